This design comes from an exercise in tuning for small area and a short achievable clock period on the open sky130 flow, not from production work.
In this exercise RTL edits were held to simulation tests only and were not proved equivalent to the original.
Runs are listed by start time; runs that overlapped did not see each other's results, and the first one shown may already differ from the original design.
The series may have gaps, and a smaller design here may also do less where the tests do not look.
No activity file was given, so power comes from the tool's default toggle rates.

==> design.v <==
`timescale 1ns/10ps
module md4_block_load
(
    input  logic        clk,
    input  logic        rst_n,
    input  logic [31:0] msg,
    output logic [31:0] out_a,
    output logic [31:0] out_b,
    output logic [31:0] out_c,
    output logic [31:0] out_d,
    output logic [31:0] out_msg
);
    logic [31:0] msg_le;
    assign msg_le = {msg[7:0], msg[15:8], msg[23:16], msg[31:24]};
    always_ff @(posedge clk)
    begin
        if (!rst_n)
        begin
            out_a   <= '0;
            out_b   <= '0;
            out_c   <= '0;
            out_d   <= '0;
            out_msg <= '0;
        end
        else
        begin
            out_a   <= 32'h67452301;
            out_b   <= 32'hefcdab89;
            out_c   <= 32'h98badcfe;
            out_d   <= 32'h10325476;
            out_msg <= msg_le;
        end
    end
endmodule
`timescale 1ns/10ps
module md4_step
#(
    parameter int STEP = 0
)
(
    input  logic        clk,
    input  logic        rst_n,
    input  logic [31:0] in_a,
    input  logic [31:0] in_b,
    input  logic [31:0] in_c,
    input  logic [31:0] in_d,
    input  logic [31:0] in_msg,
    output logic [31:0] out_a,
    output logic [31:0] out_b,
    output logic [31:0] out_c,
    output logic [31:0] out_d,
    output logic [31:0] out_msg
);
    localparam int ROUND = STEP / 16;
    localparam int POS   = STEP % 16;
    localparam int SHIFT = (ROUND == 0) ? ((POS % 4 == 0) ? 3 : (POS % 4 == 1) ? 7 :
                                           (POS % 4 == 2) ? 11 : 19) :
                           (ROUND == 1) ? ((POS % 4 == 0) ? 3 : (POS % 4 == 1) ? 5 :
                                           (POS % 4 == 2) ? 9 : 13) :
                                          ((POS % 4 == 0) ? 3 : (POS % 4 == 1) ? 9 :
                                           (POS % 4 == 2) ? 11 : 15);
    localparam int X_IDX = (ROUND == 0) ? POS :
                           (ROUND == 1) ? ((POS % 4) * 4 + POS / 4) :
                           (((POS & 1) << 3) | ((POS & 2) << 1) | ((POS & 4) >> 1) | ((POS & 8) >> 3));
    localparam logic [31:0] K_ADD = (ROUND == 0) ? 32'h0 :
                                    (ROUND == 1) ? 32'h5a827999 : 32'h6ed9eba1;
    logic [31:0] f_val;
    logic [31:0] x_val;
    logic [31:0] sum;
    logic [31:0] rot;
    always_comb
    begin
        case (ROUND)
            0:       f_val = in_d ^ (in_b & (in_c ^ in_d));           
            1:       f_val = (in_b & (in_c | in_d)) | (in_c & in_d);  
            default: f_val = in_b ^ in_c ^ in_d;                      
        endcase
    end
    always_comb
    begin
        case (X_IDX)
            0:       x_val = in_msg;
            1:       x_val = 32'h00000080;
            14:      x_val = 32'd32;
            default: x_val = '0;
        endcase
    end
    assign sum = in_a + f_val + x_val + K_ADD;
    assign rot = (sum << SHIFT) | (sum >> (32 - SHIFT));
    always_ff @(posedge clk)
    begin
        if (!rst_n)
        begin
            out_a   <= '0;
            out_b   <= '0;
            out_c   <= '0;
            out_d   <= '0;
            out_msg <= '0;
        end
        else
        begin
            out_a   <= in_d;
            out_b   <= rot;
            out_c   <= in_b;
            out_d   <= in_c;
            out_msg <= in_msg;    
        end
    end
endmodule
`timescale 1ns/10ps
module md4_round
#(
    parameter int ROUND = 0
)
(
    input  logic        clk,
    input  logic        rst_n,
    input  logic [31:0] in_a,
    input  logic [31:0] in_b,
    input  logic [31:0] in_c,
    input  logic [31:0] in_d,
    input  logic [31:0] in_msg,
    output logic [31:0] out_a,
    output logic [31:0] out_b,
    output logic [31:0] out_c,
    output logic [31:0] out_d,
    output logic [31:0] out_msg
);
    localparam int N = 16;
    logic [N:0][31:0] link_a;
    logic [N:0][31:0] link_b;
    logic [N:0][31:0] link_c;
    logic [N:0][31:0] link_d;
    logic [N:0][31:0] link_msg;
    assign link_a[0]   = in_a;
    assign link_b[0]   = in_b;
    assign link_c[0]   = in_c;
    assign link_d[0]   = in_d;
    assign link_msg[0] = in_msg;
    genvar i;
    generate
        for (i = 0; i < N; i++)
        begin : g_step
            md4_step
            #(
                .STEP (ROUND * N + i)
            )
            u_step
            (
                .clk     (clk),
                .rst_n   (rst_n),
                .in_a    (link_a[i]),
                .in_b    (link_b[i]),
                .in_c    (link_c[i]),
                .in_d    (link_d[i]),
                .in_msg  (link_msg[i]),
                .out_a   (link_a[i+1]),
                .out_b   (link_b[i+1]),
                .out_c   (link_c[i+1]),
                .out_d   (link_d[i+1]),
                .out_msg (link_msg[i+1])
            );
        end
    endgenerate
    assign out_a   = link_a[N];
    assign out_b   = link_b[N];
    assign out_c   = link_c[N];
    assign out_d   = link_d[N];
    assign out_msg = link_msg[N];
endmodule
`timescale 1ns/10ps
module md4_digest_out
(
    input  logic         clk,
    input  logic         rst_n,
    input  logic [31:0]  in_a,
    input  logic [31:0]  in_b,
    input  logic [31:0]  in_c,
    input  logic [31:0]  in_d,
    output logic [127:0] digest
);
    logic [31:0] sum_a;
    logic [31:0] sum_b;
    logic [31:0] sum_c;
    logic [31:0] sum_d;
    assign sum_a = in_a + 32'h67452301;
    assign sum_b = in_b + 32'hefcdab89;
    assign sum_c = in_c + 32'h98badcfe;
    assign sum_d = in_d + 32'h10325476;
    always_ff @(posedge clk)
    begin
        if (!rst_n)
        begin
            digest <= '0;
        end
        else
        begin
            digest <= {sum_a[7:0], sum_a[15:8], sum_a[23:16], sum_a[31:24],
                       sum_b[7:0], sum_b[15:8], sum_b[23:16], sum_b[31:24],
                       sum_c[7:0], sum_c[15:8], sum_c[23:16], sum_c[31:24],
                       sum_d[7:0], sum_d[15:8], sum_d[23:16], sum_d[31:24]};
        end
    end
endmodule
`timescale 1ns/10ps
module md4_core
(
    input  logic         clk,
    input  logic         rst_n,
    input  logic [31:0]  msg,
    output logic [127:0] digest
);
    logic [31:0] ld_a, ld_b, ld_c, ld_d, ld_msg;
    logic [31:0] r0_a, r0_b, r0_c, r0_d, r0_msg;
    logic [31:0] r1_a, r1_b, r1_c, r1_d, r1_msg;
    logic [31:0] r2_a, r2_b, r2_c, r2_d, r2_msg;
    md4_block_load u_load
    (
        .clk     (clk),
        .rst_n   (rst_n),
        .msg     (msg),
        .out_a   (ld_a),
        .out_b   (ld_b),
        .out_c   (ld_c),
        .out_d   (ld_d),
        .out_msg (ld_msg)
    );
    md4_round
    #(
        .ROUND (0)
    )
    u_round0
    (
        .clk (clk), .rst_n (rst_n),
        .in_a  (ld_a), .in_b  (ld_b), .in_c  (ld_c), .in_d  (ld_d), .in_msg  (ld_msg),
        .out_a (r0_a), .out_b (r0_b), .out_c (r0_c), .out_d (r0_d), .out_msg (r0_msg)
    );
    md4_round
    #(
        .ROUND (1)
    )
    u_round1
    (
        .clk (clk), .rst_n (rst_n),
        .in_a  (r0_a), .in_b  (r0_b), .in_c  (r0_c), .in_d  (r0_d), .in_msg  (r0_msg),
        .out_a (r1_a), .out_b (r1_b), .out_c (r1_c), .out_d (r1_d), .out_msg (r1_msg)
    );
    md4_round
    #(
        .ROUND (2)
    )
    u_round2
    (
        .clk (clk), .rst_n (rst_n),
        .in_a  (r1_a), .in_b  (r1_b), .in_c  (r1_c), .in_d  (r1_d), .in_msg  (r1_msg),
        .out_a (r2_a), .out_b (r2_b), .out_c (r2_c), .out_d (r2_d), .out_msg (r2_msg)
    );
    md4_digest_out u_out
    (
        .clk    (clk),
        .rst_n  (rst_n),
        .in_a   (r2_a),
        .in_b   (r2_b),
        .in_c   (r2_c),
        .in_d   (r2_d),
        .digest (digest)
    );
endmodule
==> run.sh <==
#!/bin/bash
# synth_recipe.tcl (not shown) runs the flow's synth.tcl, then flattens the netlist and writes it again
# the make line also repeats each setting of config.mk as NAME=value (left out here)
make -C /OpenROAD-flow-scripts/flow DESIGN_CONFIG=/design/flow/config.mk WORK_HOME=/design/flow/orfs CLKGATE_MAP_FILE= SYNTH_SCRIPT=/design/flow/synth_recipe.tcl finish
==> config.mk <==
export PLATFORM = sky130hd
export DESIGN_NAME = md4_core
export DESIGN_NICKNAME = md4_core
export VERILOG_FILES = /design/flow/design.v
export SDC_FILE = /design/flow/constraint.sdc
export NUM_CORES = 4
export LEC_CHECK = 0
export CAP_MARGIN = 20
export CORE_MARGIN = 2
export CORE_UTILIZATION = 40
export SLEW_MARGIN = 20
==> constraint.sdc <==
create_clock -name core_clock -period 5.5 [get_ports {clk}]
set_input_delay 1.1000 -clock core_clock [delete_from_list [all_inputs] [get_ports {clk}]]
set_output_delay 1.1000 -clock core_clock [all_outputs]
set_load 0.01 [all_outputs]
==> out/qor.csv, run 1 <==
metric,value,unit
run_status,"complete, no violations",
grt_pass1_wl,1320000,microns
multiInputGateArea,0.142,sq mm
yosysTopAreaCell,dfxtp_1,
async_flop_share,0,
synth_area,0.296,sq mm
fmax,195,MHz
row_count,316,
synth_cells,29734,
hold_class,register to register,
worst_pin_slew,1.31,ns
yosys.area_share.simple,0.182,
netlist.area_leader.share,0.483,
power_density,468,mW/mm^2
coreArea,0.739,sq mm
yosys_warnings,50,
htree_levels,6,
ant_nets,0,
critPathArrivalTime,6.02,ns
finClkSkew,0.0685,ns
antenna_found_initial,60,
final-setup-viol-count,0,
cts_buffers,739,
crit_fanout,4,
final_max_slew_viol_count,0,
portBuffers,161,
synth_xor_area_frac,0.0681,
wl_per_cell,22.6,microns
fillers,70205,
track_usage,0.236,
routed_wl,914000,microns
synth.yosys.seq_area_share,0.483,
cts.sinks,7140,
ys_types,105,
slew_headroom,0.126,
clockBufferDepth,4,
synth.avg_cell_area,9.96,sq um
crit_path_start_kind,register,
seq_area,0.143,sq mm
post-route-util,0.452,
place.gp.congestion,0.968,
total_power,156,mW
ios,162,
synthAdderAreaFrac,0.119,
synth_compound_area_frac,0.0928,
max_cap_viol_count,0,
synth_seq_cells,7140,
yosys-mux-area-fraction,0.0168,
cts_root_buf,clkbuf_16,
synth_ff_type,dfxtp_1,
crit_type,register to register,
grt_pass1_vias,196299,
synth.most_common_cell,dfxtp_1,
setup.worst_path.end_class,register,
worstSkewPairLatency,1.15,ns
fp.dieH,864,microns
tns,0,ns
synthTopCellsByArea,"dfxtp_1 48%, and2_1 12%, ha_1 10%",
synthTopCellsByCount,"7140 x dfxtp_1, 5660 x and2_1, 2431 x ha_1",
gr-total-overflow,0,
via_per_inst,4.91,
final-hold-violation-count,0,
clkTransAtPathRegs,0.06,ns
synth_comb_area_leader,simple AND/OR/NAND/NOR gates,
cts_hold_buf,0,
period_share,0.932,
ir_worst_vdd,401,uV
synth_edf_count,0,
drc,0,
rsz0062_at_grt,no,
areaGrowthSynthToFinish,12.8,%
layout.nets,32417,
grt_max_degree,284,
syn_nets,32305,
post_cts_buffers,0,
start_util,0.401,
via_count,198312,
drt_iter0_drc,12237,
die_width,864,microns
period_needed,5.12,ns
required,6.40,ns
cts_tree,built,
drt-pass1-iter-count,6,
dp_hpwl,730000,microns
leakage,151,nW
ctsResizeCount,0,
dieArea,0.747,sq mm
drive_above_1_share,0.0608,
cell usage in the layout (no fill, tap or decap), types with 120 or more instances in the layout:
cell / n
nand2b_1: 195
inv_1: 2103
a21oi_1: 1180
xnor2_1: 1427
o21ai_0: 685
ha_1: 2431
and2_1: 5660
nor3_1: 265
nand2_1: 745
xor2_1: 877
nand3_1: 264
nor2b_1: 227
o21bai_1: 190
o21ai_1: 231
clkdlybuf4s50_1: 160
a21o_1: 978
o21a_1: 149
and3_1: 162
clkinv_2: 120
nand4_1: 121
clkbuf_8: 147
dfxtp_1: 7140
mux2_2: 383
nor2_1: 1827
a31oi_1: 147
maj3_1: 263
clkbuf_16: 742
sequential cells by signal, indices dropped and copies added, names as in the netlist:
name,cells
u_round1.g_step.u_step.out_d,512
u_round0.g_step.u_step.out_a,418
u_round0.g_step.u_step.out_d,449
u_round1.g_step.u_step.out_c,512
u_round1.g_step.u_step.out_b,512
u_out.digest,128
u_round2.g_step.u_step.out_b,512
u_round1.g_step.u_step.out_a,512
u_round0.g_step.u_step.out_c,480
u_round2.g_step.u_step.out_d,512
u_round2.g_step.u_step.out_a,512
u_round1.g_step.u_step.out_msg,512
u_load.out_msg,32
u_load.out_a,1
u_round0.g_step.u_step.out_msg,512
u_round2.g_step.u_step.out_c,512
u_round0.g_step.u_step.out_b,512
path summary, 6_finish.rpt:
kind | startpoint | end | slack (ns) | cells after the start
setup / recovery | u_round1.g_step[0].u_step.out_b[1] | u_round1.g_step[1].u_step.out_b[0] | 0.38 | 16
hold / removal | u_round1.g_step[6].u_step.out_msg[3] | u_round1.g_step[7].u_step.out_msg[3] | 0.41 | 1
setup reg to reg | u_round1.g_step[0].u_step.out_b[1] | u_round1.g_step[1].u_step.out_b[0] | 0.38 | 16
hold reg to reg | u_round1.g_step[6].u_step.out_msg[3] | u_round1.g_step[7].u_step.out_msg[3] | 0.41 | 1
layout make-up:
class,instances,area share
diodes,36,0.000270
clock buffers,1005,0.0630
clock inverters,348,0.0144
inverters,2104,0.0237
multi-input cells,19566,0.425
flip-flops and latches,7140,0.428
well taps,9858,0.0369
repair buffers,295,0.00910
layer usage:
layer | up-vias | GRT usage | part of all wire
met1 | 94758 | 0.292 | 0.43
met3 | 1470 | 0.0287 | 0.040
met4 | 12 | 0.101 | 0.049
met5 | - | 0 | 0.000090
met2 | 4374 | 0.412 | 0.48
li1 | 97698 | - | -
worst max-delay path, cell delays in order, from the launching register on:
cell and delay [ns]:
dfxtp_1 0.42, maj3_1 0.40, ha_1 0.28, ha_1 0.16, inv_1 0.06, fa_1 0.43
nor2b_1 0.17, o21ai_1 0.10, a21oi_1 0.24, a41oi_1 0.21, a21oi_1 0.33, a31o_2 0.26
a21oi_1 0.11, o31ai_1 0.62, or2_1 0.22, a21oi_1 0.08, mux2i_1 0.79
metrics by stage:
stage          setup slack [ns]  area (sq um)  instances  hold WS, ns
3_5_place_dp              0.508        308000      38962        0.417
4_1_cts                   0.467        334000      40315        0.407
2_1_floorplan              1.51        296000      29734        0.412
6_report                  0.377        334000      40352        0.408
3_3_place_gp              0.172        308000      38960        0.413
5_1_grt                  0.0971        334000      40326        0.422
cells by family (layout without fill, tap and decap cells):
| kind of cell | Yosys count | in the layout |
|---|---|---|
| simple gates | 9731 | 9731 |
| mux | 450 | 450 |
| other cells | 0 | 36 |
| flops | 7140 | 7140 |
| fa+ha+maj | 2800 | 2800 |
| compound gates | 4281 | 4281 |
| xor+xnor | 2304 | 2304 |
| buf+inv | 3028 | 3752 |
power breakdown:
group / leakage [nW] / switching [mW] / internal, mW
clock: 12.6 / 21.7 / 30.8
sequential: 58.1 / 4.25 / 55.8
combinational: 80.4 / 25.4 / 18.4
==> run 2: changes to the inputs <==
==> design.v (replaced) <==
`timescale 1ns/10ps
module md4_core
(
    input  logic         clk,
    input  logic         rst_n,
    input  logic [31:0]  msg,
    output logic [127:0] digest
);
    logic [31:0] m_q, s0, b0_q, f1, s1, b1_q, c1_q, f2, s2, b2_q, c2_q, d2_q, f3, s3, b3_q, c3_q, d3_q, a3_q, f4, s4, b4_q, c4_q, d4_q, a4_q, w4_q, f5, s5, b5_q, c5_q, d5_q, a5_q, w5_q, f6, s6, b6_q, c6_q, d6_q, a6_q, w6_q, f7, s7, b7_q, c7_q, d7_q, a7_q, w7_q, f8, s8, b8_q, c8_q, d8_q, a8_q, w8_q, f9, s9, b9_q, c9_q, d9_q, a9_q, w9_q, f10, s10, b10_q, c10_q, d10_q, a10_q, w10_q, f11, s11, b11_q, c11_q, d11_q, a11_q, w11_q, f12, s12, b12_q, c12_q, d12_q, a12_q, w12_q, f13, s13, b13_q, c13_q, d13_q, a13_q, w13_q, f14, s14, b14_q, c14_q, d14_q, a14_q, w14_q, f15, s15, b15_q, c15_q, d15_q, a15_q, w15_q, f16, s16, b16_q, c16_q, d16_q, a16_q, w16_q, f17, s17, b17_q, c17_q, d17_q, a17_q, w17_q, f18, s18, b18_q, c18_q, d18_q, a18_q, w18_q, f19, s19, b19_q, c19_q, d19_q, a19_q, w19_q, f20, s20, b20_q, c20_q, d20_q, a20_q, w20_q, f21, s21, b21_q, c21_q, d21_q, a21_q, w21_q, f22, s22, b22_q, c22_q, d22_q, a22_q, w22_q, f23, s23, b23_q, c23_q, d23_q, a23_q, w23_q, f24, s24, b24_q, c24_q, d24_q, a24_q, w24_q, f25, s25, b25_q, c25_q, d25_q, a25_q, w25_q, f26, s26, b26_q, c26_q, d26_q, a26_q, w26_q, f27, s27, b27_q, c27_q, d27_q, a27_q, w27_q, f28, s28, b28_q, c28_q, d28_q, a28_q, w28_q, f29, s29, b29_q, c29_q, d29_q, a29_q, w29_q, f30, s30, b30_q, c30_q, d30_q, a30_q, w30_q, f31, s31, b31_q, c31_q, d31_q, a31_q, f32, s32, b32_q, c32_q, d32_q, a32_q, f33, s33, b33_q, c33_q, d33_q, a33_q, f34, s34, b34_q, c34_q, d34_q, a34_q, f35, s35, b35_q, c35_q, d35_q, a35_q, f36, s36, b36_q, c36_q, d36_q, a36_q, f37, s37, b37_q, c37_q, d37_q, a37_q, f38, s38, b38_q, c38_q, d38_q, a38_q, f39, s39, b39_q, c39_q, d39_q, a39_q, f40, s40, b40_q, c40_q, d40_q, a40_q, f41, s41, b41_q, c41_q, d41_q, a41_q, f42, s42, b42_q, c42_q, d42_q, a42_q, f43, s43, b43_q, c43_q, d43_q, a43_q, f44, s44, b44_q, c44_q, d44_q, a44_q, f45, s45, b45_q, c45_q, d45_q, a45_q, f46, s46, b46_q, c46_q, d46_q, a46_q, f47, s47, b47_q, c47_q, d47_q, a47_q, oa, ob, oc, od;
    assign s0 = m_q + 32'hffffffff;
    assign f1 = (32'h98badcfe ^ (b0_q & (32'hefcdab89 ^ 32'h98badcfe)));
    assign s1 = f1 + 32'h103254f6;
    assign f2 = (32'hefcdab89 ^ (b1_q & (c1_q ^ 32'hefcdab89)));
    assign s2 = f2 + 32'h98badcfe;
    assign f3 = (d2_q ^ (b2_q & (c2_q ^ d2_q)));
    assign s3 = f3 + 32'hefcdab89;
    assign f4 = (d3_q ^ (b3_q & (c3_q ^ d3_q)));
    assign s4 = a3_q + f4;
    assign f5 = (d4_q ^ (b4_q & (c4_q ^ d4_q)));
    assign s5 = a4_q + f5;
    assign f6 = (d5_q ^ (b5_q & (c5_q ^ d5_q)));
    assign s6 = a5_q + f6;
    assign f7 = (d6_q ^ (b6_q & (c6_q ^ d6_q)));
    assign s7 = a6_q + f7;
    assign f8 = (d7_q ^ (b7_q & (c7_q ^ d7_q)));
    assign s8 = a7_q + f8;
    assign f9 = (d8_q ^ (b8_q & (c8_q ^ d8_q)));
    assign s9 = a8_q + f9;
    assign f10 = (d9_q ^ (b9_q & (c9_q ^ d9_q)));
    assign s10 = a9_q + f10;
    assign f11 = (d10_q ^ (b10_q & (c10_q ^ d10_q)));
    assign s11 = a10_q + f11;
    assign f12 = (d11_q ^ (b11_q & (c11_q ^ d11_q)));
    assign s12 = a11_q + f12;
    assign f13 = (d12_q ^ (b12_q & (c12_q ^ d12_q)));
    assign s13 = a12_q + f13;
    assign f14 = (d13_q ^ (b13_q & (c13_q ^ d13_q)));
    assign s14 = a13_q + f14;
    assign f15 = (d14_q ^ (b14_q & (c14_q ^ d14_q)));
    assign s15 = a14_q + f15;
    assign f16 = ((b15_q & (c15_q | d15_q)) | (c15_q & d15_q));
    assign s16 = a15_q + f16;
    assign f17 = ((b16_q & (c16_q | d16_q)) | (c16_q & d16_q));
    assign s17 = a16_q + f17;
    assign f18 = ((b17_q & (c17_q | d17_q)) | (c17_q & d17_q));
    assign s18 = a17_q + f18;
    assign f19 = ((b18_q & (c18_q | d18_q)) | (c18_q & d18_q));
    assign s19 = a18_q + f19;
    assign f20 = ((b19_q & (c19_q | d19_q)) | (c19_q & d19_q));
    assign s20 = a19_q + f20;
    assign f21 = ((b20_q & (c20_q | d20_q)) | (c20_q & d20_q));
    assign s21 = a20_q + f21;
    assign f22 = ((b21_q & (c21_q | d21_q)) | (c21_q & d21_q));
    assign s22 = a21_q + f22;
    assign f23 = ((b22_q & (c22_q | d22_q)) | (c22_q & d22_q));
    assign s23 = a22_q + f23;
    assign f24 = ((b23_q & (c23_q | d23_q)) | (c23_q & d23_q));
    assign s24 = a23_q + f24;
    assign f25 = ((b24_q & (c24_q | d24_q)) | (c24_q & d24_q));
    assign s25 = a24_q + f25;
    assign f26 = ((b25_q & (c25_q | d25_q)) | (c25_q & d25_q));
    assign s26 = a25_q + f26;
    assign f27 = ((b26_q & (c26_q | d26_q)) | (c26_q & d26_q));
    assign s27 = a26_q + f27;
    assign f28 = ((b27_q & (c27_q | d27_q)) | (c27_q & d27_q));
    assign s28 = a27_q + f28;
    assign f29 = ((b28_q & (c28_q | d28_q)) | (c28_q & d28_q));
    assign s29 = a28_q + f29;
    assign f30 = ((b29_q & (c29_q | d29_q)) | (c29_q & d29_q));
    assign s30 = a29_q + f30;
    assign f31 = ((b30_q & (c30_q | d30_q)) | (c30_q & d30_q));
    assign s31 = a30_q + f31;
    assign f32 = (b31_q ^ c31_q ^ d31_q);
    assign s32 = a31_q + f32;
    assign f33 = (b32_q ^ c32_q ^ d32_q);
    assign s33 = a32_q + f33;
    assign f34 = (b33_q ^ c33_q ^ d33_q);
    assign s34 = a33_q + f34;
    assign f35 = (b34_q ^ c34_q ^ d34_q);
    assign s35 = a34_q + f35;
    assign f36 = (b35_q ^ c35_q ^ d35_q);
    assign s36 = a35_q + f36;
    assign f37 = (b36_q ^ c36_q ^ d36_q);
    assign s37 = a36_q + f37;
    assign f38 = (b37_q ^ c37_q ^ d37_q);
    assign s38 = a37_q + f38;
    assign f39 = (b38_q ^ c38_q ^ d38_q);
    assign s39 = a38_q + f39;
    assign f40 = (b39_q ^ c39_q ^ d39_q);
    assign s40 = a39_q + f40;
    assign f41 = (b40_q ^ c40_q ^ d40_q);
    assign s41 = a40_q + f41;
    assign f42 = (b41_q ^ c41_q ^ d41_q);
    assign s42 = a41_q + f42;
    assign f43 = (b42_q ^ c42_q ^ d42_q);
    assign s43 = a42_q + f43;
    assign f44 = (b43_q ^ c43_q ^ d43_q);
    assign s44 = a43_q + f44;
    assign f45 = (b44_q ^ c44_q ^ d44_q);
    assign s45 = a44_q + f45;
    assign f46 = (b45_q ^ c45_q ^ d45_q);
    assign s46 = a45_q + f46;
    assign f47 = (b46_q ^ c46_q ^ d46_q);
    assign s47 = a46_q + f47;
    assign oa = a47_q + 32'h67452301;
    assign ob = b47_q + 32'hefcdab89;
    assign oc = c47_q + 32'h98badcfe;
    assign od = d47_q + 32'h10325476;
    always_ff @(posedge clk)
    begin
        m_q <= {msg[7:0], msg[15:8], msg[23:16], msg[31:24]};
        b0_q <= {s0[28:0], s0[31:29]};
        b1_q <= {s1[24:0], s1[31:25]};
        c1_q <= b0_q;
        b2_q <= {s2[20:0], s2[31:21]};
        c2_q <= b1_q;
        d2_q <= c1_q;
        b3_q <= {s3[12:0], s3[31:13]};
        c3_q <= b2_q;
        d3_q <= c2_q;
        a3_q <= d2_q;
        b4_q <= {s4[28:0], s4[31:29]};
        c4_q <= b3_q;
        d4_q <= c3_q;
        a4_q <= d3_q;
        w4_q <= {a3_q[2:0], a3_q[31:3]} + 32'h5a82799a;
        b5_q <= {s5[24:0], s5[31:25]};
        c5_q <= b4_q;
        d5_q <= c4_q;
        a5_q <= d4_q;
        w5_q <= w4_q;
        b6_q <= {s6[20:0], s6[31:21]};
        c6_q <= b5_q;
        d6_q <= c5_q;
        a6_q <= d5_q;
        w6_q <= w5_q;
        b7_q <= {s7[12:0], s7[31:13]};
        c7_q <= b6_q;
        d7_q <= c6_q;
        a7_q <= d6_q;
        w7_q <= w6_q;
        b8_q <= {s8[28:0], s8[31:29]};
        c8_q <= b7_q;
        d8_q <= c7_q;
        a8_q <= d7_q;
        w8_q <= w7_q;
        b9_q <= {s9[24:0], s9[31:25]};
        c9_q <= b8_q;
        d9_q <= c8_q;
        a9_q <= d8_q;
        w9_q <= w8_q;
        b10_q <= {s10[20:0], s10[31:21]};
        c10_q <= b9_q;
        d10_q <= c9_q;
        a10_q <= d9_q;
        w10_q <= w9_q;
        b11_q <= {s11[12:0], s11[31:13]};
        c11_q <= b10_q;
        d11_q <= c10_q;
        a11_q <= d10_q;
        w11_q <= w10_q;
        b12_q <= {s12[28:0], s12[31:29]};
        c12_q <= b11_q;
        d12_q <= c11_q;
        a12_q <= d11_q;
        w12_q <= w11_q;
        b13_q <= {s13[24:0], s13[31:25]};
        c13_q <= b12_q;
        d13_q <= c12_q;
        a13_q <= d12_q + 32'h00000020;
        w13_q <= w12_q;
        b14_q <= {s14[20:0], s14[31:21]};
        c14_q <= b13_q;
        d14_q <= c13_q;
        a14_q <= d13_q;
        w14_q <= w13_q;
        b15_q <= {s15[12:0], s15[31:13]};
        c15_q <= b14_q;
        d15_q <= c14_q;
        a15_q <= d14_q + w14_q;
        w15_q <= w14_q;
        b16_q <= {s16[28:0], s16[31:29]};
        c16_q <= b15_q;
        d16_q <= c15_q;
        a16_q <= d15_q + 32'h5a827999;
        w16_q <= w15_q;
        b17_q <= {s17[26:0], s17[31:27]};
        c17_q <= b16_q;
        d17_q <= c16_q;
        a17_q <= d16_q + 32'h5a827999;
        w17_q <= w16_q;
        b18_q <= {s18[22:0], s18[31:23]};
        c18_q <= b17_q;
        d18_q <= c17_q;
        a18_q <= d17_q + 32'h5a827999;
        w18_q <= w17_q;
        b19_q <= {s19[18:0], s19[31:19]};
        c19_q <= b18_q;
        d19_q <= c18_q;
        a19_q <= d18_q + 32'h5a827a19;
        w19_q <= w18_q;
        b20_q <= {s20[28:0], s20[31:29]};
        c20_q <= b19_q;
        d20_q <= c19_q;
        a20_q <= d19_q + 32'h5a827999;
        w20_q <= w19_q;
        b21_q <= {s21[26:0], s21[31:27]};
        c21_q <= b20_q;
        d21_q <= c20_q;
        a21_q <= d20_q + 32'h5a827999;
        w21_q <= w20_q;
        b22_q <= {s22[22:0], s22[31:23]};
        c22_q <= b21_q;
        d22_q <= c21_q;
        a22_q <= d21_q + 32'h5a827999;
        w22_q <= w21_q;
        b23_q <= {s23[18:0], s23[31:19]};
        c23_q <= b22_q;
        d23_q <= c22_q;
        a23_q <= d22_q + 32'h5a827999;
        w23_q <= w22_q;
        b24_q <= {s24[28:0], s24[31:29]};
        c24_q <= b23_q;
        d24_q <= c23_q;
        a24_q <= d23_q + 32'h5a827999;
        w24_q <= w23_q;
        b25_q <= {s25[26:0], s25[31:27]};
        c25_q <= b24_q;
        d25_q <= c24_q;
        a25_q <= d24_q + 32'h5a827999;
        w25_q <= w24_q;
        b26_q <= {s26[22:0], s26[31:23]};
        c26_q <= b25_q;
        d26_q <= c25_q;
        a26_q <= d25_q + 32'h5a8279b9;
        w26_q <= w25_q;
        b27_q <= {s27[18:0], s27[31:19]};
        c27_q <= b26_q;
        d27_q <= c26_q;
        a27_q <= d26_q + 32'h5a827999;
        w27_q <= w26_q;
        b28_q <= {s28[28:0], s28[31:29]};
        c28_q <= b27_q;
        d28_q <= c27_q;
        a28_q <= d27_q + 32'h5a827999;
        w28_q <= w27_q;
        b29_q <= {s29[26:0], s29[31:27]};
        c29_q <= b28_q;
        d29_q <= c28_q;
        a29_q <= d28_q + 32'h5a827999;
        w29_q <= w28_q;
        b30_q <= {s30[22:0], s30[31:23]};
        c30_q <= b29_q;
        d30_q <= c29_q;
        a30_q <= d29_q + 32'h5a827999;
        w30_q <= w29_q;
        b31_q <= {s31[18:0], s31[31:19]};
        c31_q <= b30_q;
        d31_q <= c30_q;
        a31_q <= d30_q + w30_q + 32'h14577208;
        b32_q <= {s32[28:0], s32[31:29]};
        c32_q <= b31_q;
        d32_q <= c31_q;
        a32_q <= d31_q + 32'h6ed9eba1;
        b33_q <= {s33[22:0], s33[31:23]};
        c33_q <= b32_q;
        d33_q <= c32_q;
        a33_q <= d32_q + 32'h6ed9eba1;
        b34_q <= {s34[20:0], s34[31:21]};
        c34_q <= b33_q;
        d34_q <= c33_q;
        a34_q <= d33_q + 32'h6ed9eba1;
        b35_q <= {s35[16:0], s35[31:17]};
        c35_q <= b34_q;
        d35_q <= c34_q;
        a35_q <= d34_q + 32'h6ed9eba1;
        b36_q <= {s36[28:0], s36[31:29]};
        c36_q <= b35_q;
        d36_q <= c35_q;
        a36_q <= d35_q + 32'h6ed9eba1;
        b37_q <= {s37[22:0], s37[31:23]};
        c37_q <= b36_q;
        d37_q <= c36_q;
        a37_q <= d36_q + 32'h6ed9eba1;
        b38_q <= {s38[20:0], s38[31:21]};
        c38_q <= b37_q;
        d38_q <= c37_q;
        a38_q <= d37_q + 32'h6ed9ebc1;
        b39_q <= {s39[16:0], s39[31:17]};
        c39_q <= b38_q;
        d39_q <= c38_q;
        a39_q <= d38_q + 32'h6ed9ec21;
        b40_q <= {s40[28:0], s40[31:29]};
        c40_q <= b39_q;
        d40_q <= c39_q;
        a40_q <= d39_q + 32'h6ed9eba1;
        b41_q <= {s41[22:0], s41[31:23]};
        c41_q <= b40_q;
        d41_q <= c40_q;
        a41_q <= d40_q + 32'h6ed9eba1;
        b42_q <= {s42[20:0], s42[31:21]};
        c42_q <= b41_q;
        d42_q <= c41_q;
        a42_q <= d41_q + 32'h6ed9eba1;
        b43_q <= {s43[16:0], s43[31:17]};
        c43_q <= b42_q;
        d43_q <= c42_q;
        a43_q <= d42_q + 32'h6ed9eba1;
        b44_q <= {s44[28:0], s44[31:29]};
        c44_q <= b43_q;
        d44_q <= c43_q;
        a44_q <= d43_q + 32'h6ed9eba1;
        b45_q <= {s45[22:0], s45[31:23]};
        c45_q <= b44_q;
        d45_q <= c44_q;
        a45_q <= d44_q + 32'h6ed9eba1;
        b46_q <= {s46[20:0], s46[31:21]};
        c46_q <= b45_q;
        d46_q <= c45_q;
        a46_q <= d45_q + 32'h6ed9eba1;
        b47_q <= {s47[16:0], s47[31:17]};
        c47_q <= b46_q;
        d47_q <= c46_q;
        a47_q <= d46_q;
    end
    always_ff @(posedge clk)
    begin
        if (!rst_n)
            digest <= '0;
        else
            digest <= {oa[7:0], oa[15:8], oa[23:16], oa[31:24], ob[7:0], ob[15:8], ob[23:16], ob[31:24], oc[7:0], oc[15:8], oc[23:16], oc[31:24], od[7:0], od[15:8], od[23:16], od[31:24]};
    end
endmodule
==> run 2 against run 1 <==
  * Still clean
  * Critical path depth decreased by 4
  * Count of clock-buffer cells in the layout decreased by 75
  * Cell count down 21%
  * Clock skew is 0.023 ns higher
  * Utilization increased by 0.69 points
  * First-iteration DRC count down 8.3%
  * Register-to-register slack improved by 0.25 ns
  * Synthesized area shrank 16%
  * Sequential share of layout area grew 6.0 points
  * Global-route usage is 0.15 points lower
  * Non-clock buffer count shrank 117
  * Critical path type unchanged
  * Critical endpoint is now b12_q[0]
==> out/qor.csv, run 2 <==
metric,value,unit,change
layout.nets,24460,,-25%
synth.most_common_cell,dfxtp_1,,
netlist.area_leader.share,0.559,,+0.0761
synth_seq_cells,6970,,-2.4%
worstSkewPairLatency,1.13,ns,-0.02 ns
synth.yosys.seq_area_share,0.559,,+0.0761
htree_levels,6,,unchanged
grt_pass1_vias,158292,,-19%
grt_max_degree,64,,-77%
die_width,794,microns,-8.1%
gr-total-overflow,0,,unchanged
largest_reg_flops,128,,
track_usage,0.234,,-0.00151
ctsResizeCount,0,,unchanged
setup.worst_path.end_class,register,,
synthTopCellsByArea,"dfxtp_1 56%, xnor2_1 8.5%, ha_1 7.8%",,
post_cts_buffers,0,,unchanged
final-hold-violation-count,0,,unchanged
clkTransAtPathRegs,0.07,ns,about the same
dp_hpwl,635000,microns,-13%
yosys_warnings,1,,-98%
crit_fanout,6,,+2
fmax,205,MHz,+5.2%
synth.avg_cell_area,11.3,sq um,+13%
max_cap_viol_count,0,,unchanged
via_per_inst,5.04,,+2.6%
yosysTopAreaCell,dfxtp_1,,
drt-pass1-iter-count,7,,+1
place.gp.congestion,0.965,,-0.30%
final_cell_mix,"6970 x dfxtp_1, 2436 x xnor2_1, 1547 x ha_1, 1365 x a21oi_1, 1144 x nor2_1",,
run_status,"complete, no violations",,
areaGrowthSynthToFinish,14.5,%,
critPathArrivalTime,5.76,ns,-0.26 ns
cts_tree,built,,
syn_nets,23743,,-27%
required,6.39,ns,about the same
row_count,290,,-8.2%
drt_iter0_drc,11226,,-8.3%
ios,162,,unchanged
ys_types,98,,-6.7%
drive_above_1_share,0.0741,,+0.0133
synthTopCellsByCount,"6970 x dfxtp_1, 2436 x xnor2_1, 1547 x ha_1",,
coreArea,0.623,sq mm,-16%
rsz0062_at_grt,no,,
cts_hold_buf,0,,unchanged
synth_edf_count,0,,unchanged
final-setup-viol-count,0,,unchanged
synth_cells,22116,,-26%
routed_wl,768000,microns,-16%
synth_ff_type,dfxtp_1,,
crit_path_start_kind,register,,
regMostFlops,digest,,
via_count,160154,,-19%
cts.sinks,6970,,-2.4%
grt_pass1_wl,1090000,microns,-17%
final_max_slew_viol_count,0,,unchanged
final_common_cell,dfxtp_1,,
ant_nets,0,,unchanged
wl_per_cell,24.2,microns,+6.7%
worst_pin_slew,1.06,ns,-0.246 ns
cts_root_buf,clkbuf_16,,
clockBufferDepth,4,,unchanged
antenna_found_initial,77,,+28%
dieArea,0.631,sq mm,-16%
slew_headroom,0.284,,+0.158
async_flop_share,0,,unchanged
tns,0,ns,unchanged
hold_class,register to register,,
period_share,0.885,,-0.0461
start_util,0.401,,about the same
period_needed,4.87,ns,-0.253 ns
crit_type,register to register,,
portBuffers,161,,unchanged
fp.dieH,794,microns,-8.1%
drc,0,,unchanged
cts_buffers,687,,-7.0%
whs,0.268,ns,-0.140 ns
synth_area,0.250,sq mm,-16%
finClkSkew,0.0916,ns,+0.0230 ns
run 2: layout make-up:
| class | instances | area, sq um |
|---|---|---|
| tap | 8322 | 10400 |
| sequential | 6970 | 140000 |
| clock inverter | 329 | 4830 |
| inverter | 638 | 2400 |
| clock buffer | 930 | 19700 |
| multi-input combinational | 14358 | 107000 |
| fill | 57252 | 337000 |
| timing repair buffer | 178 | 1750 |
| antenna | 40 | 100 |
run 2: through the flow:
| step | std cells | setup slack [ns] | utilization | cell area (sq um) |
|---|---|---|---|---|
| floorplan | 22116 | 2.04 | - | 250000 |
| global placement | 30466 | 0.824 | 0.419 | 261000 |
| detailed placement | 30466 | 0.842 | 0.419 | 261000 |
| CTS | 31725 | 0.716 | 0.459 | 286000 |
| global route | 31732 | 0.449 | 0.459 | 286000 |
| finish | 31765 | 0.630 | 0.459 | 286000 |
run 2: routing by layer:
layer,GRT usage,part of all wire,vias up,wire length (microns)
li1,-,-,78018,-
met1,0.288,0.42,76537,322000
met2,0.412,0.49,4230,373000
met3,0.0285,0.044,1357,33700
met4,0.104,0.051,12,39100
met5,0,0.000098,-,75
run 2: kinds of logic (layout without fill, tap and decap cells):
| group | count (synthesis) | in the layout | share of synthesized area |
|---|---|---|---|
| other | 0 | 40 | 0 |
| buffers and inverters | 788 | 2075 | 0.0119 |
| AOI/OAI and AO/OA | 4344 | 4344 | 0.112 |
| muxes | 431 | 431 | 0.0192 |
| adders and majority gates | 2089 | 2089 | 0.101 |
| DFF | 6970 | 6970 | 0.559 |
| xor gates and xnor gates | 3364 | 3364 | 0.118 |
| and+or+nand+nor | 4130 | 4130 | 0.0788 |
run 2: worst paths after layout:
kind | from | endpoint | slack [ns] | cells after the start
min reg2reg | w29_q[5] | w30_q[5] | 0.27 | 0
min | w29_q[5] | w30_q[5] | 0.27 | 0
max | b11_q[8] | b12_q[0] | 0.63 | 12
max reg2reg | b11_q[8] | b12_q[0] | 0.63 | 12
run 2: critical path: stages, from the launching register on:
cell and delay [ns]:
dfxtp_1 0.56, mux2_2 0.38, ha_1 0.36, a21o_1 0.20, a21o_1 0.20, a21o_1 0.20
a21oi_1 0.28, a21oi_1 0.20, o21a_1 0.25, o41ai_1 0.76, o21ba_2 0.31, o21ai_0 0.10
xor2_1 0.84
Power of run 2 is left out: the tool's default activity adds up to more than one toggle a clock period on the data nets, which glitch-free logic cannot reach.
==> run 3: changes to the inputs <==
--- a/design.v
+++ b/design.v
@@ -1,4 +1,36 @@
 `timescale 1ns/10ps
+module md4_add32
+(
+    input  logic [31:0] x,
+    input  logic [31:0] y,
+    output logic [31:0] s
+);
+    logic [5:0][31:0] g;
+    logic [5:0][31:0] p;
+    assign g[0] = x & y;
+    assign p[0] = x ^ y;
+    genvar l, i;
+    generate
+        for (l = 0; l < 5; l++)
+        begin : g_lvl
+            for (i = 0; i < 32; i++)
+            begin : g_bit
+                if ((i >> l) & 1)
+                begin : g_node
+                    assign g[l+1][i] = g[l][i] | (p[l][i] & g[l][((i >> l) << l) - 1]);
+                    assign p[l+1][i] = p[l][i] & p[l][((i >> l) << l) - 1];
+                end
+                else
+                begin : g_pass
+                    assign g[l+1][i] = g[l][i];
+                    assign p[l+1][i] = p[l][i];
+                end
+            end
+        end
+    endgenerate
+    assign s = p[0] ^ {g[5][30:0], 1'b0};
+endmodule
+`timescale 1ns/10ps
 module md4_core
 (
     input  logic         clk,
@@ -15,97 +47,97 @@
     assign f3 = (d2_q ^ (b2_q & (c2_q ^ d2_q)));
     assign s3 = f3 + 32'hefcdab89;
     assign f4 = (d3_q ^ (b3_q & (c3_q ^ d3_q)));
-    assign s4 = a3_q + f4;
     assign f5 = (d4_q ^ (b4_q & (c4_q ^ d4_q)));
-    assign s5 = a4_q + f5;
     assign f6 = (d5_q ^ (b5_q & (c5_q ^ d5_q)));
-    assign s6 = a5_q + f6;
     assign f7 = (d6_q ^ (b6_q & (c6_q ^ d6_q)));
-    assign s7 = a6_q + f7;
     assign f8 = (d7_q ^ (b7_q & (c7_q ^ d7_q)));
-    assign s8 = a7_q + f8;
     assign f9 = (d8_q ^ (b8_q & (c8_q ^ d8_q)));
-    assign s9 = a8_q + f9;
     assign f10 = (d9_q ^ (b9_q & (c9_q ^ d9_q)));
-    assign s10 = a9_q + f10;
     assign f11 = (d10_q ^ (b10_q & (c10_q ^ d10_q)));
-    assign s11 = a10_q + f11;
     assign f12 = (d11_q ^ (b11_q & (c11_q ^ d11_q)));
-    assign s12 = a11_q + f12;
     assign f13 = (d12_q ^ (b12_q & (c12_q ^ d12_q)));
-    assign s13 = a12_q + f13;
     assign f14 = (d13_q ^ (b13_q & (c13_q ^ d13_q)));
-    assign s14 = a13_q + f14;
     assign f15 = (d14_q ^ (b14_q & (c14_q ^ d14_q)));
-    assign s15 = a14_q + f15;
     assign f16 = ((b15_q & (c15_q | d15_q)) | (c15_q & d15_q));
-    assign s16 = a15_q + f16;
     assign f17 = ((b16_q & (c16_q | d16_q)) | (c16_q & d16_q));
-    assign s17 = a16_q + f17;
     assign f18 = ((b17_q & (c17_q | d17_q)) | (c17_q & d17_q));
-    assign s18 = a17_q + f18;
     assign f19 = ((b18_q & (c18_q | d18_q)) | (c18_q & d18_q));
-    assign s19 = a18_q + f19;
     assign f20 = ((b19_q & (c19_q | d19_q)) | (c19_q & d19_q));
-    assign s20 = a19_q + f20;
     assign f21 = ((b20_q & (c20_q | d20_q)) | (c20_q & d20_q));
-    assign s21 = a20_q + f21;
     assign f22 = ((b21_q & (c21_q | d21_q)) | (c21_q & d21_q));
-    assign s22 = a21_q + f22;
     assign f23 = ((b22_q & (c22_q | d22_q)) | (c22_q & d22_q));
-    assign s23 = a22_q + f23;
     assign f24 = ((b23_q & (c23_q | d23_q)) | (c23_q & d23_q));
-    assign s24 = a23_q + f24;
     assign f25 = ((b24_q & (c24_q | d24_q)) | (c24_q & d24_q));
-    assign s25 = a24_q + f25;
     assign f26 = ((b25_q & (c25_q | d25_q)) | (c25_q & d25_q));
-    assign s26 = a25_q + f26;
     assign f27 = ((b26_q & (c26_q | d26_q)) | (c26_q & d26_q));
-    assign s27 = a26_q + f27;
     assign f28 = ((b27_q & (c27_q | d27_q)) | (c27_q & d27_q));
-    assign s28 = a27_q + f28;
     assign f29 = ((b28_q & (c28_q | d28_q)) | (c28_q & d28_q));
-    assign s29 = a28_q + f29;
     assign f30 = ((b29_q & (c29_q | d29_q)) | (c29_q & d29_q));
-    assign s30 = a29_q + f30;
     assign f31 = ((b30_q & (c30_q | d30_q)) | (c30_q & d30_q));
-    assign s31 = a30_q + f31;
     assign f32 = (b31_q ^ c31_q ^ d31_q);
-    assign s32 = a31_q + f32;
     assign f33 = (b32_q ^ c32_q ^ d32_q);
-    assign s33 = a32_q + f33;
     assign f34 = (b33_q ^ c33_q ^ d33_q);
-    assign s34 = a33_q + f34;
     assign f35 = (b34_q ^ c34_q ^ d34_q);
-    assign s35 = a34_q + f35;
     assign f36 = (b35_q ^ c35_q ^ d35_q);
-    assign s36 = a35_q + f36;
     assign f37 = (b36_q ^ c36_q ^ d36_q);
-    assign s37 = a36_q + f37;
     assign f38 = (b37_q ^ c37_q ^ d37_q);
-    assign s38 = a37_q + f38;
     assign f39 = (b38_q ^ c38_q ^ d38_q);
-    assign s39 = a38_q + f39;
     assign f40 = (b39_q ^ c39_q ^ d39_q);
-    assign s40 = a39_q + f40;
     assign f41 = (b40_q ^ c40_q ^ d40_q);
-    assign s41 = a40_q + f41;
     assign f42 = (b41_q ^ c41_q ^ d41_q);
-    assign s42 = a41_q + f42;
     assign f43 = (b42_q ^ c42_q ^ d42_q);
-    assign s43 = a42_q + f43;
     assign f44 = (b43_q ^ c43_q ^ d43_q);
-    assign s44 = a43_q + f44;
     assign f45 = (b44_q ^ c44_q ^ d44_q);
-    assign s45 = a44_q + f45;
     assign f46 = (b45_q ^ c45_q ^ d45_q);
-    assign s46 = a45_q + f46;
     assign f47 = (b46_q ^ c46_q ^ d46_q);
-    assign s47 = a46_q + f47;
     assign oa = a47_q + 32'h67452301;
     assign ob = b47_q + 32'hefcdab89;
     assign oc = c47_q + 32'h98badcfe;
     assign od = d47_q + 32'h10325476;
+    md4_add32 u_s4 (.x (a3_q), .y (f4), .s (s4));
+    md4_add32 u_s5 (.x (a4_q), .y (f5), .s (s5));
+    md4_add32 u_s6 (.x (a5_q), .y (f6), .s (s6));
+    md4_add32 u_s7 (.x (a6_q), .y (f7), .s (s7));
+    md4_add32 u_s8 (.x (a7_q), .y (f8), .s (s8));
+    md4_add32 u_s9 (.x (a8_q), .y (f9), .s (s9));
+    md4_add32 u_s10 (.x (a9_q), .y (f10), .s (s10));
+    md4_add32 u_s11 (.x (a10_q), .y (f11), .s (s11));
+    md4_add32 u_s12 (.x (a11_q), .y (f12), .s (s12));
+    md4_add32 u_s13 (.x (a12_q), .y (f13), .s (s13));
+    md4_add32 u_s14 (.x (a13_q), .y (f14), .s (s14));
+    md4_add32 u_s15 (.x (a14_q), .y (f15), .s (s15));
+    md4_add32 u_s16 (.x (a15_q), .y (f16), .s (s16));
+    md4_add32 u_s17 (.x (a16_q), .y (f17), .s (s17));
+    md4_add32 u_s18 (.x (a17_q), .y (f18), .s (s18));
+    md4_add32 u_s19 (.x (a18_q), .y (f19), .s (s19));
+    md4_add32 u_s20 (.x (a19_q), .y (f20), .s (s20));
+    md4_add32 u_s21 (.x (a20_q), .y (f21), .s (s21));
+    md4_add32 u_s22 (.x (a21_q), .y (f22), .s (s22));
+    md4_add32 u_s23 (.x (a22_q), .y (f23), .s (s23));
+    md4_add32 u_s24 (.x (a23_q), .y (f24), .s (s24));
+    md4_add32 u_s25 (.x (a24_q), .y (f25), .s (s25));
+    md4_add32 u_s26 (.x (a25_q), .y (f26), .s (s26));
+    md4_add32 u_s27 (.x (a26_q), .y (f27), .s (s27));
+    md4_add32 u_s28 (.x (a27_q), .y (f28), .s (s28));
+    md4_add32 u_s29 (.x (a28_q), .y (f29), .s (s29));
+    md4_add32 u_s30 (.x (a29_q), .y (f30), .s (s30));
+    md4_add32 u_s31 (.x (a30_q), .y (f31), .s (s31));
+    md4_add32 u_s32 (.x (a31_q), .y (f32), .s (s32));
+    md4_add32 u_s33 (.x (a32_q), .y (f33), .s (s33));
+    md4_add32 u_s34 (.x (a33_q), .y (f34), .s (s34));
+    md4_add32 u_s35 (.x (a34_q), .y (f35), .s (s35));
+    md4_add32 u_s36 (.x (a35_q), .y (f36), .s (s36));
+    md4_add32 u_s37 (.x (a36_q), .y (f37), .s (s37));
+    md4_add32 u_s38 (.x (a37_q), .y (f38), .s (s38));
+    md4_add32 u_s39 (.x (a38_q), .y (f39), .s (s39));
+    md4_add32 u_s40 (.x (a39_q), .y (f40), .s (s40));
+    md4_add32 u_s41 (.x (a40_q), .y (f41), .s (s41));
+    md4_add32 u_s42 (.x (a41_q), .y (f42), .s (s42));
+    md4_add32 u_s43 (.x (a42_q), .y (f43), .s (s43));
+    md4_add32 u_s44 (.x (a43_q), .y (f44), .s (s44));
+    md4_add32 u_s45 (.x (a44_q), .y (f45), .s (s45));
+    md4_add32 u_s46 (.x (a45_q), .y (f46), .s (s46));
+    md4_add32 u_s47 (.x (a46_q), .y (f47), .s (s47));
     always_ff @(posedge clk)
     begin
         m_q <= {msg[7:0], msg[15:8], msg[23:16], msg[31:24]};
==> flow/run.sh (new file) <==
#!/bin/bash
# Standard layout, except that synthesis maps the logic with a delay-driven ABC script
# (flow/abc_speed.script in place of ORFS's) and without full-adder extraction.
# Registers, their names and cell types are those of the standard synthesis.
set -euo pipefail
W=$(pwd)
mkdir -p "$W/scripts_abc"
cp -r "$FLOW_HOME/scripts/." "$W/scripts_abc/"
cp "$W/flow/abc_speed.script" "$W/scripts_abc/abc_speed.script"
bash standard.sh synth SCRIPTS_DIR="$W/scripts_abc" ADDER_MAP_FILE= > "$W/synth.log" 2>&1
bash standard.sh finish > "$W/layout.log" 2>&1
==> flow/abc_speed.script (new file) <==
strash
dch -f
map -D 1500
buffer -c
upsize -c
dnsize -c
==> standard.sh (new file) <==
#!/bin/bash
# synth_recipe.tcl (not shown) runs the flow's synth.tcl, then flattens the netlist and writes it again
# the make line also repeats each setting of config.mk as NAME=value (left out here)
make -C /OpenROAD-flow-scripts/flow DESIGN_CONFIG=/design/flow/config.mk WORK_HOME=/design/flow/orfs CLKGATE_MAP_FILE= SYNTH_SCRIPT=/design/flow/synth_recipe.tcl "${@:-finish}"
--- a/config.mk
+++ b/config.mk
@@ -8,4 +8,5 @@
 export CAP_MARGIN = 20
 export CORE_MARGIN = 2
 export CORE_UTILIZATION = 40
+export SETUP_SLACK_MARGIN = 2.7
 export SLEW_MARGIN = 20
removed: run.sh
==> run 3 against run 2 <==
  * Still clean
  * Global-route usage up 1.1 points
  * Synthesized area is 2.4% higher
  * Sequential cell count did not move
  * First-iteration DRC count rose by 36%
  * Cell count grew 26%
  * Non-clock buffer count is 285 higher
  * Sequential share of layout area decreased by 2.0 points
  * Critical path depth decreased by 1
  * Largest cell class unchanged
==> out/qor.csv, run 3 <==
metric,value,unit,change
run_status,"complete, no violations",,
crit_path_start_kind,register,,
largest_reg_flops,128,,unchanged
period_share,0.504,,-0.382
synth_ff_type,dfxtp_1,,
synth.yosys.seq_area_share,0.546,,-0.0131
worstSkewPairLatency,1.14,ns,about the same
drt-pass1-iter-count,8,,+1
tns,0,ns,unchanged
cts_root_buf,clkbuf_16,,
die_width,804,microns,+1.2%
routed_wl,829000,microns,+8.0%
track_usage,0.246,,+0.0114
via_per_inst,4.85,,-3.7%
synth_edf_count,0,,unchanged
crit_chain,xnor2_1 > xor2_2 > xor2_1 > nand2_1 > nor3b_1 > nand2_1 > nand2_1 > a21boi_4 > buf_12 > o211ai_1 > nand2_1,,
rsz0062_at_grt,yes,,
critPathArrivalTime,3.71,ns,-2.05 ns
final-hold-violation-count,0,,unchanged
yosysTopAreaCell,dfxtp_1,,
post-route-util,0.469,,+0.00999
final_cell_mix,"6768 x dfxtp_1, 5424 x nand2_1, 3958 x nor2_1, 3717 x inv_1, 1860 x xor2_1",,
path_buf_inv,1,,+1
antenna_found_initial,75,,-2.6%
final-setup-viol-count,0,,unchanged
synth_area,0.256,sq mm,+2.4%
cts_hold_buf,0,,unchanged
dp_hpwl,675000,microns,+6.2%
netlist.area_leader.share,0.546,,-0.0131
path_common_cell,nand2_1,,
synth.avg_cell_area,8.53,sq um,-24%
synthTopCellsByCount,"6970 x dfxtp_1, 5515 x nand2_1, 4118 x nor2_1",,
ios,162,,unchanged
place.gp.congestion,0.959,,-0.63%
required,6.44,ns,+0.05 ns
finClkSkew,0.106,ns,+0.0144 ns
coreArea,0.637,sq mm,+2.2%
setup.worst_path.end_class,register,,
dieArea,0.646,sq mm,+2.4%
fmax,361,MHz,+76%
synthTopCellsByArea,"dfxtp_1 55%, nand2_1 8.1%, xor2_1 6.5%",,
fp.dieH,804,microns,+1.2%
max_cap_viol_count,0,,unchanged
final_max_slew_viol_count,0,,unchanged
worst_pin_slew,1.06,ns,-0.00321 ns
wl_per_cell,20.7,microns,-14%
critPathLaunch,d31_q[6],,
layout.nets,31068,,+27%
final_cells,40045,,+26%
synth.most_common_cell,dfxtp_1,,
yosys_warnings,1,,unchanged
crit_type,register to register,,
slew_headroom,0.288,,+0.00360
start_util,0.402,,+0.000777
ys_types,102,,+4.1%
drt_iter0_drc,15257,,+36%
post-place-cells,38433,,+26%
cts_buffers,704,,+2.5%
syn_nets,30000,,+26%
cts_tree,built,,
row_count,293,,+1.0%
drive_above_1_share,0.0983,,+0.0243
ant_nets,0,,unchanged
period_needed,2.77,ns,-2.10 ns
grt_max_degree,47,,-27%
hold_class,register to register,,
async_flop_share,0,,unchanged
clkTransAtPathRegs,0.06,ns,about the same
synth_seq_cells,6970,,unchanged
cts.sinks,6970,,unchanged
final_common_cell,dfxtp_1,,
r2r_start,d31_q[6],,
regMostFlops,digest,,
gr-total-overflow,0,,unchanged
areaGrowthSynthToFinish,16.8,%,
grt_pass1_wl,1190000,microns,+8.5%
portBuffers,161,,unchanged
htree_levels,6,,unchanged
grt_pass1_vias,182836,,+16%
slowest_delay,0.49,ns,-0.35 ns
synth_cells,29966,,+35%
clockBufferDepth,4,,unchanged
via_count,194385,,+21%
crit_fanout,16,,+10
path_delay_family,simple AND/OR/NAND/NOR gates,,
drc,0,,unchanged
critPathSlowestCell,dfxtp_1,,
hold_path.startpoint,w18_q[0],,
-- run 3: through the flow --
| stage | worst slack [ns] | cell area, sq um | hold WS (ns) |
|---|---|---|---|
| after global routing | 2.48 | 299000 | 0.296 |
| after CTS | 2.67 | 294000 | 0.286 |
| after global placement | 1.68 | 267000 | 0.310 |
| final | 2.73 | 299000 | 0.303 |
| after floorplan | 2.99 | 256000 | 0.310 |
| after detailed placement | 1.66 | 267000 | 0.312 |
-- run 3: per-layer routing --
| layer | part of all wire | GRT usage | up-vias |
|---|---|---|---|
| met5 | 0.00023 | 0 | - |
| met4 | 0.056 | 0.117 | 28 |
| met3 | 0.053 | 0.0326 | 1572 |
| met2 | 0.47 | 0.417 | 5401 |
| met1 | 0.42 | 0.309 | 89871 |
| li1 | - | - | 97513 |
-- run 3: final timing paths --
| path | slack [ns] | to | cells past startpoint |
|---|---|---|---|
| max | 2.73 | b32_q[25] | 11 |
| min | 0.30 | w19_q[0] | 0 |
| max reg2reg | 2.73 | b32_q[25] | 11 |
| min reg2reg | 0.30 | w19_q[0] | 0 |
-- run 3: repair_timing --
action,CTS,global route
pin swaps,61,212
cloned,9,10
setup buffers,76,207
hold endpoints to repair,0,0
endpoints found under the setup margin,838,990
gates resized for setup,769,871
-- run 3: logic make-up after synthesis --
family	after synthesis	share of synthesized area
muxes	176	0.00755
buffers and inverters	3850	0.0576
adders and majority gates	163	0.00640
xor gates and xnor gates	2442	0.0836
DFF	6970	0.546
and+or+nand+nor	11586	0.187
AOI/OAI and AO/OA	4779	0.112
-- run 3: worst register-to-register path, stage by stage (launching register included) --
cell	delay, ns
dfxtp_1	0.49
xnor2_1	0.21
xor2_2	0.26
xor2_1	0.37
nand2_1	0.12
nor3b_1	0.36
nand2_1	0.10
nand2_1	0.23
a21boi_4	0.10
buf_12	0.17
o211ai_1	0.17
nand2_1	0.09
-- run 3: final cells by class --
type	instances	area (sq um)
Antenna cell	23	57.6
Clock buffer	963	20100
Clock inverter	324	4580
Fill cell	60229	338000
Inverter	3732	14000
Multi-Input combinational cell	19163	105000
Sequential cell	6970	140000
Tap cell	8407	10500
Timing Repair Buffer	463	3970
Power of run 3 is left out for the same reason.
==> run 4: changes to the inputs <==
--- a/design.v
+++ b/design.v
@@ -38,14 +38,10 @@
     input  logic [31:0]  msg,
     output logic [127:0] digest
 );
-    logic [31:0] m_q, s0, b0_q, f1, s1, b1_q, c1_q, f2, s2, b2_q, c2_q, d2_q, f3, s3, b3_q, c3_q, d3_q, a3_q, f4, s4, b4_q, c4_q, d4_q, a4_q, w4_q, f5, s5, b5_q, c5_q, d5_q, a5_q, w5_q, f6, s6, b6_q, c6_q, d6_q, a6_q, w6_q, f7, s7, b7_q, c7_q, d7_q, a7_q, w7_q, f8, s8, b8_q, c8_q, d8_q, a8_q, w8_q, f9, s9, b9_q, c9_q, d9_q, a9_q, w9_q, f10, s10, b10_q, c10_q, d10_q, a10_q, w10_q, f11, s11, b11_q, c11_q, d11_q, a11_q, w11_q, f12, s12, b12_q, c12_q, d12_q, a12_q, w12_q, f13, s13, b13_q, c13_q, d13_q, a13_q, w13_q, f14, s14, b14_q, c14_q, d14_q, a14_q, w14_q, f15, s15, b15_q, c15_q, d15_q, a15_q, w15_q, f16, s16, b16_q, c16_q, d16_q, a16_q, w16_q, f17, s17, b17_q, c17_q, d17_q, a17_q, w17_q, f18, s18, b18_q, c18_q, d18_q, a18_q, w18_q, f19, s19, b19_q, c19_q, d19_q, a19_q, w19_q, f20, s20, b20_q, c20_q, d20_q, a20_q, w20_q, f21, s21, b21_q, c21_q, d21_q, a21_q, w21_q, f22, s22, b22_q, c22_q, d22_q, a22_q, w22_q, f23, s23, b23_q, c23_q, d23_q, a23_q, w23_q, f24, s24, b24_q, c24_q, d24_q, a24_q, w24_q, f25, s25, b25_q, c25_q, d25_q, a25_q, w25_q, f26, s26, b26_q, c26_q, d26_q, a26_q, w26_q, f27, s27, b27_q, c27_q, d27_q, a27_q, w27_q, f28, s28, b28_q, c28_q, d28_q, a28_q, w28_q, f29, s29, b29_q, c29_q, d29_q, a29_q, w29_q, f30, s30, b30_q, c30_q, d30_q, a30_q, w30_q, f31, s31, b31_q, c31_q, d31_q, a31_q, f32, s32, b32_q, c32_q, d32_q, a32_q, f33, s33, b33_q, c33_q, d33_q, a33_q, f34, s34, b34_q, c34_q, d34_q, a34_q, f35, s35, b35_q, c35_q, d35_q, a35_q, f36, s36, b36_q, c36_q, d36_q, a36_q, f37, s37, b37_q, c37_q, d37_q, a37_q, f38, s38, b38_q, c38_q, d38_q, a38_q, f39, s39, b39_q, c39_q, d39_q, a39_q, f40, s40, b40_q, c40_q, d40_q, a40_q, f41, s41, b41_q, c41_q, d41_q, a41_q, f42, s42, b42_q, c42_q, d42_q, a42_q, f43, s43, b43_q, c43_q, d43_q, a43_q, f44, s44, b44_q, c44_q, d44_q, a44_q, f45, s45, b45_q, c45_q, d45_q, a45_q, f46, s46, b46_q, c46_q, d46_q, a46_q, f47, s47, b47_q, c47_q, d47_q, a47_q, oa, ob, oc, od;
-    assign s0 = m_q + 32'hffffffff;
+    logic [31:0] m_q, s0, b0_q, f1, s1, b1_q, c1_q, f2, s2, b2_q, c2_q, d2_q, f3, s3, b3_q, c3_q, d3_q, a3_q, f4, s4, b4_q, c4_q, d4_q, a4_q, w4_q, kw4, f5, s5, b5_q, c5_q, d5_q, a5_q, w5_q, f6, s6, b6_q, c6_q, d6_q, a6_q, w6_q, f7, s7, b7_q, c7_q, d7_q, a7_q, w7_q, f8, s8, b8_q, c8_q, d8_q, a8_q, w8_q, f9, s9, b9_q, c9_q, d9_q, a9_q, w9_q, f10, s10, b10_q, c10_q, d10_q, a10_q, w10_q, f11, s11, b11_q, c11_q, d11_q, a11_q, w11_q, f12, s12, b12_q, c12_q, d12_q, a12_q, w12_q, f13, s13, b13_q, c13_q, d13_q, ka13, a13_q, w13_q, f14, s14, b14_q, c14_q, d14_q, a14_q, w14_q, f15, s15, b15_q, c15_q, d15_q, ka15, a15_q, w15_q, f16, s16, b16_q, c16_q, d16_q, ka16, a16_q, w16_q, f17, s17, b17_q, c17_q, d17_q, ka17, a17_q, w17_q, f18, s18, b18_q, c18_q, d18_q, ka18, a18_q, w18_q, f19, s19, b19_q, c19_q, d19_q, ka19, a19_q, w19_q, f20, s20, b20_q, c20_q, d20_q, ka20, a20_q, w20_q, f21, s21, b21_q, c21_q, d21_q, ka21, a21_q, w21_q, f22, s22, b22_q, c22_q, d22_q, ka22, a22_q, w22_q, f23, s23, b23_q, c23_q, d23_q, ka23, a23_q, w23_q, f24, s24, b24_q, c24_q, d24_q, ka24, a24_q, w24_q, f25, s25, b25_q, c25_q, d25_q, ka25, a25_q, w25_q, f26, s26, b26_q, c26_q, d26_q, ka26, a26_q, w26_q, f27, s27, b27_q, c27_q, d27_q, ka27, a27_q, w27_q, f28, s28, b28_q, c28_q, d28_q, ka28, a28_q, w28_q, f29, s29, b29_q, c29_q, d29_q, ka29, a29_q, w29_q, f30, s30, b30_q, c30_q, d30_q, ka30, a30_q, w30_q, kw30, f31, s31, b31_q, c31_q, d31_q, ka31, a31_q, f32, s32, b32_q, c32_q, d32_q, ka32, a32_q, f33, s33, b33_q, c33_q, d33_q, ka33, a33_q, f34, s34, b34_q, c34_q, d34_q, ka34, a34_q, f35, s35, b35_q, c35_q, d35_q, ka35, a35_q, f36, s36, b36_q, c36_q, d36_q, ka36, a36_q, f37, s37, b37_q, c37_q, d37_q, ka37, a37_q, f38, s38, b38_q, c38_q, d38_q, ka38, a38_q, f39, s39, b39_q, c39_q, d39_q, ka39, a39_q, f40, s40, b40_q, c40_q, d40_q, ka40, a40_q, f41, s41, b41_q, c41_q, d41_q, ka41, a41_q, f42, s42, b42_q, c42_q, d42_q, ka42, a42_q, f43, s43, b43_q, c43_q, d43_q, ka43, a43_q, f44, s44, b44_q, c44_q, d44_q, ka44, a44_q, f45, s45, b45_q, c45_q, d45_q, ka45, a45_q, f46, s46, b46_q, c46_q, d46_q, ka46, a46_q, f47, s47, b47_q, c47_q, d47_q, a47_q, oa, ob, oc, od;
     assign f1 = (32'h98badcfe ^ (b0_q & (32'hefcdab89 ^ 32'h98badcfe)));
-    assign s1 = f1 + 32'h103254f6;
     assign f2 = (32'hefcdab89 ^ (b1_q & (c1_q ^ 32'hefcdab89)));
-    assign s2 = f2 + 32'h98badcfe;
     assign f3 = (d2_q ^ (b2_q & (c2_q ^ d2_q)));
-    assign s3 = f3 + 32'hefcdab89;
     assign f4 = (d3_q ^ (b3_q & (c3_q ^ d3_q)));
     assign f5 = (d4_q ^ (b4_q & (c4_q ^ d4_q)));
     assign f6 = (d5_q ^ (b5_q & (c5_q ^ d5_q)));
@@ -90,11 +86,12 @@
     assign f45 = (b44_q ^ c44_q ^ d44_q);
     assign f46 = (b45_q ^ c45_q ^ d45_q);
     assign f47 = (b46_q ^ c46_q ^ d46_q);
-    assign oa = a47_q + 32'h67452301;
-    assign ob = b47_q + 32'hefcdab89;
-    assign oc = c47_q + 32'h98badcfe;
-    assign od = d47_q + 32'h10325476;
+    md4_add32 u_s0 (.x (m_q), .y (32'hffffffff), .s (s0));
+    md4_add32 u_s1 (.x (f1), .y (32'h103254f6), .s (s1));
+    md4_add32 u_s2 (.x (f2), .y (32'h98badcfe), .s (s2));
+    md4_add32 u_s3 (.x (f3), .y (32'hefcdab89), .s (s3));
     md4_add32 u_s4 (.x (a3_q), .y (f4), .s (s4));
+    md4_add32 u_kw4 (.x ({a3_q[2:0], a3_q[31:3]}), .y (32'h5a82799a), .s (kw4));
     md4_add32 u_s5 (.x (a4_q), .y (f5), .s (s5));
     md4_add32 u_s6 (.x (a5_q), .y (f6), .s (s6));
     md4_add32 u_s7 (.x (a6_q), .y (f7), .s (s7));
@@ -104,40 +101,78 @@
     md4_add32 u_s11 (.x (a10_q), .y (f11), .s (s11));
     md4_add32 u_s12 (.x (a11_q), .y (f12), .s (s12));
     md4_add32 u_s13 (.x (a12_q), .y (f13), .s (s13));
+    md4_add32 u_ka13 (.x (d12_q), .y (32'h00000020), .s (ka13));
     md4_add32 u_s14 (.x (a13_q), .y (f14), .s (s14));
     md4_add32 u_s15 (.x (a14_q), .y (f15), .s (s15));
+    md4_add32 u_ka15 (.x (d14_q), .y (w14_q), .s (ka15));
     md4_add32 u_s16 (.x (a15_q), .y (f16), .s (s16));
+    md4_add32 u_ka16 (.x (d15_q), .y (32'h5a827999), .s (ka16));
     md4_add32 u_s17 (.x (a16_q), .y (f17), .s (s17));
+    md4_add32 u_ka17 (.x (d16_q), .y (32'h5a827999), .s (ka17));
     md4_add32 u_s18 (.x (a17_q), .y (f18), .s (s18));
+    md4_add32 u_ka18 (.x (d17_q), .y (32'h5a827999), .s (ka18));
     md4_add32 u_s19 (.x (a18_q), .y (f19), .s (s19));
+    md4_add32 u_ka19 (.x (d18_q), .y (32'h5a827a19), .s (ka19));
     md4_add32 u_s20 (.x (a19_q), .y (f20), .s (s20));
+    md4_add32 u_ka20 (.x (d19_q), .y (32'h5a827999), .s (ka20));
     md4_add32 u_s21 (.x (a20_q), .y (f21), .s (s21));
+    md4_add32 u_ka21 (.x (d20_q), .y (32'h5a827999), .s (ka21));
     md4_add32 u_s22 (.x (a21_q), .y (f22), .s (s22));
+    md4_add32 u_ka22 (.x (d21_q), .y (32'h5a827999), .s (ka22));
     md4_add32 u_s23 (.x (a22_q), .y (f23), .s (s23));
+    md4_add32 u_ka23 (.x (d22_q), .y (32'h5a827999), .s (ka23));
     md4_add32 u_s24 (.x (a23_q), .y (f24), .s (s24));
+    md4_add32 u_ka24 (.x (d23_q), .y (32'h5a827999), .s (ka24));
     md4_add32 u_s25 (.x (a24_q), .y (f25), .s (s25));
+    md4_add32 u_ka25 (.x (d24_q), .y (32'h5a827999), .s (ka25));
     md4_add32 u_s26 (.x (a25_q), .y (f26), .s (s26));
+    md4_add32 u_ka26 (.x (d25_q), .y (32'h5a8279b9), .s (ka26));
     md4_add32 u_s27 (.x (a26_q), .y (f27), .s (s27));
+    md4_add32 u_ka27 (.x (d26_q), .y (32'h5a827999), .s (ka27));
     md4_add32 u_s28 (.x (a27_q), .y (f28), .s (s28));
+    md4_add32 u_ka28 (.x (d27_q), .y (32'h5a827999), .s (ka28));
     md4_add32 u_s29 (.x (a28_q), .y (f29), .s (s29));
+    md4_add32 u_ka29 (.x (d28_q), .y (32'h5a827999), .s (ka29));
     md4_add32 u_s30 (.x (a29_q), .y (f30), .s (s30));
+    md4_add32 u_ka30 (.x (d29_q), .y (32'h5a827999), .s (ka30));
+    md4_add32 u_kw30 (.x (w29_q), .y (32'h14577208), .s (kw30));
     md4_add32 u_s31 (.x (a30_q), .y (f31), .s (s31));
+    md4_add32 u_ka31 (.x (d30_q), .y (w30_q), .s (ka31));
     md4_add32 u_s32 (.x (a31_q), .y (f32), .s (s32));
+    md4_add32 u_ka32 (.x (d31_q), .y (32'h6ed9eba1), .s (ka32));
     md4_add32 u_s33 (.x (a32_q), .y (f33), .s (s33));
+    md4_add32 u_ka33 (.x (d32_q), .y (32'h6ed9eba1), .s (ka33));
     md4_add32 u_s34 (.x (a33_q), .y (f34), .s (s34));
+    md4_add32 u_ka34 (.x (d33_q), .y (32'h6ed9eba1), .s (ka34));
     md4_add32 u_s35 (.x (a34_q), .y (f35), .s (s35));
+    md4_add32 u_ka35 (.x (d34_q), .y (32'h6ed9eba1), .s (ka35));
     md4_add32 u_s36 (.x (a35_q), .y (f36), .s (s36));
+    md4_add32 u_ka36 (.x (d35_q), .y (32'h6ed9eba1), .s (ka36));
     md4_add32 u_s37 (.x (a36_q), .y (f37), .s (s37));
+    md4_add32 u_ka37 (.x (d36_q), .y (32'h6ed9eba1), .s (ka37));
     md4_add32 u_s38 (.x (a37_q), .y (f38), .s (s38));
+    md4_add32 u_ka38 (.x (d37_q), .y (32'h6ed9ebc1), .s (ka38));
     md4_add32 u_s39 (.x (a38_q), .y (f39), .s (s39));
+    md4_add32 u_ka39 (.x (d38_q), .y (32'h6ed9ec21), .s (ka39));
     md4_add32 u_s40 (.x (a39_q), .y (f40), .s (s40));
+    md4_add32 u_ka40 (.x (d39_q), .y (32'h6ed9eba1), .s (ka40));
     md4_add32 u_s41 (.x (a40_q), .y (f41), .s (s41));
+    md4_add32 u_ka41 (.x (d40_q), .y (32'h6ed9eba1), .s (ka41));
     md4_add32 u_s42 (.x (a41_q), .y (f42), .s (s42));
+    md4_add32 u_ka42 (.x (d41_q), .y (32'h6ed9eba1), .s (ka42));
     md4_add32 u_s43 (.x (a42_q), .y (f43), .s (s43));
+    md4_add32 u_ka43 (.x (d42_q), .y (32'h6ed9eba1), .s (ka43));
     md4_add32 u_s44 (.x (a43_q), .y (f44), .s (s44));
+    md4_add32 u_ka44 (.x (d43_q), .y (32'h6ed9eba1), .s (ka44));
     md4_add32 u_s45 (.x (a44_q), .y (f45), .s (s45));
+    md4_add32 u_ka45 (.x (d44_q), .y (32'h6ed9eba1), .s (ka45));
     md4_add32 u_s46 (.x (a45_q), .y (f46), .s (s46));
+    md4_add32 u_ka46 (.x (d45_q), .y (32'h6ed9eba1), .s (ka46));
     md4_add32 u_s47 (.x (a46_q), .y (f47), .s (s47));
+    md4_add32 u_oa (.x (a47_q), .y (32'h67452301), .s (oa));
+    md4_add32 u_ob (.x (b47_q), .y (32'hefcdab89), .s (ob));
+    md4_add32 u_oc (.x (c47_q), .y (32'h98badcfe), .s (oc));
+    md4_add32 u_od (.x (d47_q), .y (32'h10325476), .s (od));
     always_ff @(posedge clk)
     begin
         m_q <= {msg[7:0], msg[15:8], msg[23:16], msg[31:24]};
@@ -155,7 +190,7 @@
         c4_q <= b3_q;
         d4_q <= c3_q;
         a4_q <= d3_q;
-        w4_q <= {a3_q[2:0], a3_q[31:3]} + 32'h5a82799a;
+        w4_q <= kw4;
         b5_q <= {s5[24:0], s5[31:25]};
         c5_q <= b4_q;
         d5_q <= c4_q;
@@ -199,7 +234,7 @@
         b13_q <= {s13[24:0], s13[31:25]};
         c13_q <= b12_q;
         d13_q <= c12_q;
-        a13_q <= d12_q + 32'h00000020;
+        a13_q <= ka13;
         w13_q <= w12_q;
         b14_q <= {s14[20:0], s14[31:21]};
         c14_q <= b13_q;
@@ -209,147 +244,147 @@
         b15_q <= {s15[12:0], s15[31:13]};
         c15_q <= b14_q;
         d15_q <= c14_q;
-        a15_q <= d14_q + w14_q;
+        a15_q <= ka15;
         w15_q <= w14_q;
         b16_q <= {s16[28:0], s16[31:29]};
         c16_q <= b15_q;
         d16_q <= c15_q;
-        a16_q <= d15_q + 32'h5a827999;
+        a16_q <= ka16;
         w16_q <= w15_q;
         b17_q <= {s17[26:0], s17[31:27]};
         c17_q <= b16_q;
         d17_q <= c16_q;
-        a17_q <= d16_q + 32'h5a827999;
+        a17_q <= ka17;
         w17_q <= w16_q;
         b18_q <= {s18[22:0], s18[31:23]};
         c18_q <= b17_q;
         d18_q <= c17_q;
-        a18_q <= d17_q + 32'h5a827999;
+        a18_q <= ka18;
         w18_q <= w17_q;
         b19_q <= {s19[18:0], s19[31:19]};
         c19_q <= b18_q;
         d19_q <= c18_q;
-        a19_q <= d18_q + 32'h5a827a19;
+        a19_q <= ka19;
         w19_q <= w18_q;
         b20_q <= {s20[28:0], s20[31:29]};
         c20_q <= b19_q;
         d20_q <= c19_q;
-        a20_q <= d19_q + 32'h5a827999;
+        a20_q <= ka20;
         w20_q <= w19_q;
         b21_q <= {s21[26:0], s21[31:27]};
         c21_q <= b20_q;
         d21_q <= c20_q;
-        a21_q <= d20_q + 32'h5a827999;
+        a21_q <= ka21;
         w21_q <= w20_q;
         b22_q <= {s22[22:0], s22[31:23]};
         c22_q <= b21_q;
         d22_q <= c21_q;
-        a22_q <= d21_q + 32'h5a827999;
+        a22_q <= ka22;
         w22_q <= w21_q;
         b23_q <= {s23[18:0], s23[31:19]};
         c23_q <= b22_q;
         d23_q <= c22_q;
-        a23_q <= d22_q + 32'h5a827999;
+        a23_q <= ka23;
         w23_q <= w22_q;
         b24_q <= {s24[28:0], s24[31:29]};
         c24_q <= b23_q;
         d24_q <= c23_q;
-        a24_q <= d23_q + 32'h5a827999;
+        a24_q <= ka24;
         w24_q <= w23_q;
         b25_q <= {s25[26:0], s25[31:27]};
         c25_q <= b24_q;
         d25_q <= c24_q;
-        a25_q <= d24_q + 32'h5a827999;
+        a25_q <= ka25;
         w25_q <= w24_q;
         b26_q <= {s26[22:0], s26[31:23]};
         c26_q <= b25_q;
         d26_q <= c25_q;
-        a26_q <= d25_q + 32'h5a8279b9;
+        a26_q <= ka26;
         w26_q <= w25_q;
         b27_q <= {s27[18:0], s27[31:19]};
         c27_q <= b26_q;
         d27_q <= c26_q;
-        a27_q <= d26_q + 32'h5a827999;
+        a27_q <= ka27;
         w27_q <= w26_q;
         b28_q <= {s28[28:0], s28[31:29]};
         c28_q <= b27_q;
         d28_q <= c27_q;
-        a28_q <= d27_q + 32'h5a827999;
+        a28_q <= ka28;
         w28_q <= w27_q;
         b29_q <= {s29[26:0], s29[31:27]};
         c29_q <= b28_q;
         d29_q <= c28_q;
-        a29_q <= d28_q + 32'h5a827999;
+        a29_q <= ka29;
         w29_q <= w28_q;
         b30_q <= {s30[22:0], s30[31:23]};
         c30_q <= b29_q;
         d30_q <= c29_q;
-        a30_q <= d29_q + 32'h5a827999;
-        w30_q <= w29_q;
+        a30_q <= ka30;
+        w30_q <= kw30;
         b31_q <= {s31[18:0], s31[31:19]};
         c31_q <= b30_q;
         d31_q <= c30_q;
-        a31_q <= d30_q + w30_q + 32'h14577208;
+        a31_q <= ka31;
         b32_q <= {s32[28:0], s32[31:29]};
         c32_q <= b31_q;
         d32_q <= c31_q;
-        a32_q <= d31_q + 32'h6ed9eba1;
+        a32_q <= ka32;
         b33_q <= {s33[22:0], s33[31:23]};
         c33_q <= b32_q;
         d33_q <= c32_q;
-        a33_q <= d32_q + 32'h6ed9eba1;
+        a33_q <= ka33;
         b34_q <= {s34[20:0], s34[31:21]};
         c34_q <= b33_q;
         d34_q <= c33_q;
-        a34_q <= d33_q + 32'h6ed9eba1;
+        a34_q <= ka34;
         b35_q <= {s35[16:0], s35[31:17]};
         c35_q <= b34_q;
         d35_q <= c34_q;
-        a35_q <= d34_q + 32'h6ed9eba1;
+        a35_q <= ka35;
         b36_q <= {s36[28:0], s36[31:29]};
         c36_q <= b35_q;
         d36_q <= c35_q;
-        a36_q <= d35_q + 32'h6ed9eba1;
+        a36_q <= ka36;
         b37_q <= {s37[22:0], s37[31:23]};
         c37_q <= b36_q;
         d37_q <= c36_q;
-        a37_q <= d36_q + 32'h6ed9eba1;
+        a37_q <= ka37;
         b38_q <= {s38[20:0], s38[31:21]};
         c38_q <= b37_q;
         d38_q <= c37_q;
-        a38_q <= d37_q + 32'h6ed9ebc1;
+        a38_q <= ka38;
         b39_q <= {s39[16:0], s39[31:17]};
         c39_q <= b38_q;
         d39_q <= c38_q;
-        a39_q <= d38_q + 32'h6ed9ec21;
+        a39_q <= ka39;
         b40_q <= {s40[28:0], s40[31:29]};
         c40_q <= b39_q;
         d40_q <= c39_q;
-        a40_q <= d39_q + 32'h6ed9eba1;
+        a40_q <= ka40;
         b41_q <= {s41[22:0], s41[31:23]};
         c41_q <= b40_q;
         d41_q <= c40_q;
-        a41_q <= d40_q + 32'h6ed9eba1;
+        a41_q <= ka41;
         b42_q <= {s42[20:0], s42[31:21]};
         c42_q <= b41_q;
         d42_q <= c41_q;
-        a42_q <= d41_q + 32'h6ed9eba1;
+        a42_q <= ka42;
         b43_q <= {s43[16:0], s43[31:17]};
         c43_q <= b42_q;
         d43_q <= c42_q;
-        a43_q <= d42_q + 32'h6ed9eba1;
+        a43_q <= ka43;
         b44_q <= {s44[28:0], s44[31:29]};
         c44_q <= b43_q;
         d44_q <= c43_q;
-        a44_q <= d43_q + 32'h6ed9eba1;
+        a44_q <= ka44;
         b45_q <= {s45[22:0], s45[31:23]};
         c45_q <= b44_q;
         d45_q <= c44_q;
-        a45_q <= d44_q + 32'h6ed9eba1;
+        a45_q <= ka45;
         b46_q <= {s46[20:0], s46[31:21]};
         c46_q <= b45_q;
         d46_q <= c45_q;
-        a46_q <= d45_q + 32'h6ed9eba1;
+        a46_q <= ka46;
         b47_q <= {s47[16:0], s47[31:17]};
         c47_q <= b46_q;
         d47_q <= c46_q;
--- a/config.mk
+++ b/config.mk
@@ -7,6 +7,8 @@
 export LEC_CHECK = 0
 export CAP_MARGIN = 20
 export CORE_MARGIN = 2
-export CORE_UTILIZATION = 40
-export SETUP_SLACK_MARGIN = 2.7
+export CORE_UTILIZATION = 60
+export CTS_CLUSTER_DIAMETER = 100
+export CTS_CLUSTER_SIZE = 30
+export SETUP_SLACK_MARGIN = 2.9
 export SLEW_MARGIN = 20
==> run 4 against run 3 <==
  * Still clean on timing, DRC and antenna
  * Sequential cell count is the same
  * Clock skew shrank 0.042 ns
  * Synthesized area shrank 1.5%
  * Maximum frequency grew 2.9%
  * Die area shrank 34%
  * Global-route usage grew 8.4 points
  * Count of clock-buffer cells in the layout shrank 676
  * Cell count shrank 12%
  * Hold slack gained 0.010 ns
  * Cell area shrank 5.2%
  * Via count shrank 4.3%
  * Non-clock buffer count grew 351
  * Critical path type unchanged
  * Largest cell class unchanged
==> out/qor.csv, run 4 <==
metric,value,unit,change
setup.worst_path.end_class,register,,
antenna_found_initial,89,,+19%
synth.most_common_cell,dfxtp_1,,
areaGrowthSynthToFinish,12.4,%,
slew_headroom,0.390,,+0.102
run_status,"complete, no violations",,
drt-pass1-iter-count,6,,-2
max_cap_viol_count,0,,unchanged
r2r_setup_slack,2.81,ns,+0.08 ns
final_cell_mix,"6301 x dfxtp_1, 4767 x nand2_1, 3583 x nor2_1, 3242 x inv_1, 1859 x xor2_1",,
final_cells,35115,,-12%
track_usage,0.329,,+0.0836
synth_area,0.252,sq mm,-1.5%
ios,162,,unchanged
rsz0062_at_grt,yes,,
coreArea,0.418,sq mm,-34%
yosysTopAreaCell,dfxtp_1,,
fillers,33539,,-44%
syn_nets,28589,,-4.7%
final-hold-violation-count,0,,unchanged
via_count,186052,,-4.3%
cts_buffers,274,,-61%
crit_fanout,5,,-11
period_share,0.489,,-0.0144
start_util,0.603,,+0.202
dieArea,0.425,sq mm,-34%
ys_types,101,,-0.98%
synthTopCellsByArea,"dfxtp_1 55%, nand2_1 7.4%, xor2_1 7.0%",,
seq_area,0.141,sq mm,+0.59%
final_max_slew_viol_count,0,,unchanged
yosys_warnings,1,,unchanged
drt_iter0_drc,14695,,-3.7%
cts.sinks,6970,,unchanged
cts_tree,built,,
die_width,652,microns,-19%
ant_nets,0,,unchanged
synth_edf_count,0,,unchanged
fmax,372,MHz,+2.9%
synth.yosys.seq_area_share,0.554,,+0.00818
finClkSkew,0.0640,ns,-0.0420 ns
grt_pass1_vias,172476,,-5.7%
row_count,237,,-19%
synth_seq_cells,6970,,unchanged
gr-total-overflow,0,,unchanged
crit_type,register to register,,
final-setup-viol-count,0,,unchanged
crit_path_start_kind,register,,
clockBufferDepth,4,,unchanged
critPathArrivalTime,3.53,ns,-0.18 ns
clkTransAtPathRegs,0.11,ns,+0.05 ns
via_per_inst,5.30,,+9.2%
layout.nets,29588,,-4.8%
htree_levels,5,,-1
worstSkewPairLatency,1.01,ns,-0.13 ns
regMostFlops,digest,,
synth_ff_type,dfxtp_1,,
hold_class,register to register,,
drc,0,,unchanged
synth.avg_cell_area,8.82,sq um,+3.4%
grt_max_degree,51,,+8.5%
fp.dieH,652,microns,-19%
cts_root_buf,clkbuf_16,,
final_common_cell,dfxtp_1,,
wl_per_cell,20.9,microns,+0.79%
synthTopCellsByCount,"6970 x dfxtp_1, 4956 x nand2_1, 3971 x nor2_1",,
period_needed,2.69,ns,-0.0791 ns
post-place-cells,34137,,-11%
async_flop_share,0,,unchanged
tns,0,ns,unchanged
required,6.34,ns,-0.10 ns
synth_cells,28555,,-4.7%
place.gp.congestion,0.971,,+1.2%
portBuffers,161,,unchanged
largest_reg_flops,128,,unchanged
netlist.area_leader.share,0.554,,+0.00818
dp_hpwl,581000,microns,-14%
drive_above_1_share,0.142,,+0.0438
routed_wl,733000,microns,-12%
multiInputGateArea,0.109,sq mm,+3.2%
grt_pass1_wl,1050000,microns,-11%
worst_pin_slew,0.906,ns,-0.155 ns
[run 4: repair_timing]
| item | in CTS | in global routing |
|---|---|---|
| pin swaps | 190 | 595 |
| resized for setup | 1402 | 2161 |
| hold buffers | 0 | 0 |
| cloned | 16 | 11 |
| setup buffers | 224 | 387 |
| setup endpoints to repair | 933 | 1258 |
| hold endpoints to repair | 0 | 0 |
[run 4: cells by family after synthesis]
group,share of synthesized area
buffers and inverters,0.0514
DFF,0.554
xor gates and xnor gates,0.0917
adders and majority gates,0.00891
AOI/OAI and AO/OA,0.106
muxes,0.00505
and+or+nand+nor,0.184
[run 4: cell type report]
class / instances / area share
repair buffers: 814 / 0.0246
clock inverters: 32 / 0.00127
multi-input cells: 18217 / 0.384
well taps: 5497 / 0.0243
flip-flops and latches: 6970 / 0.497
inverters: 3277 / 0.0435
diodes: 21 / 0.000186
clock buffers: 287 / 0.0252
[run 4: layer usage]
metal,track usage,share of wire,vias to the layer above
met4,0.147,0.054,28
met2,0.556,0.47,5405
met1,0.422,0.42,87013
met5,0,0.00026,-
met3,0.0418,0.061,1432
li1,-,-,92174
[run 4: worst paths after layout]
kind	to	start	depth (start not counted)
setup reg to reg	b23_q[5]	d22_q[1]	11
setup / recovery	b23_q[5]	d22_q[1]	11
hold / removal	d11_q[19]	c10_q[19]	0
hold reg to reg	d11_q[19]	c10_q[19]	0
[run 4: per-stage QoR]
stage                util  hold slack (ns)  cell area [sq um]  setup slack [ns]
finish              0.678            0.313             283000              2.81
global placement    0.623            0.310             260000              1.85
detailed placement  0.623            0.312             260000              1.81
global route        0.678            0.320             283000              2.71
floorplan               -            0.310             252000              3.20
CTS                 0.653            0.310             273000              2.72
[run 4: worst max-delay path, stage by stage (launching register included)]
cell,delay [ns]
dfxtp_2,0.35
maj3_2,0.34
xnor2_2,0.16
o21ai_2,0.19
nand3_2,0.13
a31oi_4,0.20
nand3_2,0.13
nand2_4,0.13
a31oi_4,0.17
buf_8,0.21
o21ai_4,0.17
xor2_4,0.36
Power of run 4 is left out for the same reason.
==> run 5: changes to the inputs <==
--- a/design.v
+++ b/design.v
@@ -38,7 +38,8 @@
     input  logic [31:0]  msg,
     output logic [127:0] digest
 );
-    logic [31:0] m_q, s0, b0_q, f1, s1, b1_q, c1_q, f2, s2, b2_q, c2_q, d2_q, f3, s3, b3_q, c3_q, d3_q, a3_q, f4, s4, b4_q, c4_q, d4_q, a4_q, w4_q, kw4, f5, s5, b5_q, c5_q, d5_q, a5_q, w5_q, f6, s6, b6_q, c6_q, d6_q, a6_q, w6_q, f7, s7, b7_q, c7_q, d7_q, a7_q, w7_q, f8, s8, b8_q, c8_q, d8_q, a8_q, w8_q, f9, s9, b9_q, c9_q, d9_q, a9_q, w9_q, f10, s10, b10_q, c10_q, d10_q, a10_q, w10_q, f11, s11, b11_q, c11_q, d11_q, a11_q, w11_q, f12, s12, b12_q, c12_q, d12_q, a12_q, w12_q, f13, s13, b13_q, c13_q, d13_q, ka13, a13_q, w13_q, f14, s14, b14_q, c14_q, d14_q, a14_q, w14_q, f15, s15, b15_q, c15_q, d15_q, ka15, a15_q, w15_q, f16, s16, b16_q, c16_q, d16_q, ka16, a16_q, w16_q, f17, s17, b17_q, c17_q, d17_q, ka17, a17_q, w17_q, f18, s18, b18_q, c18_q, d18_q, ka18, a18_q, w18_q, f19, s19, b19_q, c19_q, d19_q, ka19, a19_q, w19_q, f20, s20, b20_q, c20_q, d20_q, ka20, a20_q, w20_q, f21, s21, b21_q, c21_q, d21_q, ka21, a21_q, w21_q, f22, s22, b22_q, c22_q, d22_q, ka22, a22_q, w22_q, f23, s23, b23_q, c23_q, d23_q, ka23, a23_q, w23_q, f24, s24, b24_q, c24_q, d24_q, ka24, a24_q, w24_q, f25, s25, b25_q, c25_q, d25_q, ka25, a25_q, w25_q, f26, s26, b26_q, c26_q, d26_q, ka26, a26_q, w26_q, f27, s27, b27_q, c27_q, d27_q, ka27, a27_q, w27_q, f28, s28, b28_q, c28_q, d28_q, ka28, a28_q, w28_q, f29, s29, b29_q, c29_q, d29_q, ka29, a29_q, w29_q, f30, s30, b30_q, c30_q, d30_q, ka30, a30_q, w30_q, kw30, f31, s31, b31_q, c31_q, d31_q, ka31, a31_q, f32, s32, b32_q, c32_q, d32_q, ka32, a32_q, f33, s33, b33_q, c33_q, d33_q, ka33, a33_q, f34, s34, b34_q, c34_q, d34_q, ka34, a34_q, f35, s35, b35_q, c35_q, d35_q, ka35, a35_q, f36, s36, b36_q, c36_q, d36_q, ka36, a36_q, f37, s37, b37_q, c37_q, d37_q, ka37, a37_q, f38, s38, b38_q, c38_q, d38_q, ka38, a38_q, f39, s39, b39_q, c39_q, d39_q, ka39, a39_q, f40, s40, b40_q, c40_q, d40_q, ka40, a40_q, f41, s41, b41_q, c41_q, d41_q, ka41, a41_q, f42, s42, b42_q, c42_q, d42_q, ka42, a42_q, f43, s43, b43_q, c43_q, d43_q, ka43, a43_q, f44, s44, b44_q, c44_q, d44_q, ka44, a44_q, f45, s45, b45_q, c45_q, d45_q, ka45, a45_q, f46, s46, b46_q, c46_q, d46_q, ka46, a46_q, f47, s47, b47_q, c47_q, d47_q, a47_q, oa, ob, oc, od;
+    logic [31:0] m_q, kin, s0, b0_q, f1, s1, b1_q, c1_q, f2, s2, b2_q, c2_q, d2_q, f3, s3, b3_q, c3_q, d3_q, a3_q, f4, s4, b4_q, c4_q, d4_q, a4_q, w4_q, kw4, f5, s5, b5_q, c5_q, d5_q, a5_q, w5_q, f6, s6, b6_q, c6_q, d6_q, a6_q, w6_q, f7, s7, b7_q, c7_q, d7_q, a7_q, w7_q, f8, s8, b8_q, c8_q, d8_q, a8_q, w8_q, f9, s9, b9_q, c9_q, d9_q, a9_q, w9_q, f10, s10, b10_q, c10_q, d10_q, a10_q, w10_q, f11, s11, b11_q, c11_q, d11_q, a11_q, w11_q, f12, s12, b12_q, c12_q, d12_q, a12_q, w12_q, f13, s13, b13_q, c13_q, d13_q, ka13, a13_q, w13_q, f14, s14, b14_q, c14_q, d14_q, a14_q, w14_q, f15, s15, b15_q, c15_q, d15_q, ka15, a15_q, w15_q, f16, s16, b16_q, c16_q, d16_q, ka16, a16_q, w16_q, f17, s17, b17_q, c17_q, d17_q, ka17, a17_q, w17_q, f18, s18, b18_q, c18_q, d18_q, ka18, a18_q, w18_q, f19, s19, b19_q, c19_q, d19_q, ka19, a19_q, w19_q, f20, s20, b20_q, c20_q, d20_q, ka20, a20_q, w20_q, f21, s21, b21_q, c21_q, d21_q, ka21, a21_q, w21_q, f22, s22, b22_q, c22_q, d22_q, ka22, a22_q, w22_q, f23, s23, b23_q, c23_q, d23_q, ka23, a23_q, w23_q, f24, s24, b24_q, c24_q, d24_q, ka24, a24_q, w24_q, f25, s25, b25_q, c25_q, d25_q, ka25, a25_q, w25_q, f26, s26, b26_q, c26_q, d26_q, ka26, a26_q, w26_q, f27, s27, b27_q, c27_q, d27_q, ka27, a27_q, w27_q, f28, s28, b28_q, c28_q, d28_q, ka28, a28_q, w28_q, f29, s29, b29_q, c29_q, d29_q, ka29, a29_q, w29_q, f30, s30, b30_q, c30_q, d30_q, ka30, a30_q, w30_q, kw30, f31, s31, b31_q, c31_q, d31_q, ka31, a31_q, f32, s32, b32_q, c32_q, d32_q, ka32, a32_q, f33, s33, b33_q, c33_q, d33_q, ka33, a33_q, f34, s34, b34_q, c34_q, d34_q, ka34, a34_q, f35, s35, b35_q, c35_q, d35_q, ka35, a35_q, f36, s36, b36_q, c36_q, d36_q, ka36, a36_q, f37, s37, b37_q, c37_q, d37_q, ka37, a37_q, f38, s38, b38_q, c38_q, d38_q, ka38, a38_q, f39, s39, b39_q, c39_q, d39_q, ka39, a39_q, f40, s40, b40_q, c40_q, d40_q, ka40, a40_q, f41, s41, b41_q, c41_q, d41_q, ka41, a41_q, f42, s42, b42_q, c42_q, d42_q, ka42, a42_q, f43, s43, b43_q, c43_q, d43_q, ka43, a43_q, f44, s44, b44_q, c44_q, d44_q, ka44, a44_q, f45, s45, b45_q, c45_q, d45_q, ka45, a45_q, f46, s46, b46_q, c46_q, d46_q, ka46, a46_q, f47, s47, b47_q, c47_q, d47_q, a47_q, oa, ob, oc, od;
+    assign s0 = m_q;
     assign f1 = (32'h98badcfe ^ (b0_q & (32'hefcdab89 ^ 32'h98badcfe)));
     assign f2 = (32'hefcdab89 ^ (b1_q & (c1_q ^ 32'hefcdab89)));
     assign f3 = (d2_q ^ (b2_q & (c2_q ^ d2_q)));
@@ -86,7 +87,7 @@
     assign f45 = (b44_q ^ c44_q ^ d44_q);
     assign f46 = (b45_q ^ c45_q ^ d45_q);
     assign f47 = (b46_q ^ c46_q ^ d46_q);
-    md4_add32 u_s0 (.x (m_q), .y (32'hffffffff), .s (s0));
+    md4_add32 u_kin (.x ({msg[7:0], msg[15:8], msg[23:16], msg[31:24]}), .y (32'hffffffff), .s (kin));
     md4_add32 u_s1 (.x (f1), .y (32'h103254f6), .s (s1));
     md4_add32 u_s2 (.x (f2), .y (32'h98badcfe), .s (s2));
     md4_add32 u_s3 (.x (f3), .y (32'hefcdab89), .s (s3));
@@ -175,7 +176,7 @@
     md4_add32 u_od (.x (d47_q), .y (32'h10325476), .s (od));
     always_ff @(posedge clk)
     begin
-        m_q <= {msg[7:0], msg[15:8], msg[23:16], msg[31:24]};
+        m_q <= kin;
         b0_q <= {s0[28:0], s0[31:29]};
         b1_q <= {s1[24:0], s1[31:25]};
         c1_q <= b0_q;
--- a/config.mk
+++ b/config.mk
@@ -10,5 +10,5 @@
 export CORE_UTILIZATION = 60
 export CTS_CLUSTER_DIAMETER = 100
 export CTS_CLUSTER_SIZE = 30
-export SETUP_SLACK_MARGIN = 2.9
+export SETUP_SLACK_MARGIN = 3.0
 export SLEW_MARGIN = 20
==> run 5 against run 4 <==
  * Register-to-register slack worse by 0.04 ns
  * Non-clock buffer count up 421
  * Worst setup slack worse by 0.039 ns
  * Global-route usage rose by 0.28 points
  * Via count grew 2.0%
  * Hold slack worse by 0.0016 ns
  * First-iteration DRC count grew 4.3%
  * Synthesized cell count stayed put
  * Critical path depth stayed put
  * Utilization rose by 2.4 points
  * Sequential cell count unchanged
==> out/qor.csv, run 5 <==
metric,value,unit,change
dp_hpwl,579000,microns,-0.41%
cts_tree,built,,
yosys_warnings,1,,unchanged
synth_edf_count,0,,unchanged
final_cell_mix,"5985 x dfxtp_1, 4616 x nand2_1, 3351 x nor2_1, 3217 x inv_1, 1773 x xor2_1",,
grt_pass1_wl,1060000,microns,+0.97%
run_status,"complete, no violations",,
grt_max_degree,51,,unchanged
synthTopCellsByArea,"dfxtp_1 55%, nand2_1 7.4%, xor2_1 7.0%",,
ant_nets,0,,unchanged
start_util,0.603,,unchanged
final_common_cell,dfxtp_1,,
syn_nets,28589,,unchanged
r2r_cells,11,,unchanged
synth.most_common_cell,dfxtp_1,,
final-hold-violation-count,0,,unchanged
cts.sinks,6970,,unchanged
worstSkewPairLatency,1.02,ns,about the same
hold_class,register to register,,
slowest_delay,0.38,ns,+0.02 ns
clockBufferDepth,4,,unchanged
netlist.area_leader.share,0.554,,unchanged
synth.yosys.seq_area_share,0.554,,unchanged
track_usage,0.332,,+0.00282
setup.worst_path.end_class,register,,
path_common_cell,nand2_1,,
whs,0.311,ns,-0.00162 ns
grt_pass1_vias,174704,,+1.3%
ios,162,,unchanged
crit_type,register to register,,
fp.dieH,652,microns,unchanged
drt_iter0_drc,15321,,+4.3%
timing.rr.end,b21_q[2],,
r2r_start,b20_q[16],,
largest_reg_flops,128,,unchanged
crit_fanout,6,,+1
via_per_inst,5.33,,+0.67%
final_max_slew_viol_count,0,,unchanged
async_flop_share,0,,unchanged
fmax,366,MHz,-1.4%
required,6.38,ns,+0.04 ns
critPathSlowestCell,maj3_1,,
hold_path_end,w29_q[11],,
wl_per_cell,21.2,microns,+1.6%
place.gp.congestion,0.967,,-0.47%
crit_path_start_kind,register,,
synth_cells,28555,,unchanged
htree_levels,5,,unchanged
coreArea,0.418,sq mm,unchanged
top_layer,met5,,
routed_wl,754000,microns,+2.9%
critPathArrivalTime,3.61,ns,+0.08 ns
drive_above_1_share,0.194,,+0.0519
wl_met1,312000,microns,+2.1%
min_path_cells,0,,unchanged
via_count,189712,,+2.0%
regMostFlops,digest,,
layout.nets,30012,,+1.4%
max_cap_viol_count,0,,unchanged
yosysTopAreaCell,dfxtp_1,,
rsz0062_at_grt,yes,,
cts_hold_buf,0,,unchanged
crit_chain,maj3_1 > nand2_1 > o21bai_1 > a21oi_1 > a21oi_2 > nand2_1 > a31oi_4 > buf_4 > a221oi_4 > o31ai_4 > xor2_4,,
synth_seq_cells,6970,,unchanged
cts_buffers,274,,unchanged
gr-total-overflow,0,,unchanged
ys_types,101,,unchanged
dieArea,0.425,sq mm,unchanged
die_width,652,microns,unchanged
antenna_found_initial,69,,-22%
drt-pass1-iter-count,14,,+8
final-setup-viol-count,0,,unchanged
r2r_setup_slack,2.77,ns,-0.04 ns
period_needed,2.73,ns,+0.0391 ns
cts_root_buf,clkbuf_16,,
drc,0,,unchanged
clkTransAtPathRegs,0.11,ns,about the same
worst_pin_slew,1.09,ns,+0.183 ns
synth_area,0.252,sq mm,unchanged
row_count,237,,unchanged
tns,0,ns,unchanged
areaGrowthSynthToFinish,16.4,%,
synth_ff_type,dfxtp_1,,
slew_headroom,0.269,,-0.121
finClkSkew,0.0563,ns,-0.00762 ns
wl_met3,45700,microns,+1.9%
dr_wl_met2,354000,microns,+3.3%
hold_path.startpoint,w28_q[11],,
period_share,0.496,,+0.00710
portBuffers,161,,unchanged
synth.avg_cell_area,8.82,sq um,unchanged
synthTopCellsByCount,"6970 x dfxtp_1, 4956 x nand2_1, 3971 x nor2_1",,
[run 5: cell count changes in the layout (fill, tap and decap cells not counted), sizes merged]
cell | previous run | this run
buf | 775 | 1184
diode | 21 | 39
clkbuf | 293 | 310
a31oi | 193 | 197
clkinv | 9 | 12
inv | 3295 | 3292
bufinv | 1 | 3
clkdlybuf4s50 | 33 | 31
clkinvlp | 4 | 6
dlymetal6s2s | 0 | 2
a211o | 3 | 4
a21oi | 1080 | 1079
nor2 | 4111 | 4110
[run 5: cell type report]
class	count	area (sq um)
multi-input cells	18220	114000
clock inverters	36	399
well taps	5497	6880
diodes	39	97.6
fillers	31920	124000
inverters	3277	12300
flip-flops and latches	6970	141000
repair buffers	1235	11000
clock buffers	292	7190
[run 5: worst max path at each step]
stage                          from       end  slack, ns  depth (start not counted)
after floorplan             msg[24]   m_q[31]       2.79                         14
after global placement      msg[24]   m_q[31]       1.79                         15
after detailed placement    msg[24]   m_q[31]       1.82                         15
after CTS                  b17_q[1]  b18_q[5]       2.80                         11
after global routing      b20_q[16]  b21_q[2]       2.68                         11
final                     b20_q[16]  b21_q[2]       2.77                         11
[run 5: timing repair]
item,CTS,global route
endpoints found under the setup margin,1269,1507
resized for setup,2111,3317
cloned,25,26
pin swaps,370,1117
setup buffers,379,635
[run 5: per-stage QoR]
stage,utilization,setup WS [ns],area [sq um],cells
global placement,0.623,1.79,260000,34134
floorplan,-,2.79,252000,28555
CTS,0.662,2.80,277000,34866
detailed placement,0.623,1.82,260000,34134
finish,0.702,2.77,293000,35566
global route,0.702,2.68,293000,35531
[run 5: layer usage]
metal  track usage  up-vias
met2         0.564     5857
li1              -    93047
met1         0.424    89273
met4         0.152       18
met5             0        -
met3        0.0392     1517
[run 5: cell families (layout without fill, tap and decap cells)]
family	Yosys count	after routing	synth area share
flops	6970	6970	0.554
xor+xnor	2635	2635	0.0917
mux	115	115	0.00505
fa+ha+maj	221	221	0.00891
buf+inv	3383	4840	0.0514
compound gates	4239	4257	0.106
other cells	0	39	0
simple gates	10992	10992	0.184
[run 5: critical path, delay by kind of cell, from the launching register on]
kind | cells | cell delay (ns)
AND/OR/NAND/NOR | 2 | 0.33
XOR/XNOR | 1 | 0.26
buffers and inverters | 1 | 0.19
flip-flops | 1 | 0.37
AO/OA/AOI/OAI | 6 | 1.10
adder cells (fa/ha/maj) | 1 | 0.38
Power of run 5 is left out for the same reason.
==> run 6: changes to the inputs <==
--- a/config.mk
+++ b/config.mk
@@ -8,7 +8,7 @@
 export CAP_MARGIN = 20
 export CORE_MARGIN = 2
 export CORE_UTILIZATION = 60
-export CTS_CLUSTER_DIAMETER = 100
-export CTS_CLUSTER_SIZE = 30
+export CTS_CLUSTER_DIAMETER = 80
+export CTS_CLUSTER_SIZE = 24
 export SETUP_SLACK_MARGIN = 3.0
 export SLEW_MARGIN = 20
==> run 6 against run 5 <==
  * Maximum frequency increased by 0.48%
  * Synthesized cell count unchanged
  * Wire length increased by 0.59%
  * Count of clock-buffer cells in the layout increased by 62
  * Sequential share of layout area decreased by 0.44 points
  * Utilization increased by 0.60 points
  * Worst setup slack improved by 0.013 ns
  * Sequential cell count unchanged
  * Register-to-register slack about the same
  * Critical path depth increased by 1
==> out/qor.csv, run 6 <==
metric,value,unit,change
run_status,"complete, no violations",,
max_cap_viol_count,0,,unchanged
cts_tree,built,,
layout.nets,30083,,+0.24%
cts_buffers,336,,+23%
drive_above_1_share,0.199,,+0.00482
netlist.area_leader.share,0.554,,unchanged
grt_max_degree,51,,unchanged
worst_pin_slew,1.04,ns,-0.0483 ns
setup.worst_path.end_class,register,,
dieArea,0.425,sq mm,unchanged
syn_nets,28589,,unchanged
tns,0,ns,unchanged
largest_reg_flops,128,,unchanged
required,6.39,ns,about the same
synth_area,0.252,sq mm,unchanged
worstSkewPairLatency,1.04,ns,+0.02 ns
synth_edf_count,0,,unchanged
synthTopCellsByArea,"dfxtp_1 55%, nand2_1 7.4%, xor2_1 7.0%",,
clockBufferDepth,4,,unchanged
portBuffers,161,,unchanged
place.gp.congestion,0.967,,unchanged
critPathSlowestCell,dfxtp_4,,
yosys_warnings,1,,unchanged
final_max_slew_viol_count,0,,unchanged
r2r_cells,12,,+1
hold_class,register to register,,
synth.avg_cell_area,8.82,sq um,unchanged
ys_types,101,,unchanged
wl_per_cell,21.3,microns,+0.41%
rsz0062_at_grt,yes,,
coreArea,0.418,sq mm,unchanged
synth.most_common_cell,dfxtp_1,,
clkTransAtPathRegs,0.09,ns,-0.02 ns
ant_nets,0,,unchanged
row_count,237,,unchanged
regMostFlops,digest,,
fmax,368,MHz,+0.48%
gr-total-overflow,0,,unchanged
via_count,190732,,+0.54%
slew_headroom,0.301,,+0.0324
htree_levels,5,,unchanged
async_flop_share,0,,unchanged
critPathArrivalTime,3.60,ns,about the same
dp_hpwl,579000,microns,unchanged
die_width,652,microns,unchanged
antenna_found_initial,64,,-7.2%
path_common_cell,nand3_2,,
final-hold-violation-count,0,,unchanged
crit_chain,maj3_2 > xnor2_2 > o21ai_2 > nand3_2 > nand3_2 > nand4_1 > nand2_4 > a31oi_4 > buf_6 > buf_4 > o31ai_4 > xor2_4,,
crit_type,register to register,,
min_path_cells,0,,unchanged
cts.sinks,6970,,unchanged
synthTopCellsByCount,"6970 x dfxtp_1, 4956 x nand2_1, 3971 x nor2_1",,
cts_hold_buf,0,,unchanged
start_util,0.603,,unchanged
fp.dieH,652,microns,unchanged
synth_seq_cells,6970,,unchanged
grt_pass1_vias,175375,,+0.38%
period_needed,2.72,ns,-0.0131 ns
via_per_inst,5.35,,+0.36%
crit_path_start_kind,register,,
drc,0,,unchanged
drt-pass1-iter-count,12,,-2
routed_wl,758000,microns,+0.59%
cts_root_buf,clkbuf_16,,
ios,162,,unchanged
final_cell_mix,"6017 x dfxtp_1, 4618 x nand2_1, 3331 x nor2_1, 3215 x inv_1, 1753 x xor2_1",,
slowest_delay,0.42,ns,+0.04 ns
yosysTopAreaCell,dfxtp_1,,
fillers,31599,,-1.0%
final-setup-viol-count,0,,unchanged
track_usage,0.333,,+0.00127
grt_pass1_wl,1070000,microns,+0.44%
period_share,0.494,,-0.00238
crit_fanout,4,,-2
finClkSkew,0.0857,ns,+0.0294 ns
drt_iter0_drc,15038,,-1.8%
synth_cells,28555,,unchanged
areaGrowthSynthToFinish,17.4,%,
synth.yosys.seq_area_share,0.554,,unchanged
final_common_cell,dfxtp_1,,
synth_ff_type,dfxtp_1,,
==> run 6: through the flow <==
stage | std cells | hold WS [ns] | cell area [sq um] | util | worst slack [ns]
2_1_floorplan | 28555 | 0.310 | 252000 | - | 2.79
3_3_place_gp | 34134 | 0.309 | 260000 | 0.623 | 1.79
3_5_place_dp | 34134 | 0.312 | 260000 | 0.623 | 1.82
4_1_cts | 34942 | 0.295 | 278000 | 0.666 | 2.78
5_1_grt | 35600 | 0.287 | 296000 | 0.708 | 2.58
6_report | 35629 | 0.278 | 296000 | 0.708 | 2.78
==> run 6: critical path: cells and delay by family (launching register included) <==
| family | cells | cell delay, ns |
|---|---|---|
| adders and majority gates | 1 | 0.35 |
| xor gates and xnor gates | 2 | 0.45 |
| and+or+nand+nor | 4 | 0.45 |
| buffers and inverters | 2 | 0.31 |
| DFF | 1 | 0.42 |
| AOI/OAI and AO/OA | 3 | 0.60 |
==> run 6: cells by family (layout without fill, tap and decap cells) <==
| family | Yosys count | after routing | synth area share |
|---|---|---|---|
| flops | 6970 | 6970 | 0.554 |
| mux | 115 | 115 | 0.00505 |
| compound gates | 4239 | 4254 | 0.106 |
| buf+inv | 3383 | 4914 | 0.0514 |
| fa+ha+maj | 221 | 221 | 0.00891 |
| other cells | 0 | 30 | 0 |
| xor+xnor | 2635 | 2635 | 0.0917 |
| simple gates | 10992 | 10993 | 0.184 |
==> run 6: what timing repair did <==
action                     in CTS  in global routing
setup buffers                 396                627
cloned                         21                 30
resized for setup            2042               3500
pin swaps                     358               1153
setup endpoints to repair    1265               1523
==> run 6: area by class of cell <==
| cell class | count | area, sq um | area share |
|---|---|---|---|
| tap | 5497 | 6880 | 0.0233 |
| clock buffer | 354 | 8770 | 0.0297 |
| sequential | 6970 | 141000 | 0.478 |
| antenna | 30 | 75.1 | 0.000254 |
| timing repair buffer | 1246 | 11200 | 0.0378 |
| clock inverter | 37 | 458 | 0.00155 |
| multi-input combinational | 18218 | 115000 | 0.388 |
| inverter | 3277 | 12300 | 0.0417 |
==> run 6: worst paths after layout <==
path	startpoint	to	slack (ns)
worst min register to register	w27_q[30]	w28_q[30]	0.28
worst max register to register	b20_q[1]	b21_q[1]	2.78
worst max-delay path	b20_q[1]	b21_q[1]	2.78
worst min-delay path	w27_q[30]	w28_q[30]	0.28
==> run 6: metal layers <==
metal  wire length (microns)  track usage  share of wire
met5                     114            0        0.00015
met4                   41400        0.152          0.055
met2                  358000        0.566           0.47
met3                   48600       0.0417          0.064
met1                  310000        0.424           0.41
Power of run 6 is left out for the same reason.

[port drivers added, routing unchanged]
How much do the figures lean on ideal ports? The routed layouts below were timed once more, with nothing changed but the port constraints.
Step 1 (the two cells are an assumption about what drives the block):
set clk [get_ports {clk}]
set_driving_cell -lib_cell sky130_fd_sc_hd__clkbuf_16 $clk
set_driving_cell -lib_cell sky130_fd_sc_hd__buf_2 [delete_from_list [all_inputs] $clk]
Step 2 times the ports against the registers' clock, not the clock port: input delays grow and output delays shrink by t, the midpoint of the rising clock arrivals with the driver on.
Slacks: ideal / step 1 / step 2; pairs: ideal / step 1.
| run | t, ns | setup WS [ns] | worst setup path at the end | worst register clock-pin slew, ns | worst slew at a driven data input, ns |
|---|---|---|---|---|---|
| run 1 | 1.252 | 0.377 / 0.377 / 0.377 | register to register | 0.07 / 0.07 | 0.20 |
| run 2 | 1.212 | 0.630 / 0.630 / 0.630 | register to register | 0.07 / 0.07 | 0.06 |
| run 3 | 1.205 | 2.730 / 2.653 / 2.182 | input to register | 0.07 / 0.07 | 0.05 |
| run 4 | 1.104 | 2.809 / 2.809 / 2.433 | input to register | 0.12 / 0.12 | 0.04 |
| run 5 | 1.109 | 2.770 / 2.770 / 2.232 | input to register | 0.12 / 0.12 | 0.08 |
| run 6 | 1.119 | 2.783 / 2.783 / 2.215 | input to register | 0.10 / 0.10 | 0.08 |
After both steps every run listed still meets setup and hold. The setup slack of run 6, which loses most, moves by 0.000 ns with the drivers and by -0.568 ns with both steps.
